What follows belongs to an exercise in optimizing a design on an open flow for small area; a production flow would make more cautious choices. At most, simulation tests tie the RTL to the original design; equivalence was not proved. Runs are listed by start time; runs that overlapped did not see each other's results, and the first one shown may already differ from the original design. Not every run is shown, and edits may drop behaviour that the tests do not exercise. No functional check of the RTL was part of runs 8 and 9. Power is estimated from default activity; no workload was simulated. The flow treats the clock pin as an ideal source, which a real chip does not have.

File: flow/run.sh
#!/bin/bash
# synth_recipe.tcl (not shown) runs the flow's synth.tcl, then flattens the netlist and writes it again
# the make line also repeats each setting of config.mk as NAME=value (left out here)
make -C /OpenROAD-flow-scripts/flow DESIGN_CONFIG=/design/flow/config.mk WORK_HOME=/design/flow/orfs CLKGATE_MAP_FILE= SYNTH_SCRIPT=/design/flow/synth_recipe.tcl finish
File: flow/config.mk
export PLATFORM = sky130hd
export DESIGN_NAME = gemm_result_collector
export DESIGN_NICKNAME = gemm_result_collector
export VERILOG_FILES = /design/flow/design.v
export SDC_FILE = /design/flow/constraint.sdc
export NUM_CORES = 4
export LEC_CHECK = 0
export CAP_MARGIN = 20
export CORE_MARGIN = 2
export CORE_UTILIZATION = 40
export SLEW_MARGIN = 20
File: flow/constraint.sdc
create_clock -name core_clock -period 5.0 [get_ports {clk}]
set_input_delay 1.0000 -clock core_clock [delete_from_list [all_inputs] [get_ports {clk}]]
set_output_delay 1.0000 -clock core_clock [all_outputs]
set_load 0.01 [all_outputs]
File: flow/design.v
package gemm_pkg;
  localparam int DATA_WIDTH     = 32;
  localparam int LATENCY        = 5;
  localparam int K_TILES        = 4;
  localparam int COLS           = 8;
  localparam int FIFO_DEPTH     = 4;
  localparam int ISSUES_PER_ROW = COLS * K_TILES;
  typedef logic [DATA_WIDTH-1:0] data_t;
  typedef logic [COLS-1:0][DATA_WIDTH-1:0] row_t;
  function automatic int clog2_min1(input int n);
    if (n > 1) clog2_min1 = $clog2(n);
    else       clog2_min1 = 1;
  endfunction
endpackage
module result_row_fifo #(
  parameter int DW    = gemm_pkg::DATA_WIDTH,
  parameter int COLS  = gemm_pkg::COLS,
  parameter int DEPTH = gemm_pkg::FIFO_DEPTH
) (
  input  logic                 clk,
  input  logic                 rst,
  input  logic                 wen,
  input  logic [((COLS > 1) ? $clog2(COLS) : 1)-1:0] wcol,
  input  logic                 push,
  input  logic                 pop,
  input  logic [DW-1:0]        din,
  output logic                 empty,
  output logic [COLS*DW-1:0]   head
);
  localparam int AW = (DEPTH > 1) ? $clog2(DEPTH) : 1;
  localparam int CW = (COLS > 1) ? $clog2(COLS) : 1;
  logic [COLS*DW-1:0] ring [DEPTH];
  logic [AW:0]        wr_ptr, rd_ptr;
  logic [AW-1:0]      ph, pend_slot, hpos;
  logic [CW-1:0]      pend_col;
  logic [DW-1:0]      pend;
  logic               pend_vld, inj, bypass;
  assign empty = (wr_ptr == rd_ptr);
  assign pend_col  = wcol - 1'b1;
  assign pend_slot = wr_ptr[AW-1:0] - AW'(wcol == '0);
  assign inj       = pend_vld && (AW'(pend_slot + ph) == AW'(DEPTH-1));
  assign hpos      = AW'(rd_ptr[AW-1:0] + ph);
  assign bypass    = pend_vld && (wcol == '0) && (pend_slot == rd_ptr[AW-1:0]);
  always_comb begin
    head = ring[0];
    for (int p = 1; p < DEPTH; p++)
      if (hpos == AW'(p)) head = ring[p];
    if (bypass) head[(COLS-1)*DW +: DW] = pend;
  end
  always_ff @(posedge clk) begin
    if (rst) begin
      wr_ptr   <= '0;
      rd_ptr   <= '0;
      ph       <= '0;
      pend_vld <= 1'b0;
    end else begin
      if (push) wr_ptr <= wr_ptr + 1'b1;
      if (pop) rd_ptr <= rd_ptr + 1'b1;
      ph <= ph + 1'b1;
      if (wen) pend_vld <= 1'b1;
      else if (inj) pend_vld <= 1'b0;
    end
  end
  always_ff @(posedge clk) begin
    if (wen) pend <= din;
  end
  always_ff @(posedge clk) begin
    for (int p = 1; p < DEPTH; p++) ring[p] <= ring[p-1];
    for (int c = 0; c < COLS; c++)
      ring[0][c*DW +: DW] <= (inj && pend_col == CW'(c)) ? pend : ring[DEPTH-1][c*DW +: DW];
  end
endmodule
module gemm_result_collector #(
  parameter int DATA_WIDTH = gemm_pkg::DATA_WIDTH,
  parameter int LATENCY    = gemm_pkg::LATENCY,
  parameter int K_TILES    = gemm_pkg::K_TILES,
  parameter int COLS       = gemm_pkg::COLS,
  parameter int FIFO_DEPTH = gemm_pkg::FIFO_DEPTH
) (
  input  logic                       clk,
  input  logic                       rst,
  input  logic                       issue_valid,
  output logic                       issue_ready,
  input  logic [DATA_WIDTH-1:0]      ipu_data_in,
  output logic                       row_valid,
  input  logic                       row_ready,
  output logic [COLS*DATA_WIDTH-1:0] row_data
);
  localparam int ROW_ISSUES = COLS * K_TILES;
  localparam int IW  = (ROW_ISSUES > 1) ? $clog2(ROW_ISSUES) : 1;
  localparam int KW  = (K_TILES > 1) ? $clog2(K_TILES) : 1;
  localparam int CW  = (COLS > 1) ? $clog2(COLS) : 1;
  localparam int CRW = $clog2(FIFO_DEPTH + 1);
  logic [LATENCY-1:0] vld_pipe;
  logic [IW-1:0]      issue_cnt;
  logic [CRW-1:0]     credits;
  logic [KW-1:0]      k;
  logic [CW-1:0]      col;
  logic [DATA_WIDTH-1:0] acc, elem;
  logic               fire, reserve, tail, elem_done, push, pop, empty;
  assign issue_ready = !rst && (credits != '0 || issue_cnt != '0);
  assign fire        = issue_valid && issue_ready;
  assign reserve     = fire && (issue_cnt == '0);
  assign tail        = vld_pipe[LATENCY-1];
  assign elem        = ipu_data_in + ((k == '0) ? '0 : acc);
  assign elem_done   = tail && (k == KW'(K_TILES-1));
  assign push        = elem_done && (col == CW'(COLS-1));
  assign row_valid   = !empty;
  assign pop         = row_valid && row_ready;
  always_ff @(posedge clk) begin
    if (rst) begin
      vld_pipe  <= '0;
      issue_cnt <= '0;
      credits   <= CRW'(FIFO_DEPTH);
      k         <= '0;
      col       <= '0;
    end else begin
      vld_pipe <= LATENCY'({vld_pipe, fire});
      if (fire) issue_cnt <= issue_cnt + 1'b1;
      if (reserve && !pop)      credits <= credits - 1'b1;
      else if (pop && !reserve) credits <= credits + 1'b1;
      if (tail) begin
        k <= k + 1'b1;
        if (elem_done) col <= col + 1'b1;
      end
    end
  end
  always_ff @(posedge clk) begin
    if (tail) acc <= elem;
  end
  result_row_fifo #(.DW(DATA_WIDTH), .COLS(COLS), .DEPTH(FIFO_DEPTH)) u_fifo (
    .clk   (clk),
    .rst   (rst),
    .wen   (elem_done),
    .wcol  (col),
    .push  (push),
    .pop   (pop),
    .din   (elem),
    .empty (empty),
    .head  (row_data)
  );
endmodule
==> results_dict.tcl, run 1 <==
set metrics [dict create \
    max_slew_margin 0.265 \
    syn_area_per_cell_um2 16.2 \
    antenna_violations_before_repair 17 \
    totalPowerFinal_mw 17.8 \
    finalSetupViolCount 0 \
    cts_max_path_buffers 3 \
    route.final.wire_length_um 83000 \
    r2r-end "u_fifo.pend[24]" \
    clk_pin_slew_ns 0.06 \
    cp_data_required_time_ns 4.00 \
    synth_top_area_share 0.596 \
    die_h_um 301 \
    timing.reg2reg.setup_slack_ns 1.18 \
    layout-drive-gt1-share 0.293 \
    cellPowerDensity_nw_per_um2 412 \
    layout_worst_path_cycle_share 0.954 \
    final_cell_count_no_fill 3757 \
    number_of_buffers_created_by_cts 110 \
    routabilityCongestion 0.862 \
    die_w_um 301 \
    worstHoldStart "u_fifo.ring[2][203]" \
    cts.sink_count 1115 \
    detail_route.vias_per_cell 5.07 \
    post_drt_antenna_nets 0 \
    first_iter_violations 908 \
    global_route_wire_length_before_repair_um 128000 \
    synth_enable_flop_cells 64 \
    timing.setup.critical_path_class "register to output pin" \
    finalMaxSlewViolations 0 \
    min_delay_path_depth 0 \
    timing.setup.tns_ns 0 \
    min_to "u_fifo.ring[3][203]" \
    fin_crit_ns 4.77 \
    finalNetCount 2597 \
    run_status "timing/DRC/antenna clean" \
    initial_utilization 0.405 \
    die-area_um2 90700 \
    cap_viol_max_count 0 \
    worst_pin_slew_ns 1.10 \
    synthArstFlopShare 0 \
    ys_dominant_reg_cell "sky130_fd_sc_hd__dfxtp_1" \
    vias 19035 \
    cts_tree "built" \
    clock_tree.root_cell "sky130_fd_sc_hd__clkbuf_16" \
    drt_first_pass_iters 5 \
    rsz_0062_raised_after_global_routing "no" \
    route.detailed.drc 0 \
    clock_insertion_delay_worst_skew_ns 0.68 \
    hold_class "register to register" \
    grt_max_degree 73 \
    ys_seq_elements 1115 \
    dp_cells 3554 \
    r2r-start "k[0]" \
    critPathArrivalTime_ns 3.77 \
    worst-path-max-fanout 32 \
    grt_util_all_layers 0.184 \
    vias_in_the_first_global_route 20519 \
    hold_viol 0 \
    post_synth_main_area_contributors "sky130_fd_sc_hd__dfxtp_1 (60%), sky130_fd_sc_hd__mux4_2 (16%), sky130_fd_sc_hd__mux2_2 (9.2%)" \
    rows 108 \
    post-synth-top-area-cell "sky130_fd_sc_hd__dfxtp_1" \
    total_global_routing_overflow 0 \
    synthesis.nets 2259 \
    avgRoutedWirePerCell_um 22.1 \
    irDropWorstVdd_mv 0.297 \
    timing.critical_path.to_type "output pin" \
    detailedPlacementHpwl_um 54200 \
    buffers_on_ports 293 \
    start_kind "register" \
    fin_worst_skew_ns 0.0138 \
    synth.yosys.seq_area_share 0.650 \
    ctsHtreeMaxLevel 3 \
    synth_cell_area_um2 35300 \
    total_leakage_power_nw 16.7 \
    r2r_cells 12 \
    netlist_instances 2173 \
    yosys_warnings 3 \
    layout-area-overhead-vs-synth_pct 22.3 \
    synth_cell_types 47 \
    core-area_um2 87200 \
    design.portCount 294 \
    maximum_clock_frequency_ghz 0.210 \
]
[logic make-up after synthesis]
kind of cell | Yosys count | share of synthesized area
AND/OR/NAND/NOR | 170 | 0.0238
buffers and inverters | 121 | 0.0179
multiplexers | 548 | 0.256
flip-flops | 1115 | 0.650
adder cells (fa/ha/maj) | 50 | 0.0181
AO/OA/AOI/OAI | 115 | 0.0201
XOR/XNOR | 54 | 0.0134
[routing by layer]
| metal | global-route usage | vias to the layer above | wire length, µm | part of all wire |
|---|---|---|---|---|
| met5 | 0 | - | 79 | 0.00095 |
| met4 | 0.0493 | 12 | 1810 | 0.022 |
| met3 | 0.0398 | 141 | 4030 | 0.049 |
| met2 | 0.300 | 433 | 39600 | 0.48 |
| met1 | 0.250 | 9792 | 37400 | 0.45 |
| li1 | - | 8657 | - | - |
[area by class of cell]
cell class,count,area [µm²]
flip-flops and latches,1115,23000
inverters,20,75.1
clock buffers,166,3290
fillers,7330,44000
multi-input cells,937,11800
clock inverters,36,320
diodes,1,2.50
repair buffers,327,3320
well taps,1155,1450
[per-stage QoR]
| step | utilization | hold slack [ns] | setup slack, ns | area (µm²) |
|---|---|---|---|---|
| final | 0.495 | 0.336 | 0.230 | 43200 |
| after detailed placement | 0.454 | 0.331 | 0.756 | 39600 |
| after global routing | 0.495 | 0.347 | 0.0190 | 43200 |
| after global placement | 0.454 | 0.327 | 0.849 | 39500 |
| after floorplan | - | 0.326 | 1.56 | 35300 |
| after CTS | 0.495 | 0.342 | 0.107 | 43200 |
[registers in the layout (all words and copies together) (netlist names)]
signal and cells:
k 2, u_fifo.rd_ptr 3, col 3, u_fifo.pend 32, u_fifo.pend_vld 1, u_fifo.wr_ptr 3, credits 3, acc 32
vld_pipe 5, u_fifo.ph 2, issue_cnt 5, u_fifo.ring 1024
[worst max path at each step]
stage | start | endpoint | slack (ns) | depth (start not counted)
global route | col[0] | row_data[254] | 0.02 | 10
floorplan | col[0] | row_data[225] | 1.56 | 10
detailed placement | col[0] | row_data[254] | 0.76 | 10
CTS | col[0] | row_data[254] | 0.11 | 10
global placement | col[0] | row_data[254] | 0.85 | 10
finish | col[0] | row_data[254] | 0.23 | 10
[critical path, stage by stage, from the launching register on]
cell and delay [ns]:
sky130_fd_sc_hd__dfxtp_1 0.34, sky130_fd_sc_hd__inv_1 0.14, sky130_fd_sc_hd__ha_1 0.25, sky130_fd_sc_hd__nor2b_1 0.25, sky130_fd_sc_hd__ha_1 0.20, sky130_fd_sc_hd__xor2_1 0.26
sky130_fd_sc_hd__xnor2_1 0.15, sky130_fd_sc_hd__and4_2 0.25, sky130_fd_sc_hd__buf_8 0.29, sky130_fd_sc_hd__mux2_2 0.43, sky130_fd_sc_hd__clkdlybuf4s50_1 0.53
[synthesized netlist by cell type (all sizes together) (9+ instances only)]
cell,n
xnor2,33
dfxtp,1051
edfxtp,64
nor2,36
nand2,50
nand3,9
xor2,21
o21ai,22
mux2,288
nor2b,39
clkbuf,44
mux4,256
buf,57
a21o,13
a21oi,44
ha,48
inv,20
[timing repair]
| item | 4_1_cts | 5_1_grt |
|---|---|---|
| endpoints found under the setup margin | 1 | 3 |
| hold buffers | 0 | 0 |
| setup buffers | 0 | 0 |
| gates cloned | 0 | 0 |
| resized for setup | 1 | 3 |
| hold endpoints to repair | 0 | 0 |
[cell usage in the layout (no fill, tap or decap), types with 6 or more instances in the layout]
cell type                         count
sky130_fd_sc_hd__nor2_1              36
sky130_fd_sc_hd__clkbuf_8            22
sky130_fd_sc_hd__clkinv_2            22
sky130_fd_sc_hd__buf_4               22
sky130_fd_sc_hd__nor2b_1             39
sky130_fd_sc_hd__a21oi_1             44
sky130_fd_sc_hd__mux4_2             256
sky130_fd_sc_hd__a21o_1              13
sky130_fd_sc_hd__o21ai_0             22
sky130_fd_sc_hd__clkbuf_16          115
sky130_fd_sc_hd__nand4_1              7
sky130_fd_sc_hd__buf_12              10
sky130_fd_sc_hd__nand2b_1             6
sky130_fd_sc_hd__clkdlybuf4s50_1    293
sky130_fd_sc_hd__nand2_2              8
sky130_fd_sc_hd__nand2_1             42
sky130_fd_sc_hd__edfxtp_1            64
sky130_fd_sc_hd__mux2_2             288
sky130_fd_sc_hd__xnor2_1             32
sky130_fd_sc_hd__inv_1               20
sky130_fd_sc_hd__clkbuf_1            29
sky130_fd_sc_hd__nor3_1               7
sky130_fd_sc_hd__dfxtp_1           1051
sky130_fd_sc_hd__ha_1                47
sky130_fd_sc_hd__nand3_1              9
sky130_fd_sc_hd__xor2_1              21
[where the power goes]
group          switching (mW)  total (mW)  internal (mW)
clock                    3.37        8.11           4.74
sequential             0.0258        9.04           9.02
combinational           0.326       0.635          0.309
==> inputs of run 2 (changes only) <==
==> flow/flow/run.sh (new file) <==
#!/bin/bash
set -euo pipefail
export BUFFER_PORTS_ARGS="-buffer_cell sky130_fd_sc_hd__buf_1"
export CTS_ARGS="-sink_clustering_enable -repair_clock_nets -dont_use_dummy_load -buf_list {sky130_fd_sc_hd__clkbuf_4 sky130_fd_sc_hd__clkbuf_8}"
bash standard.sh finish > flow.log 2>&1
==> flow/standard.sh (new file) <==
#!/bin/bash
# synth_recipe.tcl (not shown) runs the flow's synth.tcl, then flattens the netlist and writes it again
# the make line also repeats each setting of config.mk as NAME=value (left out here)
make -C /OpenROAD-flow-scripts/flow DESIGN_CONFIG=/design/flow/config.mk WORK_HOME=/design/flow/orfs CLKGATE_MAP_FILE= SYNTH_SCRIPT=/design/flow/synth_recipe.tcl "${@:-finish}"
removed: flow/run.sh
==> run 2 against run 1 <==
  * Die area unchanged
  * Global-route usage is 0.35 points higher
  * Synthesized area unchanged
  * Still clean on timing, DRC and antenna
  * Sequential cell count unchanged
  * Register-to-register slack worse by 0.02 ns
  * Hold slack worse by 0.062 ns
==> results_dict.tcl, run 2 <==
set metrics [dict create \
    total_global_routing_overflow 0 \
    number_of_buffers_created_by_cts 177 \
    share_seq_of_total_power 0.573 \
    ys_seq_elements 1115 \
    grt_util_all_layers 0.188 \
    synth_enable_flop_cells 64 \
    netlist_instances 2173 \
    cts_max_path_buffers 3 \
    utilization 0.460 \
    cp_common_cell "sky130_fd_sc_hd__ha_1" \
    first_iter_violations 1036 \
    post_cts.repair.setup_buffers 0 \
    rows 108 \
    worst_slack_ns 0.358 \
    cts_hold_buffers 0 \
    cap_viol_max_count 0 \
    detail_route.vias_per_cell 5.14 \
    clk_pin_slew_ns 0.05 \
    detailedPlacementHpwl_um 55200 \
    finalNetCount 2659 \
    cellInternalPower_mw 12.4 \
    post-synth-top-area-cell "sky130_fd_sc_hd__dfxtp_1" \
    die_h_um 301 \
    route.detailed.drc 0 \
    largest_register "u_fifo.ring" \
    largest_register_ff_count 1024 \
    synth_top_area_share 0.596 \
    finalMaxSlewViolations 0 \
    commonest_non_fill_non_tap_cell_in_the_layout "sky130_fd_sc_hd__dfxtp_1" \
    clock_tree.root_cell "sky130_fd_sc_hd__clkbuf_8" \
    ctsHtreeMaxLevel 4 \
    timing.critical_path.to_type "output pin" \
    core-area_um2 87200 \
    timing.setup.critical_path_class "register to output pin" \
    design.portCount 294 \
    routabilityCongestion 0.875 \
    buffers_on_ports 293 \
    global_route_wire_length_before_repair_um 128000 \
    hold_viol 0 \
    cellPowerDensity_nw_per_um2 394 \
    synthArstFlopShare 0 \
    cts_tree "built" \
    die-area_um2 90700 \
    dpl_worst_slack_ns 0.866 \
    route.final.wire_length_um 84300 \
    worst-path-max-fanout 20 \
    rsz_0062_raised_after_global_routing "no" \
    cts.sink_count 1115 \
    path_cells "inv_1 > ha_1 > nor2b_1 > ha_1 > xor2_1 > xnor2_1 > and4_4 > buf_6 > mux2_2 > buf_1" \
    worst_path_max_delay_cell "sky130_fd_sc_hd__mux2_2" \
    p_switching_mw 3.41 \
    total_leakage_power_nw 15.5 \
    post_drt_antenna_nets 0 \
    post-route-cell-area_um2 40100 \
    post_synth_main_area_contributors "sky130_fd_sc_hd__dfxtp_1 (60%), sky130_fd_sc_hd__mux4_2 (16%), sky130_fd_sc_hd__mux2_2 (9.2%)" \
    layout_worst_path_cycle_share 0.928 \
    synth.most_common_cell "sky130_fd_sc_hd__dfxtp_1" \
    syn_area_per_cell_um2 16.2 \
    finalSetupViolCount 0 \
    fin_worst_skew_ns 0.103 \
    hold_class "register to register" \
    worst_pin_slew_ns 1.10 \
    die_w_um 301 \
    yosys_warnings 3 \
    critical_path.max_stage_delay_ns 0.42 \
    avgRoutedWirePerCell_um 22.6 \
    maximum_clock_frequency_ghz 0.215 \
    layout.cells.most_common_list "sky130_fd_sc_hd__dfxtp_1 (1051), sky130_fd_sc_hd__buf_1 (293), sky130_fd_sc_hd__mux2_2 (288)" \
    grt_max_degree 83 \
    clock_insertion_delay_worst_skew_ns 0.84 \
    synth.yosys.seq_area_share 0.650 \
    layout-area-overhead-vs-synth_pct 13.6 \
    vias_in_the_first_global_route 20884 \
    timing.setup.tns_ns 0 \
    layout-drive-gt1-share 0.296 \
    ys_dominant_reg_cell "sky130_fd_sc_hd__dfxtp_1" \
    fin_crit_ns 4.64 \
    comb_power_share 0.038 \
    critPathArrivalTime_ns 3.64 \
    initial_utilization 0.405 \
    synthesis.nets 2259 \
    start_kind "register" \
    vias 19179 \
    cp_data_required_time_ns 4.00 \
    largest_registers_in_the_final_layout "u_fifo.ring: 1024 flops, acc: 32 flops, u_fifo.pend: 32 flops" \
    run_status "timing/DRC/antenna clean" \
    antenna_violations_before_repair 16 \
    max_slew_margin 0.263 \
    drt_first_pass_iters 6 \
    irDropWorstVdd_mv 0.224 \
    synth_cell_types 47 \
    synth_cell_area_um2 35300 \
    clockPowerShare 0.389 \
    power_switching_share 0.216 \
    post_dp_cell_area_um2 37600 \
    synth.cells.most_frequent "sky130_fd_sc_hd__dfxtp_1 (1051), sky130_fd_sc_hd__mux2_2 (288), sky130_fd_sc_hd__mux4_2 (256)" \
]
run 2: final timing paths:
kind	from	cells past startpoint	end	slack [ns]
worst min-delay path	u_fifo.ring[2][101]	0	u_fifo.ring[3][101]	0.27
worst min register to register	u_fifo.ring[2][101]	0	u_fifo.ring[3][101]	0.27
worst max-delay path	col[0]	10	row_data[251]	0.36
worst max register to register	col[1]	12	u_fifo.ring[0][239]	1.16
run 2: stage by stage:
step	cells	hold slack (ns)	power, mW
finish	3729	0.274	15.8
global route	3727	0.267	16.5
CTS	3726	0.262	16.1
detailed placement	3549	0.331	9.85
global placement	3549	0.329	9.84
floorplan	2173	0.326	9.71
run 2: area by class of cell:
class	count	area, µm²
well taps	1155	1450
inverters	20	75.1
multi-input cells	937	11800
fillers	7631	47100
repair buffers	322	1380
flip-flops and latches	1115	23000
clock buffers	177	2440
diodes	3	7.51
run 2: cell families after synthesis:
kind of cell / synth area share
adders and majority gates: 0.0181
AOI/OAI and AO/OA: 0.0201
buffers and inverters: 0.0179
and+or+nand+nor: 0.0238
DFF: 0.650
xor gates and xnor gates: 0.0134
muxes: 0.256
run 2: power groups by stage:
stage          logic [mW]  registers [mW]  clock network [mW]
3_3_place_gp        0.606            9.23                   0
2_1_floorplan       0.476            9.23                   0
5_1_grt             0.653            9.05                6.77
4_1_cts             0.616            9.05                6.39
6_report            0.598            9.05                6.15
3_5_place_dp        0.614            9.24                   0
run 2: layer usage:
metal | vias up | wire length (µm) | GRT usage
met3 | 150 | 5270 | 0.0499
li1 | 8667 | - | -
met4 | 2 | 1880 | 0.0640
met1 | 9813 | 37500 | 0.248
met5 | - | 13 | 0
met2 | 547 | 39700 | 0.299
run 2: worst max-delay path, delay by kind of cell, from the launching register on:
kind                       cells  cell delay [ns]
muxes                          1             0.42
adders and majority gates      2             0.47
DFF                            1             0.33
and+or+nand+nor                2             0.65
buffers and inverters          3             0.58
xor gates and xnor gates       2             0.41
run 2: timing repair:
action | in CTS | in global routing
endpoints found under the setup margin | 1 | 20
gates resized for setup | 1 | 2
pin swaps | 0 | 0
==> inputs of run 3 (changes only) <==
==> flow/flow/run.sh (replaced) <==
#!/bin/bash
set -euo pipefail
export BUFFER_PORTS_ARGS="-buffer_cell sky130_fd_sc_hd__buf_1"
export CTS_ARGS="-sink_clustering_enable -repair_clock_nets -dont_use_dummy_load"
bash standard.sh finish > flow.log 2>&1
==> run 3 against run 2 <==
  * Maximum frequency down 1.2%
  * Utilization up 0.32 points
  * Synthesized cell count unchanged
  * Critical path type unchanged
==> results_dict.tcl, run 3 <==
set metrics [dict create \
    run_status "timing/DRC/antenna clean" \
    routabilityCongestion 0.875 \
    yosys_warnings 3 \
    max_slew_margin 0.263 \
    totalPowerFinal_mw 16.5 \
    largest_register "u_fifo.ring" \
    synth.cells.most_frequent "sky130_fd_sc_hd__dfxtp_1 (1051), sky130_fd_sc_hd__mux2_2 (288), sky130_fd_sc_hd__mux4_2 (256)" \
    synth_top_area_share 0.596 \
    ctsHtreeMaxLevel 3 \
    timing.setup.tns_ns 0 \
    detail_route.vias_per_cell 5.15 \
    synth_enable_flop_cells 64 \
    rsz_0062_raised_after_global_routing "no" \
    cts_hold_buffers 0 \
    irDropWorstVdd_mv 0.314 \
    largest_register_ff_count 1024 \
    commonest_non_fill_non_tap_cell_in_the_layout "sky130_fd_sc_hd__dfxtp_1" \
    cts.sink_count 1115 \
    layout-area-overhead-vs-synth_pct 14.3 \
    worst_pin_slew_ns 1.10 \
    post_cts.resized_instances 0 \
    synthArstFlopShare 0 \
    cellPowerDensity_nw_per_um2 408 \
    grt_max_degree 83 \
    num-fill-cells 7556 \
    syn_area_per_cell_um2 16.2 \
    post-synth-top-area-cell "sky130_fd_sc_hd__dfxtp_1" \
    design.portCount 294 \
    buffers_on_ports 293 \
    worst_hold_slack_ns 0.286 \
    vias_in_the_first_global_route 20375 \
    finalSetupViolCount 0 \
    antenna_violations_before_repair 13 \
    detailedPlacementHpwl_um 55200 \
    synthesis.nets 2259 \
    clk_pin_slew_ns 0.06 \
    die_w_um 301 \
    drt_first_pass_iters 5 \
    synth_cell_types 47 \
    clock_insertion_delay_worst_skew_ns 0.68 \
    total_global_routing_overflow 0 \
    synth.most_common_cell "sky130_fd_sc_hd__dfxtp_1" \
    cts_max_path_buffers 3 \
    start_kind "register" \
    clock_tree.root_cell "sky130_fd_sc_hd__clkbuf_16" \
    r2r_cells 12 \
    route.detailed.drc 0 \
    layout_worst_path_cycle_share 0.940 \
    synth_cell_area_um2 35300 \
    cp_data_required_time_ns 4.00 \
    largest_registers_in_the_final_layout "u_fifo.ring: 1024 flops, acc: 32 flops, u_fifo.pend: 32 flops" \
    min_delay_path_depth 0 \
    post_drt_antenna_nets 0 \
    dp_cells 3549 \
    fin_crit_ns 4.70 \
    route.final.wire_length_um 83600 \
    hold_viol 0 \
    global_route_wire_length_before_repair_um 127000 \
    fin_worst_skew_ns 0.0678 \
    final_cell_count_no_fill 3662 \
    total_leakage_power_nw 15.6 \
    die_h_um 301 \
    synth.yosys.seq_area_share 0.650 \
    die-area_um2 90700 \
    critPathArrivalTime_ns 3.70 \
    post_synth_main_area_contributors "sky130_fd_sc_hd__dfxtp_1 (60%), sky130_fd_sc_hd__mux4_2 (16%), sky130_fd_sc_hd__mux2_2 (9.2%)" \
    timing.critical_path.to_type "output pin" \
    post_cts.repair.setup_buffers 0 \
    timing.setup.critical_path_class "register to output pin" \
    finalNetCount 2591 \
    vias 18866 \
    netlist_instances 2173 \
    rows 108 \
    hold_class "register to register" \
    cap_viol_max_count 0 \
    avgRoutedWirePerCell_um 22.8 \
    first_iter_violations 937 \
    worst-path-max-fanout 20 \
    grt_util_all_layers 0.185 \
    maximum_clock_frequency_ghz 0.213 \
    ys_seq_elements 1115 \
    cts_tree "built" \
    initial_utilization 0.405 \
    layout-drive-gt1-share 0.277 \
    ys_dominant_reg_cell "sky130_fd_sc_hd__dfxtp_1" \
    core-area_um2 87200 \
    finalMaxSlewViolations 0 \
    layout.cells.most_common_list "sky130_fd_sc_hd__dfxtp_1 (1051), sky130_fd_sc_hd__buf_1 (293), sky130_fd_sc_hd__mux2_2 (288)" \
    number_of_buffers_created_by_cts 109 \
]
==> run 3: cell types whose count changed in the layout (fill, tap and decap cells not counted) <==
cell                        change
sky130_fd_sc_hd__clkbuf_16    +109
sky130_fd_sc_hd__clkbuf_8     -177
sky130_fd_sc_hd__xnor2_2        +1
sky130_fd_sc_hd__buf_4          +1
sky130_fd_sc_hd__buf_6          -1
sky130_fd_sc_hd__xnor2_4        -1
sky130_fd_sc_hd__diode_2        +1
==> run 3: routing by layer <==
layer | wire length (µm) | part of all wire | track usage
met1 | 37300 | 0.45 | 0.249
met3 | 5000 | 0.060 | 0.0442
met4 | 1930 | 0.023 | 0.0528
met5 | 0 | 0 | 0
met2 | 39400 | 0.47 | 0.299
==> run 3: cell type report <==
type / instances / area [µm²] / share of cell area
flip-flops and latches: 1115 / 23000 / 0.569
multi-input cells: 937 / 11800 / 0.292
clock buffers: 109 / 2730 / 0.0676
well taps: 1155 / 1450 / 0.0358
repair buffers: 322 / 1380 / 0.0342
inverters: 20 / 75.1 / 0.00186
diodes: 4 / 10.0 / 0.000248
==> run 3: metrics by stage <==
stage	cell area (µm²)	setup WS [ns]	utilization
3_5_place_dp	37600	0.866	0.432
3_3_place_gp	37600	0.931	0.432
6_report	40400	0.301	0.463
2_1_floorplan	35300	1.56	-
5_1_grt	40400	0.0731	0.463
4_1_cts	40400	0.170	0.463
==> run 3: cells by family (layout without fill, tap and decap cells) <==
| group | count (synthesis) | after routing | share of synthesized area |
|---|---|---|---|
| xor+xnor | 54 | 54 | 0.0134 |
| buf+inv | 121 | 451 | 0.0179 |
| fa+ha+maj | 50 | 50 | 0.0181 |
| mux | 548 | 548 | 0.256 |
| flops | 1115 | 1115 | 0.650 |
| simple gates | 170 | 170 | 0.0238 |
| other cells | 0 | 4 | 0 |
| compound gates | 115 | 115 | 0.0201 |
==> run 3: final timing paths <==
path | to | startpoint | slack, ns
hold reg to reg | u_fifo.ring[1][12] | u_fifo.ring[0][12] | 0.29
setup / recovery | row_data[251] | col[0] | 0.30
setup reg to reg | u_fifo.ring[0][239] | col[0] | 1.11
hold / removal | u_fifo.ring[1][12] | u_fifo.ring[0][12] | 0.29
==> run 3: where the power goes <==
part	internal [mW]	total, mW	switching (mW)
Sequential	9.02	9.05	0.0255
Combinational	0.264	0.596	0.332
Clock	3.79	6.84	3.04
==> run 3: critical path, cell delays in order (launching register included) <==
cell	delay [ns]
sky130_fd_sc_hd__dfxtp_1	0.34
sky130_fd_sc_hd__inv_1	0.15
sky130_fd_sc_hd__ha_1	0.27
sky130_fd_sc_hd__nor2b_1	0.26
sky130_fd_sc_hd__ha_1	0.21
sky130_fd_sc_hd__xor2_1	0.26
sky130_fd_sc_hd__xnor2_1	0.17
sky130_fd_sc_hd__and4_4	0.41
sky130_fd_sc_hd__buf_4	0.38
sky130_fd_sc_hd__mux2_2	0.44
sky130_fd_sc_hd__buf_1	0.15
==> inputs of run 4 (changes only) <==
==> flow/flow/run.sh (replaced) <==
#!/bin/bash
set -euo pipefail
export BUFFER_PORTS_ARGS="-buffer_cell sky130_fd_sc_hd__buf_1"
export CTS_ARGS="-sink_clustering_enable -repair_clock_nets -dont_use_dummy_load -buf_list {sky130_fd_sc_hd__clkbuf_4 sky130_fd_sc_hd__clkbuf_8}"
bash standard.sh finish > flow.log 2>&1
--- a/flow/config.mk
+++ b/flow/config.mk
@@ -9,3 +9,3 @@
 export CORE_MARGIN = 2
-export CORE_UTILIZATION = 40
+export CORE_UTILIZATION = 65
 export SLEW_MARGIN = 20
==> run 4 against run 3 <==
  * Hold slack improved by 0.018 ns
  * Critical path type unchanged
  * Maximum frequency grew 1.9%
  * Largest power group unchanged
  * Count of clock-buffer cells in the layout up 56
  * Still clean
  * First-iteration DRC count increased by 22%
  * Register-to-register slack improved by 0.06 ns
==> results_dict.tcl, run 4 <==
set metrics [dict create \
    run_status "timing/DRC/antenna clean" \
    synth.most_common_cell "sky130_fd_sc_hd__dfxtp_1" \
    drt_first_pass_iters 5 \
    rsz_0062_raised_after_global_routing "no" \
    netlist_instances 2173 \
    clock_tree.root_cell "sky130_fd_sc_hd__clkbuf_8" \
    rows 85 \
    ctsHtreeMaxLevel 4 \
    min_delay_path_depth 0 \
    vias_in_the_first_global_route 20262 \
    commonest_non_fill_non_tap_cell_in_the_layout "sky130_fd_sc_hd__dfxtp_1" \
    grt_util_all_layers 0.279 \
    cts_hold_buffers 0 \
    dpl_worst_slack_ns 0.798 \
    synth_cell_area_um2 35300 \
    routabilityCongestion 0.856 \
    maximum_clock_frequency_ghz 0.217 \
    ys_seq_elements 1115 \
    post-synth-top-area-cell "sky130_fd_sc_hd__dfxtp_1" \
    largest_registers_in_the_final_layout "u_fifo.ring: 1024 flops, acc: 32 flops, u_fifo.pend: 32 flops" \
    clk_pin_slew_ns 0.07 \
    die-area_um2 56200 \
    cap_viol_max_count 0 \
    max_slew_margin 0.308 \
    dp_cells 3081 \
    synth.cells.most_frequent "sky130_fd_sc_hd__dfxtp_1 (1051), sky130_fd_sc_hd__mux2_2 (288), sky130_fd_sc_hd__mux4_2 (256)" \
    worst_pin_slew_ns 1.03 \
    cp_data_required_time_ns 4.00 \
    vias 19087 \
    total_global_routing_overflow 0 \
    highest_layer "met4" \
    total_leakage_power_nw 15.4 \
    synth_enable_flop_cells 64 \
    hold_class "register to register" \
    worst-path-max-fanout 32 \
    largest_register_ff_count 1024 \
    number_of_buffers_created_by_cts 165 \
    die_w_um 237 \
    buffers_on_ports 293 \
    timing.critical_path.to_type "output pin" \
    cts_max_path_buffers 3 \
    detail_route.vias_per_cell 5.87 \
    post_drt_antenna_nets 0 \
    timing.setup.critical_path_class "register to output pin" \
    grt_max_degree 90 \
    detailedPlacementHpwl_um 50100 \
    clock_insertion_delay_worst_skew_ns 0.77 \
    syn_area_per_cell_um2 16.2 \
    met3RoutedLength_um 4250 \
    cts_tree "built" \
    num-fill-cells 3534 \
    final_cell_count_no_fill 3249 \
    cts.sink_count 1115 \
    m1_wire_length_um 34700 \
    core-area_um2 53800 \
    ys_dominant_reg_cell "sky130_fd_sc_hd__dfxtp_1" \
    cellPowerDensity_nw_per_um2 394 \
    detailroute.wirelength.met2_um 36100 \
    worst_slack_ns 0.387 \
    yosys_warnings 3 \
    largest_register "u_fifo.ring" \
    layout-area-overhead-vs-synth_pct 11.3 \
    synth_cell_types 47 \
    avgRoutedWirePerCell_um 23.6 \
    route.detailed.drc 0 \
    design.portCount 294 \
    hold_viol 0 \
    layout-drive-gt1-share 0.290 \
    layout.cells.most_common_list "sky130_fd_sc_hd__dfxtp_1 (1051), sky130_fd_sc_hd__buf_1 (293), sky130_fd_sc_hd__mux2_2 (288)" \
    irDropWorstVdd_mv 0.336 \
    route.final.wire_length_um 76500 \
    fin_worst_skew_ns 0.0593 \
    synth_top_area_share 0.596 \
    finalNetCount 2638 \
    post_cts.repair.setup_buffers 0 \
    initial_utilization 0.656 \
    start_kind "register" \
    synthesis.nets 2259 \
    timing.setup.tns_ns 0 \
    finalSetupViolCount 0 \
    post_synth_main_area_contributors "sky130_fd_sc_hd__dfxtp_1 (60%), sky130_fd_sc_hd__mux4_2 (16%), sky130_fd_sc_hd__mux2_2 (9.2%)" \
    synthArstFlopShare 0 \
    synth.yosys.seq_area_share 0.650 \
    first_iter_violations 1143 \
    layout_worst_path_cycle_share 0.923 \
    finalMaxSlewViolations 0 \
    global_route_wire_length_before_repair_um 118000 \
    fin_crit_ns 4.61 \
    antenna_violations_before_repair 5 \
    r2r_cells 12 \
    critPathArrivalTime_ns 3.61 \
    die_h_um 237 \
]
==> run 4: cell counts after synthesis <==
No cell type changed its count.
==> run 4: report_power, final <==
part | internal [mW] | switching (mW)
clock network | 2.90 | 2.95
registers | 9.02 | 0.0261
logic | 0.258 | 0.311
total | 12.2 | 3.28
==> run 4: worst paths after layout <==
kind,from,to,slack [ns]
min reg2reg,u_fifo.ring[2][127],u_fifo.ring[3][127],0.30
max reg2reg,col[0],u_fifo.ring[0][40],1.17
max,col[0],row_data[240],0.39
min,u_fifo.ring[2][127],u_fifo.ring[3][127],0.30
==> run 4: timing repair <==
action | 4_1_cts | 5_1_grt
cloned | 0 | 0
resized for setup | 1 | 1
setup endpoints to repair | 28 | 32
==> run 4: per-stage QoR <==
step	instance area [µm²]	utilization	hold slack (ns)	total power, mW
floorplan	35300	-	0.326	9.71
global placement	37000	0.687	0.329	9.81
detailed placement	37000	0.687	0.331	9.82
CTS	39300	0.730	0.305	15.6
global route	39300	0.730	0.315	16.0
finish	39300	0.730	0.304	15.5
==> run 4: area by class of cell <==
type,instances,area [µm²],share of cell area
antenna,3,7.51,0.000191
clock buffer,165,2270,0.0578
inverter,20,75.1,0.00191
multi-input combinational,937,11800,0.300
sequential,1115,23000,0.584
tap,696,871,0.0222
timing repair buffer,313,1330,0.0337
==> run 4: critical path, stage by stage (launching register included) <==
cell                      delay, ns
sky130_fd_sc_hd__dfxtp_1       0.36
sky130_fd_sc_hd__inv_1         0.15
sky130_fd_sc_hd__ha_1          0.28
sky130_fd_sc_hd__nor2b_1       0.22
sky130_fd_sc_hd__ha_1          0.19
sky130_fd_sc_hd__xor2_1        0.25
sky130_fd_sc_hd__xnor2_1       0.16
sky130_fd_sc_hd__and4_4        0.64
sky130_fd_sc_hd__mux2_2        0.47
sky130_fd_sc_hd__buf_1         0.15
==> run 4: logic make-up (layout without fill, tap and decap cells) <==
| family | Yosys count | count (layout) | share of synthesized area |
|---|---|---|---|
| buffers and inverters | 121 | 498 | 0.0179 |
| multiplexers | 548 | 548 | 0.256 |
| XOR/XNOR | 54 | 54 | 0.0134 |
| other | 0 | 3 | 0 |
| AO/OA/AOI/OAI | 115 | 115 | 0.0201 |
| adder cells (fa/ha/maj) | 50 | 50 | 0.0181 |
| AND/OR/NAND/NOR | 170 | 170 | 0.0238 |
| flip-flops | 1115 | 1115 | 0.650 |
==> run 4: layer usage <==
layer	track usage	vias up
li1	-	8625
met1	0.397	9841
met2	0.436	515
met3	0.0554	106
met4	0.0915	0
met5	0	-
==> inputs of run 5 (changes only) <==
==> flow/flow/run.sh (replaced) <==
#!/bin/bash
set -euo pipefail
export BUFFER_PORTS_ARGS="-buffer_cell sky130_fd_sc_hd__buf_1"
export CTS_ARGS="-sink_clustering_enable -repair_clock_nets -dont_use_dummy_load -sink_clustering_size 25 -sink_clustering_max_diameter 60 -buf_list {sky130_fd_sc_hd__clkbuf_8 sky130_fd_sc_hd__clkbuf_16}"
bash standard.sh finish > flow.log 2>&1
==> run 5 against run 4 <==
  * Sequential cell count unchanged
  * Critical endpoint is now row_data[242]
  * Highest routed layer unchanged
  * Clock power down 21%
  * Register-to-register slack better by 0.03 ns
  * Still clean
==> results_dict.tcl, run 5 <==
set metrics [dict create \
    yosys_warnings 3 \
    cp_common_cell "sky130_fd_sc_hd__ha_1" \
    detailroute.wirelength.met2_um 35600 \
    highest_layer "met4" \
    first_iter_violations 1029 \
    worst_pin_slew_ns 1.05 \
    route.final.wire_length_um 75000 \
    largest_register "u_fifo.ring" \
    fin_worst_skew_ns 0.0679 \
    synthesis.nets 2259 \
    run_status "timing/DRC/antenna clean" \
    commonest_non_fill_non_tap_cell_in_the_layout "sky130_fd_sc_hd__dfxtp_1" \
    layout-area-overhead-vs-synth_pct 8.81 \
    die_h_um 237 \
    path_cells "inv_1 > ha_1 > nor2b_1 > ha_1 > xor2_1 > xnor2_1 > and4_2 > mux2_2 > buf_1" \
    post_drt_antenna_nets 0 \
    rsz_0062_raised_after_global_routing "no" \
    cp_data_required_time_ns 4.00 \
    irDropWorstVdd_mv 0.339 \
    cellPowerDensity_nw_per_um2 370 \
    ys_seq_elements 1115 \
    totalPowerFinal_mw 14.2 \
    utilization 0.714 \
    post_synth_main_area_contributors "sky130_fd_sc_hd__dfxtp_1 (60%), sky130_fd_sc_hd__mux4_2 (16%), sky130_fd_sc_hd__mux2_2 (9.2%)" \
    post_cts.repair.setup_buffers 0 \
    timing.critical_path.to_type "output pin" \
    grt_util_all_layers 0.269 \
    avgRoutedWirePerCell_um 23.9 \
    synth_top_area_share 0.596 \
    detailedPlacementHpwl_um 50100 \
    critical_path.max_stage_delay_ns 0.93 \
    vias 18388 \
    ctsHtreeMaxLevel 2 \
    vias_in_the_first_global_route 19337 \
    synthArstFlopShare 0 \
    drt_first_pass_iters 5 \
    synth.most_common_cell "sky130_fd_sc_hd__dfxtp_1" \
    largest_register_ff_count 1024 \
    worst_path_max_delay_cell "sky130_fd_sc_hd__and4_2" \
    maximum_clock_frequency_ghz 0.211 \
    antenna_violations_before_repair 2 \
    cts.sink_count 1115 \
    r2r-start "col[0]" \
    largest_registers_in_the_final_layout "u_fifo.ring: 1024 flops, acc: 32 flops, u_fifo.pend: 32 flops" \
    ys_dominant_reg_cell "sky130_fd_sc_hd__dfxtp_1" \
    number_of_buffers_created_by_cts 56 \
    met3RoutedLength_um 3630 \
    hold_viol 0 \
    total_leakage_power_nw 14.9 \
    finalNetCount 2529 \
    initial_utilization 0.656 \
    syn_area_per_cell_um2 16.2 \
    fin_crit_ns 4.75 \
    design.portCount 294 \
    die_w_um 237 \
    rows 85 \
    synth.cells.most_frequent "sky130_fd_sc_hd__dfxtp_1 (1051), sky130_fd_sc_hd__mux2_2 (288), sky130_fd_sc_hd__mux4_2 (256)" \
    post-synth-top-area-cell "sky130_fd_sc_hd__dfxtp_1" \
    cp_top_family "simple AND/OR/NAND/NOR gates" \
    layout_worst_path_cycle_share 0.949 \
    synth.yosys.seq_area_share 0.650 \
    cp_num_buf_inv 2 \
    m1_wire_length_um 34600 \
    clock_tree.root_cell "sky130_fd_sc_hd__clkbuf_16" \
    netlist_instances 2173 \
    timing.setup.critical_path_class "register to output pin" \
    worstHoldStart "u_fifo.ring[2][127]" \
    detail_route.vias_per_cell 5.86 \
    clock_insertion_delay_worst_skew_ns 0.63 \
    grt_max_degree 90 \
    num-fill-cells 3607 \
    synth_cell_types 47 \
    worst_setup_path_startpoint "col[0]" \
    route.detailed.drc 0 \
    routabilityCongestion 0.856 \
    core-area_um2 53800 \
    hold_class "register to register" \
    start_kind "register" \
    finalMaxSlewViolations 0 \
    total_global_routing_overflow 0 \
    layout.cells.most_common_list "sky130_fd_sc_hd__dfxtp_1 (1051), sky130_fd_sc_hd__buf_1 (293), sky130_fd_sc_hd__mux2_2 (288)" \
    cap_viol_max_count 0 \
    timing.setup.tns_ns 0 \
    finalSetupViolCount 0 \
    cts_tree "built" \
    max_slew_margin 0.300 \
    synth_cell_area_um2 35300 \
    clk_pin_slew_ns 0.09 \
    global_route_wire_length_before_repair_um 116000 \
    synth_enable_flop_cells 64 \
    die-area_um2 56200 \
    layout-drive-gt1-share 0.259 \
    buffers_on_ports 293 \
    critPathArrivalTime_ns 3.75 \
    worst-path-max-fanout 32 \
    cts_max_path_buffers 3 \
]
run 5: cell counts after synthesis:
No cell type changed its count.
run 5: through the flow:
step                      worst slack (ns)  instances  cell area (µm²)  hold WS, ns
after floorplan                       1.56       2173            35300        0.326
after global placement               0.885       3080            37000        0.329
after detailed placement             0.798       3081            37000        0.331
after CTS                            0.112       3137            38400        0.314
after global routing                0.0336       3137            38400        0.321
final                                0.255       3138            38400        0.311
run 5: repair_timing:
action / CTS / global route
hold buffers: 0 / 0
resized for setup: 0 / 2
endpoints found under the setup margin: 0 / 43
run 5: final cells by class:
type / count / area, µm² / share of cell area
Multi-Input combinational cell: 937 / 11800 / 0.307
Timing Repair Buffer: 313 / 1330 / 0.0346
Tap cell: 696 / 871 / 0.0227
Antenna cell: 1 / 2.50 / 0.0000651
Sequential cell: 1115 / 23000 / 0.598
Inverter: 20 / 75.1 / 0.00195
Clock buffer: 56 / 1400 / 0.0365
run 5: where the power goes:
group	switching, mW	internal, mW
combinational	0.313	0.259
clock	2.62	1.99
sequential	0.0260	9.01
run 5: logic make-up (layout without fill, tap and decap cells):
| logic type | after synthesis | in the layout | share of synthesized area |
|---|---|---|---|
| DFF | 1115 | 1115 | 0.650 |
| muxes | 548 | 548 | 0.256 |
| and+or+nand+nor | 170 | 170 | 0.0238 |
| buffers and inverters | 121 | 389 | 0.0179 |
| AOI/OAI and AO/OA | 115 | 115 | 0.0201 |
| xor gates and xnor gates | 54 | 54 | 0.0134 |
| adders and majority gates | 50 | 50 | 0.0181 |
| other | 0 | 1 | 0 |
run 5: path summary, 6_finish.rpt:
kind                                            end  slack (ns)  cells after the start
worst max-delay path                  row_data[242]        0.25                      9
worst min-delay path            u_fifo.ring[3][127]        0.31                      0
worst max register to register   u_fifo.ring[0][33]        1.20                     12
worst min register to register  u_fifo.ring[3][127]        0.31                      0
run 5: routing by layer:
layer,global-route usage,up-vias
li1,-,8404
met1,0.394,9549
met2,0.433,365
met3,0.0420,70
met4,0.0551,0
met5,0,-
==> inputs of run 6 (changes only) <==
==> flow/flow/run.sh (replaced) <==
#!/bin/bash
set -euo pipefail
export BUFFER_PORTS_ARGS="-buffer_cell sky130_fd_sc_hd__buf_1"
export CTS_ARGS="-sink_clustering_enable -repair_clock_nets -dont_use_dummy_load -sink_clustering_size 30 -sink_clustering_max_diameter 80 -buf_list {sky130_fd_sc_hd__clkbuf_16}"
bash standard.sh finish > flow.log 2>&1
==> run 6 against run 5 <==
  * Clock power shrank about 10%
  * Sequential share of layout area grew 0.41 points
  * Maximum frequency grew 0.28%
  * Critical path type unchanged
==> results_dict.tcl, run 6 <==
set metrics [dict create \
    run_status "timing/DRC/antenna clean" \
    max_slew_margin 0.289 \
    synth_cell_types 47 \
    commonest_non_fill_non_tap_cell_in_the_layout "sky130_fd_sc_hd__dfxtp_1" \
    layout-area-overhead-vs-synth_pct 8.08 \
    clock_tree.root_cell "sky130_fd_sc_hd__clkbuf_16" \
    grt_util_all_layers 0.268 \
    avgRoutedWirePerCell_um 23.8 \
    layout.cells.most_common_list "sky130_fd_sc_hd__dfxtp_1 (1051), sky130_fd_sc_hd__buf_1 (293), sky130_fd_sc_hd__mux2_2 (288)" \
    first_iter_violations 1132 \
    irDropWorstVdd_mv 0.265 \
    path_cells "ha_4 > xor2_1 > xnor2_2 > buf_12 > mux4_2 > buf_1" \
    die_h_um 237 \
    ys_seq_elements 1115 \
    critical_path.max_stage_delay_ns 0.82 \
    number_of_buffers_created_by_cts 45 \
    worstHoldStart "u_fifo.ring[1][33]" \
    worst-path-max-fanout 89 \
    ctsHtreeMaxLevel 2 \
    layout_worst_path_cycle_share 0.946 \
    rows 85 \
    start_kind "register" \
    critPathArrivalTime_ns 3.73 \
    die_w_um 237 \
    maximum_clock_frequency_ghz 0.211 \
    cp_num_buf_inv 2 \
    synth.cells.most_frequent "sky130_fd_sc_hd__dfxtp_1 (1051), sky130_fd_sc_hd__mux2_2 (288), sky130_fd_sc_hd__mux4_2 (256)" \
    vias 18370 \
    synth_cell_area_um2 35300 \
    fin_crit_ns 4.73 \
    timing.critical_path.to_type "output pin" \
    antenna_violations_before_repair 5 \
    synth.yosys.seq_area_share 0.650 \
    post_drt_antenna_nets 0 \
    r2r-end "u_fifo.ring[0][34]" \
    layout-drive-gt1-share 0.255 \
    synth_top_area_share 0.596 \
    num-fill-cells 3624 \
    buffers_on_ports 293 \
    fin_worst_skew_ns 0.0786 \
    worst_hold_slack_ns 0.274 \
    cap_viol_max_count 0 \
    post-synth-top-area-cell "sky130_fd_sc_hd__dfxtp_1" \
    min_delay_path_depth 0 \
    synth.most_common_cell "sky130_fd_sc_hd__dfxtp_1" \
    clk_pin_slew_ns 0.10 \
    cts.sink_count 1115 \
    yosys_warnings 3 \
    cp_data_required_time_ns 4.00 \
    synth_enable_flop_cells 64 \
    cp_top_family "XOR/XNOR gates" \
    core-area_um2 53800 \
    largest_register "u_fifo.ring" \
    route.detailed.drc 0 \
    total_leakage_power_nw 14.8 \
    cts_tree "built" \
    post_synth_main_area_contributors "sky130_fd_sc_hd__dfxtp_1 (60%), sky130_fd_sc_hd__mux4_2 (16%), sky130_fd_sc_hd__mux2_2 (9.2%)" \
    ys_dominant_reg_cell "sky130_fd_sc_hd__dfxtp_1" \
    finalNetCount 2519 \
    finalSetupViolCount 0 \
    finalMaxSlewViolations 0 \
    hold_class "register to register" \
    vias_in_the_first_global_route 19101 \
    synthArstFlopShare 0 \
    r2r-start "col[0]" \
    global_route_wire_length_before_repair_um 115000 \
    route.final.wire_length_um 74500 \
    r2r_cells 12 \
    initial_utilization 0.656 \
    largest_registers_in_the_final_layout "u_fifo.ring: 1024 flops, acc: 32 flops, u_fifo.pend: 32 flops" \
    min_to "u_fifo.ring[2][33]" \
    syn_area_per_cell_um2 16.2 \
    hold_viol 0 \
    routabilityCongestion 0.856 \
    netlist_instances 2173 \
    total_global_routing_overflow 0 \
    worst_path_max_delay_cell "sky130_fd_sc_hd__xnor2_2" \
    rsz_0062_raised_after_global_routing "no" \
    design.portCount 294 \
    detailedPlacementHpwl_um 50100 \
    largest_register_ff_count 1024 \
    timing.reg2reg.setup_slack_ns 1.11 \
    timing.setup.critical_path_class "register to output pin" \
    worst_pin_slew_ns 1.06 \
    synthesis.nets 2259 \
    cts_max_path_buffers 3 \
    drt_first_pass_iters 4 \
    timing.setup.tns_ns 0 \
    detail_route.vias_per_cell 5.87 \
    cts_hold_buffers 0 \
    die-area_um2 56200 \
    cellPowerDensity_nw_per_um2 361 \
    clock_insertion_delay_worst_skew_ns 0.62 \
    grt_max_degree 90 \
]
-- run 6: worst max-delay path by stage --
stage,cells past startpoint,start,end
2_1_floorplan,10,col[0],row_data[225]
3_3_place_gp,6,u_fifo.rd_ptr[0],row_data[88]
3_5_place_dp,6,u_fifo.rd_ptr[0],row_data[92]
4_1_cts,6,u_fifo.rd_ptr[0],row_data[119]
5_1_grt,7,u_fifo.rd_ptr[0],row_data[236]
6_report,6,u_fifo.rd_ptr[0],row_data[14]
-- run 6: per-layer routing --
metal | vias up | share of wire | wire length [µm] | GRT usage
met5 | - | 0 | 0 | 0
met1 | 9571 | 0.47 | 34800 | 0.398
met2 | 343 | 0.47 | 35100 | 0.428
li1 | 8383 | - | - | -
met3 | 73 | 0.042 | 3110 | 0.0342
met4 | 0 | 0.019 | 1410 | 0.0583
-- run 6: cells by family after synthesis --
logic type	share of synthesized area
flip-flops	0.650
multiplexers	0.256
AND/OR/NAND/NOR	0.0238
buffers and inverters	0.0179
AO/OA/AOI/OAI	0.0201
XOR/XNOR	0.0134
adder cells (fa/ha/maj)	0.0181
-- run 6: layout make-up --
cell class / instances / area (µm²) / area share
Sequential cell: 1115 / 23000 / 0.602
Multi-Input combinational cell: 937 / 11800 / 0.308
Timing Repair Buffer: 314 / 1360 / 0.0355
Clock buffer: 45 / 1130 / 0.0295
Tap cell: 696 / 871 / 0.0228
Inverter: 20 / 75.1 / 0.00197
Antenna cell: 2 / 5.00 / 0.000131
-- run 6: timing repair --
action                                  CTS  global route
endpoints found under the setup margin    0            42
setup buffers                             0             0
gates resized for setup                   0             2
-- run 6: metrics by stage --
stage          worst slack (ns)  cell area, µm²  instances   util  total power [mW]
2_1_floorplan              1.56           35300       2173      -              9.71
3_3_place_gp              0.885           37000       3080  0.687              9.81
3_5_place_dp              0.798           37000       3081  0.687              9.82
4_1_cts                   0.139           38100       3126  0.708              13.8
5_1_grt                 0.00150           38200       3128  0.709              14.2
6_report                  0.268           38200       3129  0.709              13.8
-- run 6: report_power, final --
part	switching, mW	internal (mW)
clock network	2.53	1.62
logic	0.312	0.258
registers	0.0260	9.01
==> inputs of run 7 (changes only) <==
--- a/flow/flow/run.sh
+++ b/flow/flow/run.sh
@@ -4,2 +4,6 @@
 export CTS_ARGS="-sink_clustering_enable -repair_clock_nets -dont_use_dummy_load -sink_clustering_size 30 -sink_clustering_max_diameter 80 -buf_list {sky130_fd_sc_hd__clkbuf_16}"
+R=orfs/results/sky130hd/gemm_result_collector/base
+bash standard.sh synth > synth.log 2>&1
+sed -i 's/\bsky130_fd_sc_hd__mux4_2\b/sky130_fd_sc_hd__mux4_1/g' $R/1_2_yosys.v
+rm -f $R/1_synth.odb $R/1_synth.sdc
 bash standard.sh finish > flow.log 2>&1
==> run 7 against run 6 <==
  * Die area rose by 2.7%
  * Critical endpoint is now row_data[242]
  * Largest cell class unchanged
  * Still clean on timing, DRC and antenna
  * Utilization up 0.16 points
  * Sequential power hardly changed
  * Power is 0.53% lower
==> results_dict.tcl, run 7 <==
set metrics [dict create \
    run_status "timing/DRC/antenna clean" \
    post-route-cell-area_um2 39200 \
    synth_cell_area_um2 36300 \
    die_w_um 240 \
    syn_area_per_cell_um2 16.7 \
    max_slew_margin 0.263 \
    cp_data_required_time_ns 4.00 \
    rsz_0062_raised_after_global_routing "no" \
    cp_common_cell "sky130_fd_sc_hd__ha_1" \
    critPathArrivalTime_ns 3.60 \
    layout-drive-gt1-share 0.148 \
    total_leakage_power_nw 16.7 \
    multi_input_area_um2 12700 \
    cellPowerDensity_nw_per_um2 350 \
    number_of_buffers_created_by_cts 45 \
    cellInternalPower_mw 10.9 \
    initial_utilization 0.658 \
    die-area_um2 57700 \
    avgRoutedWirePerCell_um 23.5 \
    layout-area-overhead-vs-synth_pct 7.95 \
    ctsHtreeMaxLevel 2 \
    first_iter_violations 1169 \
    drt_first_pass_iters 5 \
    design.portCount 294 \
    clock_insertion_delay_worst_skew_ns 0.62 \
    fin_crit_ns 4.60 \
    layout.cells.most_common_list "sky130_fd_sc_hd__dfxtp_1 (1051), sky130_fd_sc_hd__buf_1 (293), sky130_fd_sc_hd__mux2_2 (288)" \
    maximum_clock_frequency_ghz 0.217 \
    synthesis.nets 2259 \
    diode_insertion_count_for_antenna_repair 0 \
    cts_tree "built" \
    route.detailed.drc 0 \
    post_cts.repair.setup_buffers 0 \
    cts_hold_buffers 0 \
    largest_register_ff_count 1024 \
    comb_power_share 0.039 \
    netlist_instances 2173 \
    timing.critical_path.to_type "output pin" \
    timing.setup.critical_path_class "register to output pin" \
    post_cts.resized_instances 0 \
    fin_worst_skew_ns 0.0623 \
    grt_max_degree 87 \
    worst_pin_slew_ns 1.11 \
    clock_tree.root_cell "sky130_fd_sc_hd__clkbuf_16" \
    grt_util_all_layers 0.255 \
    post_dp_cell_area_um2 38000 \
    antenna_violations_before_repair 8 \
    timing.setup.tns_ns 0 \
    start_kind "register" \
    worst_path_max_delay_cell "sky130_fd_sc_hd__and4_2" \
    hold_viol 0 \
    largest_register "u_fifo.ring" \
    die_h_um 240 \
    cts.sink_count 1115 \
    clk_pin_slew_ns 0.10 \
    num-fill-cells 3710 \
    power_switching_share 0.205 \
    detail_route.vias_per_cell 5.84 \
    cap_viol_max_count 0 \
    irDropWorstVdd_mv 0.339 \
    post_drt_antenna_nets 0 \
    p_switching_mw 2.81 \
    vias_in_the_first_global_route 18877 \
    detailedPlacementHpwl_um 49700 \
    core-area_um2 55100 \
    path_cells "inv_1 > ha_1 > nor2b_1 > ha_1 > xor2_1 > xnor2_1 > and4_2 > mux2_2 > buf_1" \
    rows 86 \
    hold_class "register to register" \
    global_route_wire_length_before_repair_um 111000 \
    yosys_warnings 3 \
    route.final.wire_length_um 74400 \
    buffers_on_ports 293 \
    routabilityCongestion 0.878 \
    largest_registers_in_the_final_layout "u_fifo.ring: 1024 flops, acc: 32 flops, u_fifo.pend: 32 flops" \
    finalSetupViolCount 0 \
    seqCellArea_um2 23000 \
    total_global_routing_overflow 0 \
    share_seq_of_total_power 0.660 \
    worst-path-max-fanout 32 \
    cts_max_path_buffers 3 \
    finalNetCount 2514 \
    clockPowerShare 0.301 \
    r2r_cells 12 \
    finalMaxSlewViolations 0 \
    vias 18545 \
    critical_path.max_stage_delay_ns 0.89 \
    commonest_non_fill_non_tap_cell_in_the_layout "sky130_fd_sc_hd__dfxtp_1" \
    min_delay_path_depth 0 \
    layout_worst_path_cycle_share 0.920 \
]
run 7: worst paths after layout:
check | startpoint | to | slack, ns
max | col[0] | row_data[242] | 0.40
min | u_fifo.ring[0][200] | u_fifo.ring[1][200] | 0.31
max reg2reg | k[0] | u_fifo.pend[28] | 1.15
min reg2reg | u_fifo.ring[0][200] | u_fifo.ring[1][200] | 0.31
run 7: routing by layer:
metal	part of all wire	vias up	wire, µm	track usage
met4	0.024	2	1820	0.0653
li1	-	8628	-	-
met1	0.45	9421	33400	0.357
met5	0.00017	-	13	0
met3	0.051	98	3810	0.0442
met2	0.48	396	35400	0.417
run 7: layout make-up:
cell class,instances,area share
Multi-Input combinational cell,937,0.325
Clock buffer,45,0.0288
Sequential cell,1115,0.586
Tap cell,748,0.0239
Timing Repair Buffer,309,0.0342
Inverter,20,0.00192
run 7: per-stage QoR:
stage | std cells | worst slack (ns) | total power, mW | util | hold slack [ns]
floorplan | 2173 | 1.56 | 9.66 | - | 0.323
global placement | 3128 | 1.16 | 9.77 | 0.690 | 0.325
detailed placement | 3129 | 1.06 | 9.77 | 0.690 | 0.327
CTS | 3174 | 0.383 | 13.8 | 0.711 | 0.311
global route | 3174 | 0.179 | 14.1 | 0.711 | 0.312
finish | 3174 | 0.402 | 13.7 | 0.711 | 0.308
run 7: power by group through the flow:
stage	Sequential, mW	Combinational (mW)	Clock (mW)
after global routing	9.04	0.565	4.51
after detailed placement	9.24	0.537	0
final	9.03	0.533	4.12
after global placement	9.23	0.534	0
after CTS	9.03	0.539	4.22
after floorplan	9.23	0.428	0
run 7: critical path, delay by kind of cell, from the launching register on:
family / cells / cell delay, ns
simple gates: 2 / 1.09
buf+inv: 2 / 0.28
mux: 1 / 0.42
xor+xnor: 2 / 0.40
flops: 1 / 0.35
fa+ha+maj: 2 / 0.41
==> inputs of run 8 (changes only) <==
--- a/flow/design.v
+++ b/flow/design.v
@@ -33,3 +33,4 @@
   logic [AW:0]        wr_ptr, rd_ptr;
-  logic [AW-1:0]      ph, pend_slot, hpos;
+  logic [AW-1:0]      ph, pend_slot;
+  logic [DEPTH-1:0]   hsel;
   logic [CW-1:0]      pend_col;
@@ -41,8 +42,7 @@
   assign inj       = pend_vld && (AW'(pend_slot + ph) == AW'(DEPTH-1));
-  assign hpos      = AW'(rd_ptr[AW-1:0] + ph);
   assign bypass    = pend_vld && (wcol == '0) && (pend_slot == rd_ptr[AW-1:0]);
   always_comb begin
-    head = ring[0];
-    for (int p = 1; p < DEPTH; p++)
-      if (hpos == AW'(p)) head = ring[p];
+    head = '0;
+    for (int p = 0; p < DEPTH; p++)
+      head = head | (ring[p] & {(COLS*DW){hsel[p]}});
     if (bypass) head[(COLS-1)*DW +: DW] = pend;
@@ -54,2 +54,3 @@
       ph       <= '0;
+      hsel     <= DEPTH'(1);
       pend_vld <= 1'b0;
@@ -59,2 +60,3 @@
       ph <= ph + 1'b1;
+      hsel <= pop ? {hsel[DEPTH-3:0], hsel[DEPTH-1:DEPTH-2]} : {hsel[DEPTH-2:0], hsel[DEPTH-1]};
       if (wen) pend_vld <= 1'b1;
==> flow/flow/run.sh (replaced) <==
#!/bin/bash
set -euo pipefail
export BUFFER_PORTS_ARGS="-buffer_cell sky130_fd_sc_hd__buf_1"
export CTS_ARGS="-sink_clustering_enable -repair_clock_nets -dont_use_dummy_load -sink_clustering_size 30 -sink_clustering_max_diameter 80 -buf_list {sky130_fd_sc_hd__clkbuf_16}"
bash standard.sh finish > flow.log 2>&1
==> run 8 against run 7 <==
  * Final cell count up 14%
  * Sequential power rose by 0.9%
  * Global-route usage is 5.0 points higher
  * Cell area fell by 5.3%
==> results_dict.tcl, run 8 <==
set metrics [dict create \
    power_switching_share 0.209 \
    total_global_routing_overflow 0 \
    routabilityCongestion 0.877 \
    clockPowerShare 0.304 \
    ys_dominant_reg_cell "sky130_fd_sc_hd__dfxtp_1" \
    worst-path-max-fanout 36 \
    design.portCount 294 \
    post_drt_antenna_nets 0 \
    hold_class "register to register" \
    grt_max_degree 85 \
    antenna_violations_before_repair 6 \
    grt_util_all_layers 0.305 \
    worst_pin_slew_ns 1.11 \
    run_status "timing/DRC/antenna clean" \
    synth_cell_types 52 \
    route.final.wire_length_um 86300 \
    synth_enable_flop_cells 64 \
    worst_hold_slack_ns 0.316 \
    detailedPlacementHpwl_um 54200 \
    yosys_warnings 3 \
    largest_register "u_fifo.ring" \
    timing.setup.critical_path_class "register to output pin" \
    vias 22166 \
    largest_register_ff_count 1024 \
    critPathArrivalTime_ns 3.18 \
    clock_insertion_delay_worst_skew_ns 0.61 \
    post-synth-top-area-cell "sky130_fd_sc_hd__dfxtp_1" \
    post_cts.resized_instances 0 \
    rows 84 \
    worstHoldStart "u_fifo.ring[1][25]" \
    ys_seq_elements 1119 \
    r2r-start "col[0]" \
    min_delay_path_depth 0 \
    synth.yosys.seq_area_share 0.670 \
    finalNetCount 3021 \
    ctsHtreeMaxLevel 2 \
    cellPowerDensity_nw_per_um2 366 \
    path_cells "inv_1 > ha_1 > nor2b_1 > ha_1 > xor2_1 > xnor2_1 > nand4_1 > buf_4 > nor2_1 > a31oi_1 > buf_1" \
    clock_tree.root_cell "sky130_fd_sc_hd__clkbuf_16" \
    clk_pin_slew_ns 0.11 \
    buffers_on_ports 293 \
    timing.critical_path.to_type "output pin" \
    critical_path.max_stage_delay_ns 0.38 \
    post_synth_main_area_contributors "sky130_fd_sc_hd__dfxtp_1 (61%), sky130_fd_sc_hd__a22oi_1 (11%), sky130_fd_sc_hd__mux2_2 (8.4%)" \
    layout_worst_path_cycle_share 0.836 \
    cap_viol_max_count 0 \
    commonest_non_fill_non_tap_cell_in_the_layout "sky130_fd_sc_hd__dfxtp_1" \
    start_kind "register" \
    hold_viol 0 \
    global_route_wire_length_before_repair_um 128000 \
    min_to "u_fifo.ring[2][25]" \
    cellInternalPower_mw 10.7 \
    timing.setup.tns_ns 0 \
    vias_in_the_first_global_route 21636 \
    synth_cell_area_um2 34400 \
    route.detailed.drc 0 \
    detail_route.vias_per_cell 6.12 \
    core-area_um2 52400 \
    utilization 0.707 \
    first_iter_violations 1667 \
    initial_utilization 0.656 \
    fin_crit_ns 4.18 \
    finalSetupViolCount 0 \
    largest_registers_in_the_final_layout "u_fifo.ring: 1024 flops, acc: 32 flops, u_fifo.pend: 32 flops" \
    cp_data_required_time_ns 4.00 \
    cts_hold_buffers 0 \
    post_cts.repair.setup_buffers 0 \
    timing.reg2reg.setup_slack_ns 1.17 \
    comb_power_share 0.025 \
    synth.most_common_cell "sky130_fd_sc_hd__dfxtp_1" \
    rsz_0062_raised_after_global_routing "no" \
    cts_max_path_buffers 3 \
    cts.sink_count 1119 \
    dp_cells 3578 \
    total_leakage_power_nw 15.1 \
    drt_first_pass_iters 5 \
    layout-area-overhead-vs-synth_pct 7.79 \
    p_switching_mw 2.84 \
    irDropWorstVdd_mv 0.262 \
    netlist_instances 2762 \
    number_of_buffers_created_by_cts 44 \
    synthArstFlopShare 0 \
    cts_tree "built" \
    layout.cells.most_common_list "sky130_fd_sc_hd__dfxtp_1 (1051), sky130_fd_sc_hd__a22oi_1 (513), sky130_fd_sc_hd__buf_1 (293)" \
    maximum_clock_frequency_ghz 0.239 \
    worst_path_max_delay_cell "sky130_fd_sc_hd__buf_4" \
    synth_top_area_share 0.614 \
    synthesis.nets 2847 \
    synth.cells.most_frequent "sky130_fd_sc_hd__dfxtp_1 (1055), sky130_fd_sc_hd__a22oi_1 (513), sky130_fd_sc_hd__nand2_1 (264)" \
    fin_worst_skew_ns 0.0459 \
    r2r_cells 12 \
    cp_common_cell "sky130_fd_sc_hd__ha_1" \
    r2r-end "u_fifo.ring[0][29]" \
    layout-drive-gt1-share 0.119 \
    die-area_um2 54800 \
    die_w_um 234 \
    share_seq_of_total_power 0.671 \
    die_h_um 234 \
    syn_area_per_cell_um2 12.5 \
    final_cell_count_no_fill 3624 \
    max_slew_margin 0.258 \
    finalMaxSlewViolations 0 \
    avgRoutedWirePerCell_um 23.8 \
]
[run 8: cell type report]
type / count / area [µm²]
Sequential cell: 1119 / 23100
Fill cell: 3733 / 15400
Multi-Input combinational cell: 1428 / 10500
Timing Repair Buffer: 322 / 1430
Clock buffer: 44 / 1100
Tap cell: 688 / 861
Inverter: 21 / 78.8
Antenna cell: 2 / 5.00
[run 8: logic make-up after synthesis]
| kind of cell | share of synthesized area |
|---|---|
| flops | 0.670 |
| compound gates | 0.138 |
| simple gates | 0.0508 |
| mux | 0.0855 |
| buf+inv | 0.0244 |
| xor+xnor | 0.0127 |
| fa+ha+maj | 0.0183 |
[run 8: how the worst max path moves through the flow]
stage                    from                  end  slack, ns  depth (start not counted)
2_1_floorplan  ipu_data_in[1]              acc[17]       1.74                          8
3_3_place_gp           col[0]  u_fifo.ring[0][176]       1.41                         12
3_5_place_dp           col[0]  u_fifo.ring[0][177]       1.25                         12
4_1_cts                col[0]        row_data[232]       0.77                         11
5_1_grt                col[0]        row_data[233]       0.57                         11
6_report               col[0]        row_data[232]       0.82                         11
[run 8: layer usage]
layer | up-vias | wire, µm | GRT usage
li1 | 10186 | - | -
met1 | 11224 | 37800 | 0.418
met2 | 625 | 41000 | 0.499
met3 | 131 | 5230 | 0.0559
met4 | 0 | 2260 | 0.0813
met5 | - | 0 | 0
[run 8: power groups by stage]
stage | Combinational (mW) | Sequential (mW) | Clock (mW)
floorplan | 0.237 | 9.27 | 0
global placement | 0.331 | 9.30 | 0
detailed placement | 0.334 | 9.31 | 0
CTS | 0.334 | 9.10 | 4.19
global route | 0.361 | 9.11 | 4.48
finish | 0.337 | 9.11 | 4.13
[run 8: stage by stage]
| step | power (mW) | setup slack, ns | area, µm² |
|---|---|---|---|
| after CTS | 13.6 | 0.765 | 37100 |
| after global placement | 9.64 | 1.41 | 36000 |
| after floorplan | 9.50 | 1.74 | 34400 |
| after detailed placement | 9.64 | 1.25 | 36000 |
| final | 13.6 | 0.821 | 37100 |
| after global routing | 14.0 | 0.569 | 37100 |
[run 8: worst max-delay path: cells and delay by family, from the launching register on]
family | cells | cell delay (ns)
and+or+nand+nor | 3 | 0.39
AOI/OAI and AO/OA | 1 | 0.31
buffers and inverters | 3 | 0.72
xor gates and xnor gates | 2 | 0.34
adders and majority gates | 2 | 0.43
DFF | 1 | 0.36
==> inputs of run 9 (changes only) <==
--- a/flow/config.mk
+++ b/flow/config.mk
@@ -9,3 +9,3 @@
 export CORE_MARGIN = 2
-export CORE_UTILIZATION = 65
+export CORE_UTILIZATION = 80
 export SLEW_MARGIN = 20
==> run 9 against run 8 <==
  * Critical path type unchanged
  * Hold slack worse by 0.023 ns
  * Via count rose by 4.3%
  * Setup slack got worse by 0.018 ns
  * First-iteration DRC count rose by 43%
==> results_dict.tcl, run 9 <==
set metrics [dict create \
    detailedPlacementHpwl_um 55200 \
    avgRoutedWirePerCell_um 25.6 \
    largest_registers_in_the_final_layout "u_fifo.ring: 1024 flops, acc: 32 flops, u_fifo.pend: 32 flops" \
    dpl_worst_slack_ns 0.946 \
    cp_top_family "simple AND/OR/NAND/NOR gates" \
    initial_utilization 0.815 \
    start_kind "register" \
    final_cell_count_no_fill 3473 \
    netlist_instances 2762 \
    multi_input_area_um2 10500 \
    hold_viol 0 \
    routabilityCongestion 0.905 \
    grt_max_degree 102 \
    seqCellArea_um2 23100 \
    largest_register_ff_count 1024 \
    commonest_non_fill_non_tap_cell_in_the_layout "sky130_fd_sc_hd__dfxtp_1" \
    worst_path_max_delay_cell "sky130_fd_sc_hd__dfxtp_1" \
    rows 75 \
    layout-area-overhead-vs-synth_pct 7.13 \
    grt_util_all_layers 0.387 \
    post_dp_cell_area_um2 35700 \
    cp_common_cell "sky130_fd_sc_hd__ha_1" \
    synth_enable_flop_cells 64 \
    finalMaxSlewViolations 0 \
    synth.most_common_cell "sky130_fd_sc_hd__dfxtp_1" \
    clock_tree.root_cell "sky130_fd_sc_hd__clkbuf_16" \
    largest_register "u_fifo.ring" \
    total_global_routing_overflow 0 \
    hold_class "register to register" \
    ys_dominant_reg_cell "sky130_fd_sc_hd__dfxtp_1" \
    cp_data_required_time_ns 4.00 \
    utilization 0.873 \
    core-area_um2 42200 \
    timing.setup.critical_path_class "register to output pin" \
    min_to "u_fifo.ring[3][15]" \
    yosys_warnings 3 \
    die_w_um 211 \
    total_leakage_power_nw 15.1 \
    finalSetupViolCount 0 \
    synthesis.nets 2847 \
    r2r-end "u_fifo.ring[0][213]" \
    rsz_0062_raised_after_global_routing "no" \
    critPathArrivalTime_ns 3.20 \
    dp_cells 3423 \
    die-area_um2 44700 \
    ys_seq_elements 1119 \
    path_cells "inv_1 > ha_1 > nor2b_1 > ha_1 > xor2_1 > xnor2_1 > nand4_1 > buf_12 > nor2_1 > a31oi_1 > buf_1" \
    post-synth-top-area-cell "sky130_fd_sc_hd__dfxtp_1" \
    synth_cell_types 52 \
    layout-drive-gt1-share 0.117 \
    vias 23113 \
    design.portCount 294 \
    r2r-start "col[0]" \
    fin_crit_ns 4.20 \
    antenna_violations_before_repair 6 \
    power_switching_share 0.210 \
    cts_max_path_buffers 3 \
    worst-path-max-fanout 50 \
    buffers_on_ports 293 \
    max_slew_margin 0.195 \
    fin_worst_skew_ns 0.0684 \
    synth_cell_area_um2 34400 \
    route.detailed.drc 0 \
    cts_tree "built" \
    number_of_buffers_created_by_cts 44 \
    worst_slack_ns 0.803 \
    cellPowerDensity_nw_per_um2 369 \
    layout_worst_path_cycle_share 0.839 \
    synth.yosys.seq_area_share 0.670 \
    post_synth_main_area_contributors "sky130_fd_sc_hd__dfxtp_1 (61%), sky130_fd_sc_hd__a22oi_1 (11%), sky130_fd_sc_hd__mux2_2 (8.4%)" \
    run_status "timing/DRC/antenna clean" \
    die_h_um 211 \
    route.final.wire_length_um 89000 \
    clock_insertion_delay_worst_skew_ns 0.62 \
    cts_hold_buffers 0 \
    maximum_clock_frequency_ghz 0.238 \
    cap_viol_max_count 0 \
    share_seq_of_total_power 0.671 \
    comb_power_share 0.024 \
    post_drt_antenna_nets 0 \
    vias_in_the_first_global_route 23128 \
    num-fill-cells 2040 \
    cp_num_buf_inv 3 \
    min_delay_path_depth 0 \
    cts.sink_count 1119 \
    syn_area_per_cell_um2 12.5 \
    worstHoldStart "u_fifo.ring[2][15]" \
    worst_pin_slew_ns 1.20 \
    timing.reg2reg.setup_slack_ns 1.08 \
    finalNetCount 3017 \
    synth_top_area_share 0.614 \
    clk_pin_slew_ns 0.11 \
    timing.setup.tns_ns 0 \
    post-route-cell-area_um2 36900 \
    first_iter_violations 2383 \
    worst_setup_path_startpoint "col[0]" \
    r2r_cells 12 \
    p_switching_mw 2.85 \
    irDropWorstVdd_mv 0.293 \
    synthArstFlopShare 0 \
    critical_path.max_stage_delay_ns 0.37 \
    drt_first_pass_iters 6 \
    clockPowerShare 0.305 \
    synth.cells.most_frequent "sky130_fd_sc_hd__dfxtp_1 (1055), sky130_fd_sc_hd__a22oi_1 (513), sky130_fd_sc_hd__nand2_1 (264)" \
    detail_route.vias_per_cell 6.66 \
    timing.critical_path.to_type "output pin" \
    cellInternalPower_mw 10.7 \
    ctsHtreeMaxLevel 2 \
    global_route_wire_length_before_repair_um 132000 \
    layout.cells.most_common_list "sky130_fd_sc_hd__dfxtp_1 (1051), sky130_fd_sc_hd__a22oi_1 (513), sky130_fd_sc_hd__buf_1 (293)" \
]
==> run 9: cell counts after synthesis <==
Identical to the previous run, type by type.
==> run 9: layout make-up <==
class,count,area share
diodes,4,0.000272
clock buffers,44,0.0299
inverters,21,0.00214
multi-input cells,1428,0.286
flip-flops and latches,1119,0.626
well taps,539,0.0183
repair buffers,318,0.0377
==> run 9: timing repair <==
item,4_1_cts,5_1_grt
gates resized for setup,0,0
setup endpoints to repair,0,19
setup buffers,0,2
==> run 9: worst max path at each step <==
stage	end	slack (ns)	depth (start not counted)
after floorplan	acc[17]	1.74	8
after global placement	row_data[237]	1.12	10
after detailed placement	row_data[226]	0.95	10
after CTS	row_data[249]	0.20	11
after global routing	row_data[249]	0.65	11
final	row_data[249]	0.80	11
==> run 9: cell families after synthesis <==
group                    synth area share
flip-flops                          0.670
AO/OA/AOI/OAI                       0.138
XOR/XNOR                           0.0127
adder cells (fa/ha/maj)            0.0183
buffers and inverters              0.0244
multiplexers                       0.0855
AND/OR/NAND/NOR                    0.0508
==> run 9: power by group through the flow <==
stage,registers (mW),clock network (mW),logic [mW]
global route,9.12,4.40,0.346
floorplan,9.27,0,0.237
CTS,9.11,4.11,0.318
global placement,9.31,0,0.311
finish,9.11,4.14,0.325
detailed placement,9.31,0,0.316
==> run 9: layer usage <==
metal | part of all wire | vias up | wire [µm] | global-route usage
li1 | - | 10165 | - | -
met1 | 0.39 | 11519 | 34300 | 0.500
met2 | 0.47 | 1168 | 41900 | 0.626
met3 | 0.090 | 261 | 7980 | 0.0752
met4 | 0.054 | 0 | 4810 | 0.198
met5 | 0 | - | 0 | 0
==> run 9: stage by stage <==
stage                     total power, mW  hold slack (ns)
after CTS                            13.5            0.287
after floorplan                      9.50            0.331
final                                13.6            0.293
after detailed placement             9.63            0.336
after global routing                 13.9            0.284
after global placement               9.62            0.333
==> inputs of run 10 (changes only) <==
--- a/flow/design.v
+++ b/flow/design.v
@@ -38,2 +38,6 @@
   logic               pend_vld, inj, bypass;
+  logic [COLS-1:0]    keep;
+  logic               pend_vld_n;
+  logic [CW-1:0]      wcol_n, pend_col_n;
+  logic [AW-1:0]      pend_slot_n;
   assign empty = (wr_ptr == rd_ptr);
@@ -68,2 +72,11 @@
   end
+  assign pend_vld_n  = !rst && (wen || (pend_vld && !inj));
+  assign wcol_n      = wcol + CW'(wen);
+  assign pend_col_n  = wcol_n - 1'b1;
+  assign pend_slot_n = AW'(wr_ptr[AW-1:0] + AW'(push)) - AW'(wcol_n == '0);
+  always_ff @(posedge clk) begin
+    for (int c = 0; c < COLS; c++)
+      keep[c] <= !(pend_vld_n && pend_col_n == CW'(c) &&
+                   (AW'(pend_slot_n + ph + 1'b1) == AW'(DEPTH-1)));
+  end
   always_ff @(posedge clk) begin
@@ -71,3 +84,4 @@
     for (int c = 0; c < COLS; c++)
-      ring[0][c*DW +: DW] <= (inj && pend_col == CW'(c)) ? pend : ring[DEPTH-1][c*DW +: DW];
+      ring[0][c*DW +: DW] <= (pend & {DW{inj && pend_col == CW'(c)}}) |
+                             (ring[DEPTH-1][c*DW +: DW] & {DW{keep[c]}});
   end
--- a/flow/config.mk
+++ b/flow/config.mk
@@ -9,3 +9,3 @@
 export CORE_MARGIN = 2
-export CORE_UTILIZATION = 80
+export CORE_UTILIZATION = 65
 export SLEW_MARGIN = 20
==> run 10 against run 9 <==
  * Power is 0.53% higher
  * Non-clock buffer count is 25 higher
  * Utilization fell by 17 points
  * Hold slack better by 0.020 ns
  * Global-route usage is 5.6 points lower
==> results_dict.tcl, run 10 <==
set metrics [dict create \
    run_status "timing/DRC/antenna clean" \
    initial_utilization 0.654 \
    syn_area_per_cell_um2 12.2 \
    die_h_um 233 \
    number_of_buffers_created_by_cts 44 \
    largest_register_ff_count 1024 \
    largest_register "u_fifo.ring" \
    timing.critical_path.to_type "output pin" \
    fin_worst_skew_ns 0.0668 \
    vias 23258 \
    grt_max_degree 145 \
    commonest_non_fill_non_tap_cell_in_the_layout "sky130_fd_sc_hd__dfxtp_1" \
    netlist_instances 2817 \
    layout_worst_path_cycle_share 0.881 \
    post-route-cell-area_um2 36900 \
    cts_max_path_buffers 3 \
    post_dp_cell_area_um2 35800 \
    layout-drive-gt1-share 0.0383 \
    multi_input_area_um2 10100 \
    die_w_um 233 \
    num-fill-cells 3809 \
    detail_route.vias_per_cell 6.34 \
    routabilityCongestion 0.903 \
    met3RoutedLength_um 7220 \
    worstHoldStart "u_fifo.ring[1][54]" \
    hold_class "register to register" \
    worst_pin_slew_ns 1.13 \
    vias_in_the_first_global_route 22798 \
    cellPowerDensity_nw_per_um2 370 \
    rows 84 \
    ys_seq_elements 1127 \
    min_to "u_fifo.ring[2][54]" \
    detailroute.wirelength.met2_um 42300 \
    die-area_um2 54500 \
    path_cells "inv_1 > ha_1 > nor2b_1 > ha_1 > xor2_1 > nand4_1 > buf_4 > nor2_1 > a31oi_1 > buf_1" \
    largest_registers_in_the_final_layout "u_fifo.ring: 1024 flops, acc: 32 flops, u_fifo.pend: 32 flops" \
    clock_tree.root_cell "sky130_fd_sc_hd__clkbuf_16" \
    grt_util_all_layers 0.331 \
    worst_setup_path_startpoint "col[0]" \
    synth.yosys.seq_area_share 0.678 \
    r2r-start "vld_pipe[4]" \
    total_global_routing_overflow 0 \
    post_drt_antenna_nets 0 \
    global_route_wire_length_before_repair_um 138000 \
    cp_common_cell "sky130_fd_sc_hd__ha_1" \
    post_cts.repair.setup_buffers 0 \
    drt_first_pass_iters 6 \
    irDropWorstVdd_mv 0.275 \
    post_synth_main_area_contributors "sky130_fd_sc_hd__dfxtp_1 (62%), sky130_fd_sc_hd__a22oi_1 (11%), sky130_fd_sc_hd__a22o_1 (6.6%)" \
    timing.setup.tns_ns 0 \
    clock_insertion_delay_worst_skew_ns 0.63 \
    timing.reg2reg.setup_slack_ns 1.56 \
    synthesis.nets 2907 \
    yosys_warnings 3 \
    hold_viol 0 \
    worst_path_max_delay_cell "sky130_fd_sc_hd__buf_4" \
    timing.setup.critical_path_class "register to output pin" \
    route.detailed.drc 0 \
    critPathArrivalTime_ns 3.40 \
    r2r-end "u_fifo.keep[6]" \
    detailedPlacementHpwl_um 55800 \
    antenna_violations_before_repair 3 \
    post-synth-top-area-cell "sky130_fd_sc_hd__dfxtp_1" \
    synth_cell_types 57 \
    synth_top_area_share 0.622 \
    diode_insertion_count_for_antenna_repair 0 \
    route.final.wire_length_um 92600 \
    ys_dominant_reg_cell "sky130_fd_sc_hd__dfxtp_1" \
    worst-path-max-fanout 64 \
    start_kind "register" \
    finalSetupViolCount 0 \
    fin_crit_ns 4.40 \
    synthArstFlopShare 0 \
    first_iter_violations 2120 \
    cts_hold_buffers 0 \
    total_leakage_power_nw 14.5 \
    synth.cells.most_frequent "sky130_fd_sc_hd__dfxtp_1 (1063), sky130_fd_sc_hd__a22oi_1 (512), sky130_fd_sc_hd__a22o_1 (258)" \
    min_delay_path_depth 0 \
    finalNetCount 3072 \
    rsz_0062_raised_after_global_routing "no" \
    cp_data_required_time_ns 4.00 \
    seqCellArea_um2 23200 \
    highest_layer "met5" \
    r2r_cells 15 \
    cap_viol_max_count 0 \
    buffers_on_ports 293 \
    cts.sink_count 1127 \
    core-area_um2 52300 \
    post_cts.resized_instances 0 \
    layout.cells.most_common_list "sky130_fd_sc_hd__dfxtp_1 (1059), sky130_fd_sc_hd__a22oi_1 (512), sky130_fd_sc_hd__buf_1 (293)" \
    max_slew_margin 0.246 \
    synth.most_common_cell "sky130_fd_sc_hd__dfxtp_1" \
    ctsHtreeMaxLevel 2 \
    design.portCount 294 \
    synth_enable_flop_cells 64 \
    synth_cell_area_um2 34200 \
    finalMaxSlewViolations 0 \
    critical_path.max_stage_delay_ns 0.54 \
    clk_pin_slew_ns 0.11 \
    avgRoutedWirePerCell_um 25.2 \
    layout-area-overhead-vs-synth_pct 7.75 \
    maximum_clock_frequency_ghz 0.227 \
    m1_wire_length_um 38500 \
    cts_tree "built" \
]
## run 10: cell types whose count changed after synthesis, sizes merged, moves of 5 or more
cell    previous run  this run
dfxtp           1055      1063
a22o               0       258
buf               33        73
clkbuf           161       151
nand2            264       256
mux2             256         0
nor2              73        78
and2               3        11
a31oi             38        33
## run 10: metal layers
metal / global-route usage / up-vias
met5: 0 / -
met4: 0.152 / 2
met2: 0.517 / 944
met3: 0.0696 / 179
met1: 0.445 / 11613
li1: - / 10520
## run 10: per-stage QoR
stage | setup WS, ns | instances | power, mW | util | hold WS (ns)
global route | 0.411 | 3668 | 14.0 | 0.705 | 0.320
global placement | 1.44 | 3624 | 9.70 | 0.684 | 0.333
floorplan | 0.659 | 2817 | 9.57 | - | 0.331
CTS | 0.625 | 3668 | 13.7 | 0.705 | 0.311
detailed placement | 1.31 | 3624 | 9.70 | 0.684 | 0.337
finish | 0.597 | 3668 | 13.7 | 0.705 | 0.313
## run 10: cell families (layout without fill, tap and decap cells)
group	Yosys count	count (layout)	share of synthesized area
compound gates	901	901	0.205
simple gates	432	432	0.0542
fa+ha+maj	54	54	0.0204
xor+xnor	53	53	0.0136
mux	6	6	0.00175
flops	1127	1127	0.678
buf+inv	244	407	0.0277
## run 10: layout make-up
| class | instances | area share |
|---|---|---|
| Sequential cell | 1127 | 0.629 |
| Inverter | 20 | 0.00204 |
| Timing Repair Buffer | 343 | 0.0420 |
| Tap cell | 688 | 0.0233 |
| Clock buffer | 44 | 0.0298 |
| Multi-Input combinational cell | 1446 | 0.273 |
## run 10: critical path, delay by kind of cell (launching register included)
family	cells	cell delay, ns
AO/OA/AOI/OAI	1	0.44
XOR/XNOR	1	0.15
adder cells (fa/ha/maj)	2	0.57
buffers and inverters	3	0.89
flip-flops	1	0.43
AND/OR/NAND/NOR	3	0.33
## run 10: power by group
part	internal, mW	leakage, nW	switching (mW)
Clock	1.59	0.542	2.56
Combinational	0.0961	4.85	0.241
Sequential	9.11	9.14	0.0620
Total	10.8	14.5	2.86
## run 10: worst max path at each step
| stage | cells after the start | end |
|---|---|---|
| after global routing | 10 | row_data[232] |
| after detailed placement | 10 | row_data[235] |
| after floorplan | 14 | u_fifo.keep[5] |
| after global placement | 10 | row_data[232] |
| final | 10 | row_data[232] |
| after CTS | 10 | row_data[235] |
==> inputs of run 11 (changes only) <==
--- a/flow/config.mk
+++ b/flow/config.mk
@@ -7,5 +7,6 @@
 export LEC_CHECK = 0
-export CAP_MARGIN = 20
+export CAP_MARGIN = 10
 export CORE_MARGIN = 2
 export CORE_UTILIZATION = 65
-export SLEW_MARGIN = 20
+export GPL_TIMING_DRIVEN = 0
+export SLEW_MARGIN = 10
==> run 11 against run 10 <==
  * Sequential share of layout area shrank 0.85 points
  * Final cell count grew 4.9%
  * Via count up 3.9%
  * Hold slack gained 0.0045 ns
  * Critical path depth stayed put
  * Cell area up 1.3%
  * Combinational power is 18% higher
  * Clock power hardly changed
  * Non-clock buffer count is 178 higher
  * Synthesized area unchanged
  * Wire length is 4.2% higher
  * Critical path type unchanged
  * Largest power group unchanged
==> results_dict.tcl, run 11 <==
set metrics [dict create \
    r2r_cells 12 \
    critPathArrivalTime_ns 3.74 \
    worstHoldStart "u_fifo.ring[1][220]" \
    timing.critical_path.to_type "output pin" \
    largest_register "u_fifo.ring" \
    yosys_warnings 3 \
    dp_cells 3801 \
    p_switching_mw 2.91 \
    worst_hold_slack_ns 0.318 \
    routabilityCongestion 0.872 \
    design.portCount 294 \
    total_global_routing_overflow 0 \
    cp_data_required_time_ns 4.00 \
    post_cts.resized_instances 0 \
    antenna_violations_before_repair 5 \
    rows 84 \
    layout.cells.most_common_list "sky130_fd_sc_hd__dfxtp_1 (1062), sky130_fd_sc_hd__a22oi_1 (512), sky130_fd_sc_hd__buf_1 (334)" \
    total_leakage_power_nw 14.7 \
    vias 24171 \
    final_cell_count_no_fill 3847 \
    share_seq_of_total_power 0.666 \
    syn_area_per_cell_um2 12.2 \
    maximum_clock_frequency_ghz 0.211 \
    buffers_on_ports 293 \
    die-area_um2 54500 \
    cts.sink_count 1127 \
    synth_enable_flop_cells 64 \
    r2r-start "k[0]" \
    clockPowerShare 0.304 \
    timing.setup.tns_ns 0 \
    num-fill-cells 3754 \
    largest_registers_in_the_final_layout "u_fifo.ring: 1024 flops, acc: 32 flops, u_fifo.pend: 32 flops" \
    max_slew_margin 0.0615 \
    fin_crit_ns 4.74 \
    die_w_um 233 \
    min_delay_path_depth 0 \
    synthArstFlopShare 0 \
    ctsHtreeMaxLevel 2 \
    grt_max_degree 34 \
    run_status "timing/DRC/antenna clean" \
    core-area_um2 52300 \
    clk_pin_slew_ns 0.11 \
    start_kind "register" \
    cellInternalPower_mw 10.8 \
    largest_register_ff_count 1024 \
    seqCellArea_um2 23200 \
    finalMaxSlewViolations 0 \
    netlist_instances 2817 \
    detail_route.vias_per_cell 6.28 \
    cts_max_path_buffers 3 \
    post-synth-top-area-cell "sky130_fd_sc_hd__dfxtp_1" \
    cap_viol_max_count 0 \
    worst_slack_ns 0.261 \
    ys_dominant_reg_cell "sky130_fd_sc_hd__dfxtp_1" \
    post_synth_main_area_contributors "sky130_fd_sc_hd__dfxtp_1 (62%), sky130_fd_sc_hd__a22oi_1 (11%), sky130_fd_sc_hd__a22o_1 (6.6%)" \
    cts_tree "built" \
    route.final.wire_length_um 96500 \
    post_drt_antenna_nets 0 \
    clock_tree.root_cell "sky130_fd_sc_hd__clkbuf_16" \
    multi_input_area_um2 10100 \
    synth_cell_area_um2 34200 \
    number_of_buffers_created_by_cts 44 \
    rsz_0062_raised_after_global_routing "no" \
    die_h_um 233 \
    power_switching_share 0.212 \
    route.detailed.drc 0 \
    ys_seq_elements 1127 \
    detailedPlacementHpwl_um 63300 \
    worst_pin_slew_ns 1.41 \
    synth_top_area_share 0.622 \
    synth.cells.most_frequent "sky130_fd_sc_hd__dfxtp_1 (1063), sky130_fd_sc_hd__a22oi_1 (512), sky130_fd_sc_hd__a22o_1 (258)" \
    hold_viol 0 \
    post_cts.repair.setup_buffers 0 \
    commonest_non_fill_non_tap_cell_in_the_layout "sky130_fd_sc_hd__dfxtp_1" \
    vias_in_the_first_global_route 23339 \
    timing.setup.critical_path_class "register to output pin" \
    irDropWorstVdd_mv 0.323 \
    initial_utilization 0.654 \
    clock_insertion_delay_worst_skew_ns 0.61 \
    drt_first_pass_iters 6 \
    worst-path-max-fanout 10 \
    synth.yosys.seq_area_share 0.678 \
    synth.most_common_cell "sky130_fd_sc_hd__dfxtp_1" \
    synth_cell_types 57 \
    first_iter_violations 2078 \
    dpl_worst_slack_ns 1.09 \
    global_route_wire_length_before_repair_um 142000 \
    comb_power_share 0.029 \
    utilization 0.714 \
    layout_worst_path_cycle_share 0.948 \
    finalSetupViolCount 0 \
    finalNetCount 3250 \
    layout-drive-gt1-share 0.0310 \
    fin_worst_skew_ns 0.0541 \
    layout-area-overhead-vs-synth_pct 9.17 \
    synthesis.nets 2907 \
    cellPowerDensity_nw_per_um2 367 \
    grt_util_all_layers 0.344 \
    cts_hold_buffers 0 \
    hold_class "register to register" \
    avgRoutedWirePerCell_um 25.1 \
    worst_setup_path_startpoint "col[0]" \
]
[run 11: kinds of logic (layout without fill, tap and decap cells)]
family	Yosys count	after routing	share of synthesized area
buffers and inverters	244	585	0.0277
muxes	6	6	0.00175
adders and majority gates	54	54	0.0204
other	0	1	0
AOI/OAI and AO/OA	901	901	0.205
and+or+nand+nor	432	432	0.0542
xor gates and xnor gates	53	53	0.0136
DFF	1127	1127	0.678
[run 11: layout make-up]
class,count,share of cell area
Buffer,224,0.0236
Tap cell,688,0.0230
Timing Repair Buffer,297,0.0312
Multi-Input combinational cell,1446,0.270
Antenna cell,1,0.0000670
Clock buffer,44,0.0295
Inverter,20,0.00201
Sequential cell,1127,0.621
[run 11: power by group through the flow]
stage	sequential [mW]	clock (mW)	combinational [mW]
detailed placement	9.34	0	0.388
finish	9.14	4.17	0.399
floorplan	9.33	0	0.239
global placement	9.34	0	0.380
global route	9.14	4.48	0.424
CTS	9.13	4.20	0.390
[run 11: path summary, 6_finish.rpt]
kind | to | slack, ns
worst max-delay path | row_data[228] | 0.26
worst min-delay path | u_fifo.ring[2][220] | 0.32
worst min register to register | u_fifo.ring[2][220] | 0.32
worst max register to register | acc[28] | 1.28
[run 11: worst max-delay path: stages, from the launching register on]
cell	delay, ns
sky130_fd_sc_hd__dfxtp_1	0.44
sky130_fd_sc_hd__inv_1	0.14
sky130_fd_sc_hd__ha_1	0.25
sky130_fd_sc_hd__nor2b_1	0.16
sky130_fd_sc_hd__ha_1	0.31
sky130_fd_sc_hd__xor2_1	0.15
sky130_fd_sc_hd__nand4_1	0.40
sky130_fd_sc_hd__clkbuf_1	0.53
sky130_fd_sc_hd__nor2_1	0.08
sky130_fd_sc_hd__a31oi_1	0.46
sky130_fd_sc_hd__buf_1	0.21
[run 11: per-layer routing]
| metal | vias to the layer above | global-route usage | part of all wire |
|---|---|---|---|
| met1 | 12064 | 0.477 | 0.43 |
| met5 | - | 0 | 0.00022 |
| met2 | 1027 | 0.536 | 0.46 |
| met4 | 4 | 0.154 | 0.048 |
| met3 | 188 | 0.0509 | 0.069 |
| li1 | 10888 | - | - |
[run 11: metrics by stage]
step	power, mW	cell area (µm²)
after global routing	14.0	37400
final	13.7	37400
after detailed placement	9.73	36300
after CTS	13.7	37400
after floorplan	9.57	34200
after global placement	9.72	36200
==> inputs of run 12 (changes only) <==
--- a/flow/design.v
+++ b/flow/design.v
@@ -31,5 +31,6 @@
   localparam int CW = (COLS > 1) ? $clog2(COLS) : 1;
+  localparam int NW = $clog2(DEPTH + 1);
   logic [COLS*DW-1:0] ring [DEPTH];
-  logic [AW:0]        wr_ptr, rd_ptr;
-  logic [AW-1:0]      ph, pend_slot;
+  logic [NW-1:0]      count;
+  logic [AW-1:0]      wpos, pend_pos;
   logic [DEPTH-1:0]   hsel;
@@ -41,8 +42,8 @@
   logic [CW-1:0]      wcol_n, pend_col_n;
-  logic [AW-1:0]      pend_slot_n;
-  assign empty = (wr_ptr == rd_ptr);
-  assign pend_col  = wcol - 1'b1;
-  assign pend_slot = wr_ptr[AW-1:0] - AW'(wcol == '0);
-  assign inj       = pend_vld && (AW'(pend_slot + ph) == AW'(DEPTH-1));
-  assign bypass    = pend_vld && (wcol == '0) && (pend_slot == rd_ptr[AW-1:0]);
+  logic [AW-1:0]      wpos_n, pend_pos_n;
+  assign empty = (count == '0);
+  assign pend_col = wcol - 1'b1;
+  assign pend_pos = wpos - AW'(wcol == '0);
+  assign inj      = pend_vld && (pend_pos == AW'(DEPTH-1));
+  assign bypass   = pend_vld && (wcol == '0) && hsel[pend_pos];
   always_comb begin
@@ -55,5 +56,4 @@
     if (rst) begin
-      wr_ptr   <= '0;
-      rd_ptr   <= '0;
-      ph       <= '0;
+      count    <= '0;
+      wpos     <= '0;
       hsel     <= DEPTH'(1);
@@ -61,5 +61,5 @@
     end else begin
-      if (push) wr_ptr <= wr_ptr + 1'b1;
-      if (pop) rd_ptr <= rd_ptr + 1'b1;
-      ph <= ph + 1'b1;
+      if (push && !pop)      count <= count + 1'b1;
+      else if (pop && !push) count <= count - 1'b1;
+      wpos <= wpos_n;
       hsel <= pop ? {hsel[DEPTH-3:0], hsel[DEPTH-1:DEPTH-2]} : {hsel[DEPTH-2:0], hsel[DEPTH-1]};
@@ -72,10 +72,10 @@
   end
-  assign pend_vld_n  = !rst && (wen || (pend_vld && !inj));
-  assign wcol_n      = wcol + CW'(wen);
-  assign pend_col_n  = wcol_n - 1'b1;
-  assign pend_slot_n = AW'(wr_ptr[AW-1:0] + AW'(push)) - AW'(wcol_n == '0);
+  assign pend_vld_n = !rst && (wen || (pend_vld && !inj));
+  assign wpos_n     = wpos + 1'b1 + AW'(push);
+  assign wcol_n     = wcol + CW'(wen);
+  assign pend_col_n = wcol_n - 1'b1;
+  assign pend_pos_n = wpos_n - AW'(wcol_n == '0);
   always_ff @(posedge clk) begin
     for (int c = 0; c < COLS; c++)
-      keep[c] <= !(pend_vld_n && pend_col_n == CW'(c) &&
-                   (AW'(pend_slot_n + ph + 1'b1) == AW'(DEPTH-1)));
+      keep[c] <= !(pend_vld_n && pend_col_n == CW'(c) && pend_pos_n == AW'(DEPTH-1));
   end
--- a/flow/config.mk
+++ b/flow/config.mk
@@ -7,6 +7,5 @@
 export LEC_CHECK = 0
-export CAP_MARGIN = 10
+export CAP_MARGIN = 20
 export CORE_MARGIN = 2
 export CORE_UTILIZATION = 65
-export GPL_TIMING_DRIVEN = 0
-export SLEW_MARGIN = 10
+export SLEW_MARGIN = 20
==> run 12 against run 11 <==
  * Count of clock-buffer cells in the layout is the same
  * Setup slack gained 0.16 ns
  * Highest routed layer unchanged
  * Non-clock buffer count shrank 189
  * Global-route usage down 1.1 points
==> results_dict.tcl, run 12 <==
set metrics [dict create \
    cp_top_family "buffers and inverters" \
    buffers_on_ports 293 \
    worst_hold_slack_ns 0.309 \
    first_iter_violations 2150 \
    synth.most_common_cell "sky130_fd_sc_hd__dfxtp_1" \
    number_of_buffers_created_by_cts 44 \
    synth.yosys.seq_area_share 0.679 \
    largest_register "u_fifo.ring" \
    hold_class "register to register" \
    cellPowerDensity_nw_per_um2 369 \
    yosys_warnings 3 \
    layout-drive-gt1-share 0.0347 \
    clockPowerShare 0.306 \
    p_switching_mw 2.81 \
    die-area_um2 54300 \
    core-area_um2 51600 \
    timing.critical_path.to_type "output pin" \
    netlist_instances 2821 \
    detail_route.vias_per_cell 6.41 \
    largest_register_ff_count 1024 \
    max_slew_margin 0.244 \
    cp_data_required_time_ns 4.00 \
    hold_viol 0 \
    synth-simple-area-share 0.0553 \
    multiplexer_fraction_of_the_synthesized_cell_area 0.00154 \
    start_kind "register" \
    share_seq_of_total_power 0.673 \
    synthesis.nets 2910 \
    post_cts.repair.setup_buffers 0 \
    cts.sink_count 1124 \
    irDropWorstVdd_mv 0.276 \
    post-synth-top-area-cell "sky130_fd_sc_hd__dfxtp_1" \
    design.portCount 294 \
    cts_hold_buffers 0 \
    vias 23415 \
    rows 83 \
    fin_worst_skew_ns 0.0613 \
    ctsHtreeMaxLevel 2 \
    layout.cells.most_common_list "sky130_fd_sc_hd__dfxtp_1 (1054), sky130_fd_sc_hd__a22oi_1 (512), sky130_fd_sc_hd__buf_1 (293)" \
    run_status "timing/DRC/antenna clean" \
    grt_max_degree 140 \
    post_cts.resized_instances 0 \
    synth_adder_area_share 0.0201 \
    cellInternalPower_mw 10.7 \
    synth_compound_gate_area_share 0.206 \
    cap_viol_max_count 0 \
    die_w_um 233 \
    finalSetupViolCount 0 \
    cts_tree "built" \
    post_synth_main_area_contributors "sky130_fd_sc_hd__dfxtp_1 (62%), sky130_fd_sc_hd__a22oi_1 (11%), sky130_fd_sc_hd__a22o_1 (6.6%)" \
    synth_cell_area_um2 34100 \
    timing.setup.tns_ns 0 \
    initial_utilization 0.661 \
    comb_power_share 0.022 \
    die_h_um 233 \
    cts_max_path_buffers 3 \
    ys_dominant_reg_cell "sky130_fd_sc_hd__dfxtp_1" \
    power_switching_share 0.207 \
    avgRoutedWirePerCell_um 25.4 \
    detailedPlacementHpwl_um 55500 \
    combinational_family_with_the_most_area_after_synthesis "compound AO/OA/AOI/OAI gates" \
    antenna_violations_before_repair 2 \
    finalNetCount 3062 \
    synth_cell_types 55 \
    synth_top_area_share 0.622 \
    finalMaxSlewViolations 0 \
    syn_area_per_cell_um2 12.1 \
    post_drt_antenna_nets 0 \
    ys_seq_elements 1124 \
    layout-area-overhead-vs-synth_pct 7.54 \
    dpl_worst_slack_ns 1.13 \
    worst_path_max_delay_cell "sky130_fd_sc_hd__mux4_2" \
    worst_pin_slew_ns 1.13 \
    vias_in_the_first_global_route 22747 \
    cp_common_cell "sky130_fd_sc_hd__ha_1" \
    global_route_wire_length_before_repair_um 138000 \
    maximum_clock_frequency_ghz 0.218 \
    diode_insertion_count_for_antenna_repair 0 \
    synth_xor_area_frac 0.0110 \
    worst-path-max-fanout 64 \
    synth_enable_flop_cells 64 \
    path_cells "inv_1 > ha_1 > nor2b_1 > ha_1 > mux4_2 > nand3_2 > buf_4 > nor2_1 > a31oi_1 > buf_1" \
    clk_pin_slew_ns 0.11 \
    grt_util_all_layers 0.333 \
    critical_path.max_stage_delay_ns 0.52 \
    commonest_non_fill_non_tap_cell_in_the_layout "sky130_fd_sc_hd__dfxtp_1" \
    clock_tree.root_cell "sky130_fd_sc_hd__clkbuf_16" \
    routabilityCongestion 0.879 \
    cp_num_buf_inv 3 \
    synthArstFlopShare 0 \
    worst_slack_ns 0.422 \
    total_leakage_power_nw 14.4 \
    critPathArrivalTime_ns 3.58 \
    timing.setup.critical_path_class "register to output pin" \
    clock_insertion_delay_worst_skew_ns 0.63 \
    total_global_routing_overflow 0 \
    route.final.wire_length_um 92900 \
    drt_first_pass_iters 6 \
    rsz_0062_raised_after_global_routing "no" \
    synth.cells.most_frequent "sky130_fd_sc_hd__dfxtp_1 (1060), sky130_fd_sc_hd__a22oi_1 (512), sky130_fd_sc_hd__nand2_1 (272)" \
    layout_worst_path_cycle_share 0.916 \
    route.detailed.drc 0 \
    largest_registers_in_the_final_layout "u_fifo.ring: 1024 flops, acc: 32 flops, u_fifo.pend: 32 flops" \
    fin_crit_ns 4.58 \
]
==> run 12: cell types whose count changed in the layout (fill, tap and decap cells not counted), sizes merged, moves of 6 or more <==
cell	before	now
clkbuf	196	44
buf	369	332
nor2	78	57
nand2	256	272
xnor2	32	21
a21oi	35	45
o21ai	18	24
==> run 12: cell type report <==
cell class | instances | area [µm²]
tap | 680 | 851
clock buffer | 44 | 1100
inverter | 20 | 75.1
sequential | 1124 | 23200
multi-input combinational | 1451 | 10000
timing repair buffer | 332 | 1440
fill | 3654 | 14900
==> run 12: kinds of logic (layout without fill, tap and decap cells) <==
family	count (synthesis)	count (layout)
xor gates and xnor gates	43	43
muxes	4	4
and+or+nand+nor	435	435
buffers and inverters	246	396
AOI/OAI and AO/OA	916	916
adders and majority gates	53	53
DFF	1124	1124
==> run 12: stage by stage <==
step	instance area [µm²]	power [mW]	std cells	util
2_1_floorplan	34100	9.49	2821	-
3_3_place_gp	35600	9.59	3607	0.689
3_5_place_dp	35600	9.60	3607	0.689
4_1_cts	36700	13.6	3651	0.710
5_1_grt	36700	13.9	3651	0.710
6_report	36700	13.5	3651	0.710
==> run 12: layer usage <==
metal	track usage	wire (µm)	vias to the layer above	share of wire
li1	-	-	10512	-
met1	0.453	38800	11676	0.42
met2	0.523	42400	1041	0.46
met3	0.0692	7590	182	0.082
met4	0.134	4060	4	0.044
met5	0	25	-	0.00027
==> run 12: path summary, 6_finish.rpt <==
check                           depth (start not counted)                  end                 from  slack, ns
worst min register to register                          0  u_fifo.ring[2][192]  u_fifo.ring[1][192]       0.31
worst min-delay path                                    0  u_fifo.ring[2][192]  u_fifo.ring[1][192]       0.31
worst max register to register                         13      u_fifo.pend[28]                 k[0]       1.30
worst max-delay path                                   10        row_data[244]               col[0]       0.42
==> run 12: power groups by stage <==
stage               logic, mW  registers [mW]  clock network [mW]
floorplan               0.216            9.28                   0
global placement        0.286            9.31                   0
detailed placement      0.287            9.31                   0
CTS                     0.288            9.10                4.18
global route            0.312            9.11                4.47
finish                  0.292            9.10                4.14
==> inputs of run 13 (changes only) <==
--- a/flow/config.mk
+++ b/flow/config.mk
@@ -7,5 +7,5 @@
 export LEC_CHECK = 0
-export CAP_MARGIN = 20
+export CAP_MARGIN = 5
 export CORE_MARGIN = 2
 export CORE_UTILIZATION = 65
-export SLEW_MARGIN = 20
+export SLEW_MARGIN = 5
==> run 13 against run 12 <==
  * First-iteration DRC count stayed put
  * Clock power hardly changed
  * Power stayed put
  * Largest cell class unchanged
  * Non-clock buffer count stayed put
  * Count of clock-buffer cells in the layout stayed put
  * Highest routed layer unchanged
  * Setup slack stayed put
  * Sequential share of layout area stayed put
==> results_dict.tcl, run 13 <==
set metrics [dict create \
    run_status "timing/DRC/antenna clean" \
    cts_max_path_buffers 3 \
    commonest_non_fill_non_tap_cell_in_the_layout "sky130_fd_sc_hd__dfxtp_1" \
    hold_class "register to register" \
    number_of_buffers_created_by_cts 44 \
    grt_util_all_layers 0.333 \
    largest_registers_in_the_final_layout "u_fifo.ring: 1024 flops, acc: 32 flops, u_fifo.pend: 32 flops" \
    finalMaxSlewViolations 0 \
    cts_hold_buffers 0 \
    total_global_routing_overflow 0 \
    finalNetCount 3062 \
    cts.sink_count 1124 \
    irDropWorstVdd_mv 0.276 \
    detailedPlacementHpwl_um 55500 \
    totalPowerFinal_mw 13.5 \
    clk_pin_slew_ns 0.11 \
    cap_viol_max_count 0 \
    post_drt_antenna_nets 0 \
    r2r_cells 13 \
    post-synth-top-area-cell "sky130_fd_sc_hd__dfxtp_1" \
    worst-path-max-fanout 64 \
    design.portCount 294 \
    synth_cell_types 55 \
    yosys_warnings 3 \
    antenna_violations_before_repair 2 \
    synth_adder_area_share 0.0201 \
    synthArstFlopShare 0 \
    cellPowerDensity_nw_per_um2 369 \
    rows 83 \
    synth.yosys.seq_area_share 0.679 \
    p_switching_mw 2.81 \
    cp_data_required_time_ns 4.00 \
    synthesis.nets 2910 \
    netlist_instances 2821 \
    die-area_um2 54300 \
    ys_dominant_reg_cell "sky130_fd_sc_hd__dfxtp_1" \
    hold_viol 0 \
    detail_route.vias_per_cell 6.41 \
    start_kind "register" \
    synth.most_common_cell "sky130_fd_sc_hd__dfxtp_1" \
    synth_top_area_share 0.622 \
    first_iter_violations 2150 \
    max_slew_margin 0.244 \
    largest_register "u_fifo.ring" \
    vias_in_the_first_global_route 22747 \
    total_leakage_power_nw 14.4 \
    synth_compound_gate_area_share 0.206 \
    post_cts.resized_instances 0 \
    avgRoutedWirePerCell_um 25.4 \
    r2r-start "k[0]" \
    critPathArrivalTime_ns 3.58 \
    buffers_on_ports 293 \
    timing.setup.tns_ns 0 \
    combinational_family_with_the_most_area_after_synthesis "compound AO/OA/AOI/OAI gates" \
    die_h_um 233 \
    finalSetupViolCount 0 \
    rsz_0062_raised_after_global_routing "no" \
    worstHoldStart "u_fifo.ring[1][192]" \
    r2r-end "u_fifo.pend[28]" \
    core-area_um2 51600 \
    diode_insertion_count_for_antenna_repair 0 \
    comb_power_share 0.022 \
    post_synth_main_area_contributors "sky130_fd_sc_hd__dfxtp_1 (62%), sky130_fd_sc_hd__a22oi_1 (11%), sky130_fd_sc_hd__a22o_1 (6.6%)" \
    multiplexer_fraction_of_the_synthesized_cell_area 0.00154 \
    timing.setup.critical_path_class "register to output pin" \
    vias 23415 \
    power_switching_share 0.207 \
    syn_area_per_cell_um2 12.1 \
    ys_seq_elements 1124 \
    cts_tree "built" \
    synth-simple-area-share 0.0553 \
    layout-drive-gt1-share 0.0347 \
    synth_enable_flop_cells 64 \
    num-fill-cells 3654 \
    initial_utilization 0.661 \
    timing.reg2reg.setup_slack_ns 1.30 \
    timing.critical_path.to_type "output pin" \
    global_route_wire_length_before_repair_um 138000 \
    clock_insertion_delay_worst_skew_ns 0.63 \
    synth_cell_area_um2 34100 \
    layout_worst_path_cycle_share 0.916 \
    routabilityCongestion 0.879 \
    synth_xor_area_frac 0.0110 \
    fin_worst_skew_ns 0.0613 \
    post_cts.repair.setup_buffers 0 \
    maximum_clock_frequency_ghz 0.218 \
    fin_crit_ns 4.58 \
    clock_tree.root_cell "sky130_fd_sc_hd__clkbuf_16" \
    ctsHtreeMaxLevel 2 \
    clockPowerShare 0.306 \
    grt_max_degree 140 \
    min_to "u_fifo.ring[2][192]" \
    worst_hold_slack_ns 0.309 \
    route.detailed.drc 0 \
    min_delay_path_depth 0 \
    die_w_um 233 \
    layout.cells.most_common_list "sky130_fd_sc_hd__dfxtp_1 (1054), sky130_fd_sc_hd__a22oi_1 (512), sky130_fd_sc_hd__buf_1 (293)" \
    drt_first_pass_iters 6 \
    cellInternalPower_mw 10.7 \
    layout-area-overhead-vs-synth_pct 7.54 \
    largest_register_ff_count 1024 \
    worst_pin_slew_ns 1.13 \
    route.final.wire_length_um 92900 \
    synth.cells.most_frequent "sky130_fd_sc_hd__dfxtp_1 (1060), sky130_fd_sc_hd__a22oi_1 (512), sky130_fd_sc_hd__nand2_1 (272)" \
    share_seq_of_total_power 0.673 \
]
## run 13: cell families (layout without fill, tap and decap cells)
| group | count (synthesis) | after routing |
|---|---|---|
| buffers and inverters | 246 | 396 |
| AO/OA/AOI/OAI | 916 | 916 |
| flip-flops | 1124 | 1124 |
| multiplexers | 4 | 4 |
| adder cells (fa/ha/maj) | 53 | 53 |
| AND/OR/NAND/NOR | 435 | 435 |
| XOR/XNOR | 43 | 43 |
## run 13: worst max path at each step
stage / to / start / cells after the start
6_report: row_data[244] / col[0] / 10
5_1_grt: row_data[243] / col[0] / 11
4_1_cts: row_data[244] / col[0] / 10
3_5_place_dp: row_data[244] / col[0] / 10
3_3_place_gp: row_data[244] / col[0] / 10
2_1_floorplan: u_fifo.keep[6] / vld_pipe[4] / 10
## run 13: area by class of cell
| type | instances | area [µm²] | area share |
|---|---|---|---|
| tap | 680 | 851 | 0.0232 |
| multi-input combinational | 1451 | 10000 | 0.274 |
| inverter | 20 | 75.1 | 0.00205 |
| clock buffer | 44 | 1100 | 0.0300 |
| timing repair buffer | 332 | 1440 | 0.0393 |
| sequential | 1124 | 23200 | 0.632 |
## run 13: worst max-delay path, stage by stage, from the launching register on
cell	delay, ns
sky130_fd_sc_hd__dfxtp_1	0.43
sky130_fd_sc_hd__inv_1	0.14
sky130_fd_sc_hd__ha_1	0.24
sky130_fd_sc_hd__nor2b_1	0.16
sky130_fd_sc_hd__ha_1	0.34
sky130_fd_sc_hd__mux4_2	0.52
sky130_fd_sc_hd__nand3_2	0.09
sky130_fd_sc_hd__buf_4	0.51
sky130_fd_sc_hd__nor2_1	0.09
sky130_fd_sc_hd__a31oi_1	0.25
sky130_fd_sc_hd__buf_1	0.18
## run 13: through the flow
stage / setup WS (ns) / utilization / std cells / area, µm²
after floorplan: 1.14 / - / 2821 / 34100
after global placement: 1.29 / 0.689 / 3607 / 35600
after detailed placement: 1.13 / 0.689 / 3607 / 35600
after CTS: 0.441 / 0.710 / 3651 / 36700
after global routing: 0.219 / 0.710 / 3651 / 36700
final: 0.422 / 0.710 / 3651 / 36700
## run 13: metal layers
metal / track usage / vias to the layer above / wire, µm
met3: 0.0692 / 182 / 7590
met1: 0.453 / 11676 / 38800
met4: 0.134 / 4 / 4060
li1: - / 10512 / -
met5: 0 / - / 25
met2: 0.523 / 1041 / 42400
## run 13: power groups by stage
stage | logic [mW] | clock network, mW | registers [mW]
global route | 0.312 | 4.47 | 9.11
global placement | 0.286 | 0 | 9.31
CTS | 0.288 | 4.18 | 9.10
finish | 0.292 | 4.14 | 9.10
floorplan | 0.216 | 0 | 9.28
detailed placement | 0.287 | 0 | 9.31
==> inputs of run 14 (changes only) <==
==> flow/flow/run.sh (replaced) <==
#!/bin/bash
set -euo pipefail
export BUFFER_PORTS_ARGS="-buffer_cell sky130_fd_sc_hd__buf_1"
export CTS_ARGS="-sink_clustering_enable -repair_clock_nets -dont_use_dummy_load -sink_clustering_size 30 -sink_clustering_max_diameter 80 -buf_list {sky130_fd_sc_hd__clkbuf_8 sky130_fd_sc_hd__clkbuf_16}"
bash standard.sh finish > flow.log 2>&1
--- a/flow/config.mk
+++ b/flow/config.mk
@@ -7,5 +7,5 @@
 export LEC_CHECK = 0
-export CAP_MARGIN = 5
+export CAP_MARGIN = 20
 export CORE_MARGIN = 2
 export CORE_UTILIZATION = 65
-export SLEW_MARGIN = 5
+export SLEW_MARGIN = 20
==> run 14 against run 13 <==
  * Cell area unchanged
  * Power unchanged
  * Global-route usage unchanged
  * Critical path type unchanged
  * Setup slack unchanged
  * Critical endpoint unchanged
  * Combinational power about the same
==> results_dict.tcl, run 14 <==
set metrics [dict create \
    routabilityCongestion 0.879 \
    number_of_buffers_created_by_cts 44 \
    cap_viol_max_count 0 \
    detail_route.vias_per_cell 6.41 \
    finalNetCount 3062 \
    synth.yosys.seq_area_share 0.679 \
    layout_worst_path_cycle_share 0.916 \
    hold_viol 0 \
    start_kind "register" \
    timing.setup.tns_ns 0 \
    global_route_wire_length_before_repair_um 138000 \
    synth_xor_area_frac 0.0110 \
    detailedPlacementHpwl_um 55500 \
    synthesis.nets 2910 \
    num-fill-cells 3654 \
    ys_dominant_reg_cell "sky130_fd_sc_hd__dfxtp_1" \
    cellPowerDensity_nw_per_um2 369 \
    first_iter_violations 2150 \
    vias 23415 \
    clk_pin_slew_ns 0.11 \
    initial_utilization 0.661 \
    worst-path-max-fanout 64 \
    synth-simple-area-share 0.0553 \
    synth_enable_flop_cells 64 \
    hold_class "register to register" \
    buffers_on_ports 293 \
    route.detailed.drc 0 \
    cts.sink_count 1124 \
    avgRoutedWirePerCell_um 25.4 \
    cts_hold_buffers 0 \
    timing.setup.critical_path_class "register to output pin" \
    antenna_violations_before_repair 2 \
    synth_cell_area_um2 34100 \
    synthArstFlopShare 0 \
    core-area_um2 51600 \
    utilization 0.710 \
    die_w_um 233 \
    post-synth-top-area-cell "sky130_fd_sc_hd__dfxtp_1" \
    synth.most_common_cell "sky130_fd_sc_hd__dfxtp_1" \
    cp_data_required_time_ns 4.00 \
    die_h_um 233 \
    route.final.wire_length_um 92900 \
    vias_in_the_first_global_route 22747 \
    finalMaxSlewViolations 0 \
    run_status "timing/DRC/antenna clean" \
    post_cts.repair.setup_buffers 0 \
    die-area_um2 54300 \
    layout-drive-gt1-share 0.0347 \
    post_synth_main_area_contributors "sky130_fd_sc_hd__dfxtp_1 (62%), sky130_fd_sc_hd__a22oi_1 (11%), sky130_fd_sc_hd__a22o_1 (6.6%)" \
    clock_insertion_delay_worst_skew_ns 0.63 \
    design.portCount 294 \
    fin_crit_ns 4.58 \
    drt_first_pass_iters 6 \
    critPathArrivalTime_ns 3.58 \
    synth_adder_area_share 0.0201 \
    synth_compound_gate_area_share 0.206 \
    totalPowerFinal_mw 13.5 \
    largest_register "u_fifo.ring" \
    synth_cell_types 55 \
    timing.critical_path.to_type "output pin" \
    worst_pin_slew_ns 1.13 \
    diode_insertion_count_for_antenna_repair 0 \
    ys_seq_elements 1124 \
    syn_area_per_cell_um2 12.1 \
    max_slew_margin 0.244 \
    clock_tree.root_cell "sky130_fd_sc_hd__clkbuf_16" \
    multiplexer_fraction_of_the_synthesized_cell_area 0.00154 \
    commonest_non_fill_non_tap_cell_in_the_layout "sky130_fd_sc_hd__dfxtp_1" \
    cts_max_path_buffers 3 \
    post_drt_antenna_nets 0 \
    post_cts.resized_instances 0 \
    grt_max_degree 140 \
    layout.cells.most_common_list "sky130_fd_sc_hd__dfxtp_1 (1054), sky130_fd_sc_hd__a22oi_1 (512), sky130_fd_sc_hd__buf_1 (293)" \
    total_leakage_power_nw 14.4 \
    worst_hold_slack_ns 0.309 \
    layout-area-overhead-vs-synth_pct 7.54 \
    synth.cells.most_frequent "sky130_fd_sc_hd__dfxtp_1 (1060), sky130_fd_sc_hd__a22oi_1 (512), sky130_fd_sc_hd__nand2_1 (272)" \
    irDropWorstVdd_mv 0.276 \
    rsz_0062_raised_after_global_routing "no" \
    largest_register_ff_count 1024 \
    largest_registers_in_the_final_layout "u_fifo.ring: 1024 flops, acc: 32 flops, u_fifo.pend: 32 flops" \
    finalSetupViolCount 0 \
    fin_worst_skew_ns 0.0613 \
    maximum_clock_frequency_ghz 0.218 \
    grt_util_all_layers 0.333 \
    total_global_routing_overflow 0 \
    combinational_family_with_the_most_area_after_synthesis "compound AO/OA/AOI/OAI gates" \
    synth_top_area_share 0.622 \
    netlist_instances 2821 \
    yosys_warnings 3 \
    cts_tree "built" \
    rows 83 \
    ctsHtreeMaxLevel 2 \
]
==> run 14: cell counts in the layout (fill, tap and decap cells not counted) <==
Identical to the previous run, type by type.
==> run 14: worst paths after layout <==
| check | from | endpoint | slack, ns | cells after the start |
|---|---|---|---|---|
| hold / removal | u_fifo.ring[1][192] | u_fifo.ring[2][192] | 0.31 | 0 |
| setup / recovery | col[0] | row_data[244] | 0.42 | 10 |
| hold reg to reg | u_fifo.ring[1][192] | u_fifo.ring[2][192] | 0.31 | 0 |
| setup reg to reg | k[0] | u_fifo.pend[28] | 1.30 | 13 |
==> run 14: cell type report <==
class	instances	area [µm²]	share of cell area
multi-input combinational	1451	10000	0.274
timing repair buffer	332	1440	0.0393
tap	680	851	0.0232
inverter	20	75.1	0.00205
sequential	1124	23200	0.632
clock buffer	44	1100	0.0300
==> run 14: metal layers <==
metal / share of wire / vias to the layer above / GRT usage / wire, µm
met5: 0.00027 / - / 0 / 25
met4: 0.044 / 4 / 0.134 / 4060
met3: 0.082 / 182 / 0.0692 / 7590
met2: 0.46 / 1041 / 0.523 / 42400
met1: 0.42 / 11676 / 0.453 / 38800
li1: - / 10512 / - / -
==> run 14: logic make-up (layout without fill, tap and decap cells) <==
| logic type | count (synthesis) | after routing |
|---|---|---|
| DFF | 1124 | 1124 |
| xor gates and xnor gates | 43 | 43 |
| and+or+nand+nor | 435 | 435 |
| muxes | 4 | 4 |
| adders and majority gates | 53 | 53 |
| AOI/OAI and AO/OA | 916 | 916 |
| buffers and inverters | 246 | 396 |
==> run 14: worst max-delay path, cell delays in order, from the launching register on <==
cell	delay, ns
sky130_fd_sc_hd__dfxtp_1	0.43
sky130_fd_sc_hd__inv_1	0.14
sky130_fd_sc_hd__ha_1	0.24
sky130_fd_sc_hd__nor2b_1	0.16
sky130_fd_sc_hd__ha_1	0.34
sky130_fd_sc_hd__mux4_2	0.52
sky130_fd_sc_hd__nand3_2	0.09
sky130_fd_sc_hd__buf_4	0.51
sky130_fd_sc_hd__nor2_1	0.09
sky130_fd_sc_hd__a31oi_1	0.25
sky130_fd_sc_hd__buf_1	0.18
==> run 14: metrics by stage <==
stage          cells  setup WS (ns)  area (µm²)
4_1_cts         3651          0.441       36700
3_3_place_gp    3607           1.29       35600
6_report        3651          0.422       36700
3_5_place_dp    3607           1.13       35600
5_1_grt         3651          0.219       36700
2_1_floorplan   2821           1.14       34100
==> run 14: power by group <==
| group | switching [mW] | internal (mW) |
|---|---|---|
| logic | 0.215 | 0.0777 |
| clock network | 2.55 | 1.59 |
| registers | 0.0455 | 9.06 |
| total | 2.81 | 10.7 |
==> inputs of run 15 (changes only) <==
==> flow/flow/run.sh (replaced) <==
#!/bin/bash
set -euo pipefail
export BUFFER_PORTS_ARGS="-buffer_cell sky130_fd_sc_hd__buf_1"
export CTS_ARGS="-sink_clustering_enable -repair_clock_nets -dont_use_dummy_load -sink_clustering_size 30 -sink_clustering_max_diameter 80 -buf_list {sky130_fd_sc_hd__clkbuf_16}"
bash standard.sh finish > flow.log 2>&1
--- a/flow/config.mk
+++ b/flow/config.mk
@@ -10,2 +10,3 @@
 export CORE_UTILIZATION = 65
+export PLACE_DENSITY = 0.85
 export SLEW_MARGIN = 20
==> run 15 against run 14 <==
  * Global-route usage shrank 0.44 points
  * Register-to-register slack lost 0.08 ns
  * The layout now fails its checks (max-slew violations)
  * Sequential power is essentially flat
  * First-iteration DRC count grew 35%
  * Sequential share of layout area is essentially flat
  * Cell area is essentially flat
  * Critical path depth shrank 1
  * Setup slack gained 0.090 ns
  * Wire length shrank 1.5%
  * Synthesized area is the same
==> results_dict.tcl, run 15 <==
set metrics [dict create \
    post_drt_antenna_nets 0 \
    post_cts.resized_instances 0 \
    worstHoldStart "u_fifo.ring[1][217]" \
    dpl_worst_slack_ns 0.861 \
    run_status "complete, but fails checks" \
    cts_max_path_buffers 3 \
    grt.met2_usage 0.504 \
    fin_crit_ns 4.49 \
    final_cell_count_no_fill 3645 \
    yosys_warnings 3 \
    cts_hold_buffers 0 \
    worst-path-max-fanout 64 \
    power_switching_share 0.207 \
    route.final.wire_length_um 91500 \
    drt_first_pass_iters 6 \
    design.portCount 294 \
    die-area_um2 54300 \
    path_cells "inv_1 > ha_1 > nor2b_1 > ha_1 > mux4_2 > nand3_4 > nor2_1 > a31oi_1 > buf_1" \
    grt-busiest-layer "met2" \
    synthArstFlopShare 0 \
    antenna_violations_before_repair 3 \
    buffers_on_ports 293 \
    max_slew_margin -0.0221 \
    detailedPlacementHpwl_um 55800 \
    die_h_um 233 \
    route.detailed.drc 0 \
    worst_pin_slew_ns 1.53 \
    clock_tree.root_cell "sky130_fd_sc_hd__clkbuf_16" \
    synthesis.nets 2910 \
    r2r-start "k[0]" \
    ctsHtreeMaxLevel 2 \
    worst_slack_ns 0.512 \
    layout-area-overhead-vs-synth_pct 7.46 \
    grt_util_met1 0.451 \
    routabilityCongestion 0.959 \
    timing.setup.critical_path_class "register to output pin" \
    ys_dominant_reg_cell "sky130_fd_sc_hd__dfxtp_1" \
    timing.critical_path.to_type "output pin" \
    initial_utilization 0.661 \
    clockPowerShare 0.308 \
    timing.reg2reg.setup_slack_ns 1.22 \
    critical_path.max_stage_delay_ns 0.54 \
    post_cts.repair.setup_buffers 0 \
    layout_worst_path_cycle_share 0.898 \
    detail_route.vias_per_cell 6.55 \
    synth.cells.most_frequent "sky130_fd_sc_hd__dfxtp_1 (1060), sky130_fd_sc_hd__a22oi_1 (512), sky130_fd_sc_hd__nand2_1 (272)" \
    timing.setup.tns_ns 0 \
    largest_register_ff_count 1024 \
    cts.sink_count 1124 \
    largest_registers_in_the_final_layout "u_fifo.ring: 1024 flops, acc: 32 flops, u_fifo.pend: 32 flops" \
    avgRoutedWirePerCell_um 25.1 \
    fin_worst_skew_ns 0.0443 \
    rsz_0062_raised_after_global_routing "no" \
    maximum_clock_frequency_ghz 0.223 \
    r2r_cells 12 \
    cp_num_buf_inv 2 \
    hold_viol 0 \
    core-area_um2 51600 \
    grt_util_all_layers 0.329 \
    p_switching_mw 2.81 \
    synth_cell_types 55 \
    comb_power_share 0.022 \
    number_of_buffers_created_by_cts 45 \
    cellPowerDensity_nw_per_um2 370 \
    clk_pin_slew_ns 0.11 \
    finalNetCount 3055 \
    synth_top_area_share 0.622 \
    failed_layout_checks "max-slew violations" \
    global_route_wire_length_before_repair_um 137000 \
    irDropWorstVdd_mv 0.290 \
    post_synth_main_area_contributors "sky130_fd_sc_hd__dfxtp_1 (62%), sky130_fd_sc_hd__a22oi_1 (11%), sky130_fd_sc_hd__a22o_1 (6.6%)" \
    first_iter_violations 2894 \
    largest_register "u_fifo.ring" \
    start_kind "register" \
    die_w_um 233 \
    cap_viol_max_count 0 \
    ys_seq_elements 1124 \
    critPathArrivalTime_ns 3.49 \
    total_leakage_power_nw 14.3 \
    num-fill-cells 3544 \
    r2r-end "acc[28]" \
    layout.cells.most_common_list "sky130_fd_sc_hd__dfxtp_1 (1055), sky130_fd_sc_hd__a22oi_1 (512), sky130_fd_sc_hd__buf_1 (293)" \
    synth_enable_flop_cells 64 \
    post-synth-top-area-cell "sky130_fd_sc_hd__dfxtp_1" \
    netlist_instances 2821 \
    rows 83 \
    cp_common_cell "sky130_fd_sc_hd__ha_1" \
    vias_in_the_first_global_route 23250 \
    cts_tree "built" \
    syn_area_per_cell_um2 12.1 \
    min_to "u_fifo.ring[2][217]" \
    finalSetupViolCount 0 \
    cellInternalPower_mw 10.8 \
    commonest_non_fill_non_tap_cell_in_the_layout "sky130_fd_sc_hd__dfxtp_1" \
    cp_top_family "simple AND/OR/NAND/NOR gates" \
    dp_cells 3599 \
    layout-drive-gt1-share 0.0314 \
    synth.yosys.seq_area_share 0.679 \
    synth.most_common_cell "sky130_fd_sc_hd__dfxtp_1" \
    share_seq_of_total_power 0.671 \
    cp_data_required_time_ns 4.00 \
    grt_max_degree 221 \
    vias 23875 \
    hold_class "register to register" \
    total_global_routing_overflow 0 \
    min_delay_path_depth 0 \
    synth_cell_area_um2 34100 \
    finalMaxSlewViolations 71 \
    met3_track_demand_over_resource 0.0668 \
    worst_path_max_delay_cell "sky130_fd_sc_hd__mux4_2" \
    totalPowerFinal_mw 13.6 \
    clock_insertion_delay_worst_skew_ns 0.62 \
]
run 15: worst max-delay path by stage:
stage | slack (ns) | to | start | depth (start not counted)
6_report | 0.51 | row_data[240] | col[0] | 9
3_3_place_gp | 1.16 | row_data[241] | col[0] | 8
4_1_cts | 0.19 | row_data[238] | col[1] | 9
5_1_grt | 0.31 | row_data[240] | col[1] | 9
3_5_place_dp | 0.86 | row_data[238] | col[0] | 9
2_1_floorplan | 1.14 | u_fifo.keep[6] | vld_pipe[4] | 10
run 15: power groups by stage:
| stage | clock [mW] | combinational, mW | sequential [mW] |
|---|---|---|---|
| floorplan | 0 | 0.216 | 9.28 |
| global placement | 0 | 0.281 | 9.30 |
| detailed placement | 0 | 0.285 | 9.30 |
| CTS | 4.20 | 0.286 | 9.10 |
| global route | 4.50 | 0.313 | 9.11 |
| finish | 4.17 | 0.294 | 9.10 |
run 15: stage by stage:
stage               instance area (µm²)  hold slack (ns)   util
floorplan                         34100            0.331      -
global placement                  35500            0.335  0.688
detailed placement                35500            0.337  0.688
CTS                               36600            0.316  0.710
global route                      36600            0.320  0.710
finish                            36600            0.312  0.710
run 15: routing by layer:
| layer | share of wire | up-vias | routed length (µm) |
|---|---|---|---|
| li1 | - | 10508 | - |
| met3 | 0.090 | 213 | 8190 |
| met4 | 0.050 | 2 | 4580 |
| met2 | 0.45 | 1255 | 41500 |
| met1 | 0.41 | 11897 | 37200 |
| met5 | 0.00012 | - | 11 |
run 15: kinds of logic after synthesis:
| family | Yosys count | synth area share |
|---|---|---|
| buf+inv | 246 | 0.0271 |
| flops | 1124 | 0.679 |
| compound gates | 916 | 0.206 |
| xor+xnor | 43 | 0.0110 |
| simple gates | 435 | 0.0553 |
| fa+ha+maj | 53 | 0.0201 |
| mux | 4 | 0.00154 |
run 15: layout make-up:
class	instances	area (µm²)	area share
flip-flops and latches	1124	23200	0.632
repair buffers	324	1380	0.0377
diodes	1	2.50	0.0000683
clock buffers	45	1130	0.0307
inverters	20	75.1	0.00205
multi-input cells	1451	10000	0.274
well taps	680	851	0.0232

afterwards: timing with drivers on the ports:
The results above use ideal ports. As a check the final layouts listed here were re-extracted and re-timed, cells and wires unchanged. Step 1: set_driving_cell puts a clkbuf_16 on clk and a buf_2 on each other input, an assumption about the parent block. Step 2 adds t to the input delays and takes it off the output delays; t is the mean of the earliest and latest rising clock arrival at the registers after step 1. Input paths then give back, and output paths get back, about the clock's delay inside the block. Slacks: ideal / step 1 / step 2; pairs: ideal / step 1.
| run | t (ns) | slack for setup (ns) | worst setup path at the end | worst register clock-pin slew, ns |
|---|---|---|---|---|
| run 1 | 0.735 | 0.230 / 0.163 / 0.796 | input to register | 0.06 / 0.06 |
| run 2 | 0.840 | 0.358 / 0.295 / 1.134 | register to output | 0.06 / 0.06 |
| run 3 | 0.711 | 0.301 / 0.236 / 0.947 | register to output | 0.06 / 0.06 |
| run 4 | 0.809 | 0.387 / 0.323 / 0.991 | input to register | 0.07 / 0.07 |
| run 5 | 0.670 | 0.255 / 0.193 / 0.863 | register to output | 0.10 / 0.10 |
| run 6 | 0.639 | 0.268 / 0.203 / 0.842 | register to output | 0.11 / 0.11 |
| run 7 | 0.647 | 0.402 / 0.342 / 0.988 | register to output | 0.11 / 0.11 |
| run 8 | 0.653 | 0.821 / 0.761 / 1.168 | register to register | 0.11 / 0.11 |
| run 9 | 0.647 | 0.803 / 0.741 / 1.081 | register to register | 0.11 / 0.11 |
| run 10 | 0.659 | 0.597 / 0.534 / 1.194 | register to output | 0.11 / 0.11 |
| run 11 | 0.647 | 0.261 / 0.201 / 0.848 | register to output | 0.11 / 0.11 |
| run 12 | 0.657 | 0.422 / 0.359 / 1.017 | register to output | 0.11 / 0.11 |
| run 13 | 0.657 | 0.422 / 0.359 / 1.017 | register to output | 0.11 / 0.11 |
| run 14 | 0.657 | 0.422 / 0.359 / 1.017 | register to output | 0.11 / 0.11 |
| run 15 | 0.659 | 0.512 / 0.451 / 1.110 | register to output | 0.11 / 0.11 |
